Context: an optimization exercise on an open-source flow, tuned for small area, a short achievable clock period and few clock cycles. The choices shown serve that exercise and are no tape-out recipe.
In this exercise RTL edits were held to simulation tests only and were not proved equivalent to the original.
Order is by start time. A run may have started before the one above it ended, and the first run may already hold edits.
Not every run is shown, and edits may drop behaviour that the tests do not exercise.
Power and IR drop assume default switching activity.

**run.sh**
```bash
#!/bin/bash
# synth_recipe.tcl (not shown) runs the flow's synth.tcl, then flattens the netlist and writes it again
# the make line also repeats each setting of config.mk as NAME=value (left out here)
make -C /OpenROAD-flow-scripts/flow DESIGN_CONFIG=/design/flow/config.mk WORK_HOME=/design/flow/orfs CLKGATE_MAP_FILE= SYNTH_SCRIPT=/design/flow/synth_recipe.tcl finish
```
**config.mk**
```make
export PLATFORM = sky130hd
export DESIGN_NAME = integer_alu
export DESIGN_NICKNAME = integer_alu
export VERILOG_FILES = /design/flow/design.v
export SDC_FILE = /design/flow/constraint.sdc
export NUM_CORES = 4
export LEC_CHECK = 0
export CAP_MARGIN = 20
export CORE_MARGIN = 2
export CORE_UTILIZATION = 40
export PLACE_DENSITY = 0.6
export SLEW_MARGIN = 20
```
**design.v**
```verilog
package exe_pkg;
    localparam int BUS_W = 256;
    localparam logic [3:0] MainMemEn    = 4'd1;
    localparam logic [3:0] MatrixAluEn  = 4'd2;
    localparam logic [3:0] IntegerAluEn = 4'd3;
    localparam logic [3:0] ExecuteEn    = 4'd4;
    localparam logic [7:0] MMult1     = 8'h00;
    localparam logic [7:0] MAdd       = 8'h01;
    localparam logic [7:0] MSub       = 8'h02;
    localparam logic [7:0] MTranspose = 8'h03;
    localparam logic [7:0] MScale     = 8'h04;
    localparam logic [7:0] MScaleImm  = 8'h05;
    localparam logic [7:0] IntAdd     = 8'h10;
    localparam logic [7:0] IntSub     = 8'h11;
    localparam logic [7:0] IntMult    = 8'h12;
    localparam logic [7:0] IntDiv     = 8'h13;
    localparam logic [7:0] STOP       = 8'hFF;
    typedef enum logic [1:0] {IDLE, CALC, DONE} alu_state_t;
    typedef enum logic {MD_MULT, MD_DIV} md_mode_t;
endpackage
module int_seq_muldiv
#(
    parameter int DATA_W = 64
) (
    input  logic              clk_i,
    input  logic              rst_ni,
    input  logic              start_i,
    input  logic              mode_i,   
    input  logic [DATA_W-1:0] a_i,
    input  logic [DATA_W-1:0] b_i,
    output logic              done_o,
    output logic [DATA_W-1:0] result_o,
    output logic              divzero_o
);
    localparam int CNT_W = $clog2(DATA_W);
    localparam logic [CNT_W-1:0] LAST = CNT_W'(DATA_W - 1);
    logic              active_q;
    logic              mode_q;     
    logic              dz_q;
    logic [CNT_W-1:0]  cnt_q;
    logic [DATA_W-1:0] x_q, y_q, acc_q;
    logic [DATA_W-1:0] x_d, y_d, acc_d;
    logic [DATA_W:0]   rem_sh, trial;
    always_comb begin
        rem_sh = {acc_q, y_q[DATA_W-1]};
        trial  = rem_sh - {1'b0, x_q};
        if (mode_q == exe_pkg::MD_MULT) begin
            acc_d = acc_q + (y_q[0] ? x_q : '0);
            x_d   = x_q << 1;
            y_d   = y_q >> 1;
        end else begin
            acc_d = trial[DATA_W] ? rem_sh[DATA_W-1:0] : trial[DATA_W-1:0];
            x_d   = x_q;
            y_d   = {y_q[DATA_W-2:0], ~trial[DATA_W]};
        end
    end
    assign done_o    = active_q && (dz_q || (cnt_q == LAST));
    assign divzero_o = dz_q;
    assign result_o  = dz_q ? '1 : ((mode_q == exe_pkg::MD_MULT) ? acc_d : y_d);
    always_ff @(posedge clk_i) begin
        if (!rst_ni) begin
            active_q <= 1'b0;
            mode_q   <= exe_pkg::MD_MULT;
            dz_q     <= 1'b0;
            cnt_q    <= '0;
            x_q      <= '0;
            y_q      <= '0;
            acc_q    <= '0;
        end else if (start_i) begin
            active_q <= 1'b1;
            mode_q   <= mode_i;
            dz_q     <= (mode_i == exe_pkg::MD_DIV) && (b_i == '0);
            cnt_q    <= '0;
            x_q      <= (mode_i == exe_pkg::MD_DIV) ? b_i : a_i;
            y_q      <= (mode_i == exe_pkg::MD_DIV) ? a_i : b_i;
            acc_q    <= '0;
        end else if (active_q) begin
            x_q   <= x_d;
            y_q   <= y_d;
            acc_q <= acc_d;
            cnt_q <= cnt_q + CNT_W'(1);
            if (done_o) begin
                active_q <= 1'b0;
            end
        end
    end
endmodule
module integer_alu
#(
    parameter int         DATA_W  = 64,
    parameter logic [3:0] UNIT_ID = exe_pkg::IntegerAluEn
) (
    input  logic                Clk,
    input  logic                nReset,
    input  logic [15:0]         address,
    input  logic [7:0]          opcode,
    input  logic                nRead,
    input  logic                nWrite,
    input  logic [2*DATA_W-1:0] ExeDataOut,
    output logic [DATA_W-1:0]   IntDataOut,
    output logic                IntBusy,
    output logic                IntDivZero
);
    logic [1:0]        state_q;    
    logic [DATA_W-1:0] a_q, b_q, res_q, out_q;
    logic [7:0]        op_q;
    logic              busy_q, divzero_q, dz_pend_q;
    logic              sel, accept;
    logic [DATA_W-1:0] src1, src2, addsub_d;
    logic              md_start, md_done, md_divzero;
    logic              md_mode;    
    logic [DATA_W-1:0] md_result;
    logic              unused_bus;
    function automatic logic is_muldiv(input logic [7:0] op);
        is_muldiv = (op == exe_pkg::IntMult) || (op == exe_pkg::IntDiv);
    endfunction
    function automatic logic [DATA_W-1:0] alu_addsub(input logic [7:0] op,
                                                     input logic [DATA_W-1:0] a,
                                                     input logic [DATA_W-1:0] b);
        case (op)
            exe_pkg::IntAdd:  alu_addsub = a + b;
            exe_pkg::IntSub:  alu_addsub = a - b;
            default: alu_addsub = '0;
        endcase
    endfunction
    assign sel      = (address[15:12] == UNIT_ID);
    assign accept   = sel && !nWrite && (state_q == exe_pkg::IDLE);
    assign src1     = ExeDataOut[DATA_W-1:0];
    assign src2     = ExeDataOut[2*DATA_W-1:DATA_W];
    assign addsub_d = alu_addsub(op_q, a_q, b_q);
    assign md_start = accept && is_muldiv(opcode);
    assign md_mode  = (opcode == exe_pkg::IntDiv) ? exe_pkg::MD_DIV : exe_pkg::MD_MULT;
    assign unused_bus = ^{nRead, address[11:0]};
    int_seq_muldiv #(
        .DATA_W (DATA_W)
    ) u_muldiv (
        .clk_i     (Clk),
        .rst_ni    (nReset),
        .start_i   (md_start),
        .mode_i    (md_mode),
        .a_i       (src1),
        .b_i       (src2),
        .done_o    (md_done),
        .result_o  (md_result),
        .divzero_o (md_divzero)
    );
    always_ff @(posedge Clk) begin
        if (!nReset) begin
            state_q   <= exe_pkg::IDLE;
            a_q       <= '0;
            b_q       <= '0;
            op_q      <= '0;
            res_q     <= '0;
            dz_pend_q <= 1'b0;
            out_q     <= '0;
            busy_q    <= 1'b0;
            divzero_q <= 1'b0;
        end else begin
            case (state_q)
                exe_pkg::IDLE: begin
                    if (accept) begin
                        a_q     <= src1;
                        b_q     <= src2;
                        op_q    <= opcode;
                        busy_q  <= 1'b1;
                        state_q <= exe_pkg::CALC;
                    end
                end
                exe_pkg::CALC: begin
                    if (!is_muldiv(op_q)) begin
                        res_q     <= addsub_d;
                        dz_pend_q <= 1'b0;
                        state_q   <= exe_pkg::DONE;
                    end else if (md_done) begin
                        res_q     <= md_result;
                        dz_pend_q <= md_divzero;
                        state_q   <= exe_pkg::DONE;
                    end
                end
                exe_pkg::DONE: begin
                    out_q     <= res_q;
                    divzero_q <= dz_pend_q;
                    busy_q    <= 1'b0;
                    state_q   <= exe_pkg::IDLE;
                end
                default: state_q <= exe_pkg::IDLE;
            endcase
        end
    end
    assign IntDataOut = out_q;
    assign IntBusy    = busy_q;
    assign IntDivZero = divzero_q;
endmodule
```
**constraint.sdc**
```tcl
create_clock -name core_clock -period 6.5 [get_ports {Clk}]
set_input_delay 1.3000 -clock core_clock [delete_from_list [all_inputs] [get_ports {Clk}]]
set_output_delay 1.3000 -clock core_clock [all_outputs]
set_load 0.01 [all_outputs]
```
==> flow_summary.ini, run 1 <==
[final_layout]
nFillCells = 8987
drive_above_1_share_pct = 4.32
fin_nets = 5151
area_growth_pct = 13.1
diodes = 0

[power]
total_leakage_power_nw = 16.8
peakVddDrop_uv = 183
pwr-share-seq_pct = 40.3
p_per_area_mw_per_mm2 = 181
pwr-share-clk_pct = 43.4
p_switching_mw = 2.06
p_comb_share_pct = 16.3
swShare_pct = 28.5
p_int_mw = 5.17

[placed_design]
dp_slack_ps = 235
hpwlAfterDp_um = 97000
globalplace.congestion = 0.919
port_buffers = 208

[sta]
fin_skew_ps = 24.1
period_share_pct = 93.3
setup_tns_ps = 0
finalCriticalPeriod_ps = 6070
setup_violations = 0
setup_slack_ps = 432
hold_viol = 0
fmax_mhz = 165
slew_headroom_pct = 22.1
slew_viol_final = 0
worst_pin_slew_ps = 1160
rsz0062_at_grt = no

[run]
maxCapViolations = 0

[floorplanning]
io_pins = 222
fp.dieW_um = 301
die_h_um = 301
rows = 108
die-area_mm2 = 0.0905
core-area_mm2 = 0.0870
start_util_pct = 40.5

[worst_setup_path]
crit_slowest_cell = or4_4
crit_required_ps = 7010
crit_family = compound AO/OA/AOI/OAI gates
r2r_start = b_q[6]
r2r_cells = 20
crit_fanout = 6
criticalPathCategory = reg2reg
critical_path_arrival_ps = 6570
critPathCaptureType = register
r2r_slack_ps = 430
r2r_end = res_q[62]
worst-path-buf-inv = 0
worstPathCellList = or4_4 -> or3_4 -> nor4_4 -> nand2_2 -> or3_4 -> o21ai_0 -> xor2_1 -> ha_1 -> a221oi_1 -> o21ai_0 -> a311oi_1 -> o21ai_0 -> a221oi_1 -> o41ai_2 -> a21oi_1 -> o21ai_0 -> a221oi_1 -> xnor2_1 -> a221oi_1 -> nor2_1
slowest_delay_ps = 570
cp-start-kind = register

[route]
drtIter0Drc = 2798
vias = 34648
wl_per_cell_um = 21.5
drc = 0
via_per_inst = 5.78
wl_um = 129000
first_pass_iters = 5
final_antenna_net_count = 0

[worst_hold_path]
hold_path.class = reg2reg
min_path_cells = 2
hp-start = out_q[15]
min_to = out_q[15]

[clock_tree]
clock_path_buffers = 3
tritoncts = done
cts_max_level = 2
clk_pin_slew_ps = 60
clock_latency_ps = 630
post_cts.repair.setup_buffers = 0
ctsRootBufferMaster = clkbuf_16
cts_buffers = 53
hold_buffers = 0
clkSinkCount = 470

[synthesis]
yosys.area_share.simple_pct = 22.7
syn_avg_cell_area_um2 = 7.30
yosysTopAreaCell = dfxtp_1
synth_cell_types = 85
synth_edf_count = 0
synthTopCellsByArea = dfxtp_1, nand2_1, ha_1
synth_comb_area_leader = compound AO/OA/AOI/OAI gates
synthesis.nets = 5177
synth_area_mm2 = 0.0352
ys_ff_latch = 470
synth_compound_area_share_pct = 26.7
synth.area.mux_share_pct = 5.93
seq_area_frac_synth_pct = 26.7
synth-adder-area-share_pct = 6.99
synth-xor-area-share_pct = 6.04
synth_top_area_share_pct = 26.7
async_flop_share_pct = 0
synth_cells = 4826
ys_warn_count = 2
synth_ff_type = dfxtp_1

[grt]
global_route.overflow_total = 0
antenna_found_initial = 0
first_global_vias = 32784
grt_util_all_layers_pct = 27.7
grt_max_degree = 239
grt_pass1_wl_um = 196000

[status]
status = finished clean
[cell type report]
| type | instances | area [µm²] | share of cell area [%] |
|---|---|---|---|
| Multi-Input combinational cell | 3889 | 24200 | 60.7 |
| Sequential cell | 470 | 9420 | 23.6 |
| Timing Repair Buffer | 260 | 2540 | 6.37 |
| Clock buffer | 81 | 1610 | 4.04 |
| Tap cell | 1155 | 1450 | 3.63 |
| Inverter | 126 | 473 | 1.19 |
| Clock inverter | 15 | 165 | 0.414 |
[cells in the mapped netlist (54+ instances only)]
cell and instances:
nand2_1 992, and3_1 148, xnor2_1 126, o211ai_1 109
a21boi_0 212, a21oi_1 405, inv_1 124, nand4_1 58
mux2i_1 203, dfxtp_1 470, nor3_1 54, ha_1 192
clkbuf_1 306, nor2_1 237, and2_1 83, o21ai_0 312
a21o_1 116, xor2_1 117
[registers in the layout, indices dropped and copies added (netlist names)]
name	count
u_muldiv.x_q	64
b_q	64
u_muldiv.y_q	64
u_muldiv.active_q	1
op_q	8
u_muldiv.dz_q	1
res_q	64
out_q	64
u_muldiv.cnt_q	6
a_q	64
busy_q	1
u_muldiv.acc_q	64
dz_pend_q	1
state_q	2
u_muldiv.mode_q	1
divzero_q	1
[layer usage]
layer	share of wire [%]	up-vias	global-route usage, %
met5	0	-	0
li1	-	17025	-
met2	48	988	48.0
met1	42	16370	34.2
met4	5.5	0	13.7
met3	4.9	265	2.87
[tightest hold or removal path, stage by stage, from the launching register on]
cell	delay, ps
dfxtp_1	300
nand2_1	50
a21boi_0	60
[power by group through the flow]
stage,Clock [mW],Combinational (mW),Sequential [mW]
floorplan,0,0.740,2.97
global placement,0,1.16,2.97
detailed placement,0,1.15,2.97
CTS,3.18,1.16,2.91
global route,3.30,1.27,2.91
finish,3.14,1.18,2.91
[cell families (layout without fill, tap and decap cells)]
logic type               count (synthesis)  after routing
AND/OR/NAND/NOR                       1769           1769
multiplexers                           208            208
flip-flops                             470            470
AO/OA/AOI/OAI                         1474           1474
buffers and inverters                  467            482
XOR/XNOR                               243            243
adder cells (fa/ha/maj)                195            195
[per-stage QoR]
step | total power [mW] | instance area, µm² | std cells | utilization, % | hold WS [ps]
3_5_place_dp | 4.13 | 38000 | 5900 | 43.7 | 454
6_report | 7.22 | 39800 | 5996 | 45.8 | 464
3_3_place_gp | 4.13 | 38000 | 5900 | 43.7 | 450
2_1_floorplan | 3.71 | 35200 | 4826 | - | 438
5_1_grt | 7.48 | 39800 | 5996 | 45.8 | 486
4_1_cts | 7.26 | 39800 | 5996 | 45.7 | 464
[layout by cell type (no fill, tap or decap), types with 17 or more instances in the layout]
cell               n
nand2_1          990
dfxtp_1          467
a21oi_1          405
o21ai_0          312
nor2_1           235
a21boi_0         212
clkdlybuf4s50_1  207
mux2i_1          203
ha_1             192
and3_1           146
xnor2_1          126
inv_1            124
xor2_1           117
a21o_1           116
o211ai_1         109
and2_1            83
nand4_1           58
clkbuf_16         53
nor3_1            52
nand3_1           47
buf_4             47
a31oi_1           44
a211oi_1          42
o21a_1            31
o21bai_1          31
nand2b_1          27
nor4_1            25
nor2b_1           23
o22ai_1           22
o31ai_1           18
clkbuf_8          18
a221oi_1          17
[how the worst max path moves through the flow]
stage           endpoint  slack [ps]  depth (start not counted)  startpoint
2_1_floorplan  res_q[59]        1300                         22      b_q[6]
4_1_cts        res_q[59]         220                         22      b_q[6]
5_1_grt        res_q[59]          30                         22      b_q[6]
3_5_place_dp   res_q[59]         240                         22      b_q[6]
3_3_place_gp   res_q[59]         320                         22      b_q[6]
6_report       res_q[62]         430                         20      b_q[6]
[timing repair]
action | in CTS | in global routing
gates resized for setup | 0 | 6
endpoints found under the setup margin | 0 | 4
hold endpoints to repair | 0 | 0
Testbench counts, summed over its fixed seeds: cycles 83,052.
==> run 2: changes to the inputs <==
==> design.v (replaced) <==
package exe_pkg;
    localparam int BUS_W = 256;
    localparam logic [3:0] MainMemEn    = 4'd1;
    localparam logic [3:0] MatrixAluEn  = 4'd2;
    localparam logic [3:0] IntegerAluEn = 4'd3;
    localparam logic [3:0] ExecuteEn    = 4'd4;
    localparam logic [7:0] MMult1     = 8'h00;
    localparam logic [7:0] MAdd       = 8'h01;
    localparam logic [7:0] MSub       = 8'h02;
    localparam logic [7:0] MTranspose = 8'h03;
    localparam logic [7:0] MScale     = 8'h04;
    localparam logic [7:0] MScaleImm  = 8'h05;
    localparam logic [7:0] IntAdd     = 8'h10;
    localparam logic [7:0] IntSub     = 8'h11;
    localparam logic [7:0] IntMult    = 8'h12;
    localparam logic [7:0] IntDiv     = 8'h13;
    localparam logic [7:0] STOP       = 8'hFF;
    typedef enum logic [1:0] {IDLE, CALC, DONE} alu_state_t;
    typedef enum logic {MD_MULT, MD_DIV} md_mode_t;
endpackage
module integer_alu
#(
    parameter int         DATA_W  = 64,
    parameter logic [3:0] UNIT_ID = exe_pkg::IntegerAluEn
) (
    input  logic                Clk,
    input  logic                nReset,
    input  logic [15:0]         address,
    input  logic [7:0]          opcode,
    input  logic                nRead,
    input  logic                nWrite,
    input  logic [2*DATA_W-1:0] ExeDataOut,
    output logic [DATA_W-1:0]   IntDataOut,
    output logic                IntBusy,
    output logic                IntDivZero
);
    localparam logic [1:0] S_FIRST = 2'd0;
    localparam logic [1:0] S_MUL   = 2'd1;
    localparam logic [1:0] S_SKIP  = 2'd2;
    localparam logic [1:0] S_DIV   = 2'd3;
    logic [DATA_W-1:0] x_q, y_q, p_q;
    logic [1:0]        st_q;
    logic [1:0]        op_q;       
    logic              known_q;    
    logic              busy_q, dz_q, bc_q;
    logic [5:0]        cnt_q;      
    logic              accept, unused_bus;
    logic [DATA_W-1:0] op_a, op_b_raw, op_b, sum;
    logic              inv, cout, borrow;
    logic              b_one, b_two, b_neg;
    logic              y_hi_zero, y_zero, succ, skip;
    logic [DATA_W-1:0] div_sh1, div_sh8;
    assign accept     = (address[15:12] == UNIT_ID) && !nWrite && !busy_q;
    assign unused_bus = ^{nRead, address[11:0]};
    always_comb begin
        b_one = y_q[0] ^ bc_q;
        b_two = (y_q[1] & ~y_q[0] & ~bc_q) | (~y_q[1] & y_q[0] & bc_q);
        b_neg = y_q[1] & ~(y_q[0] & bc_q);
    end
    assign div_sh1 = {x_q[DATA_W-2:0], p_q[DATA_W-1]};
    assign div_sh8 = {x_q[DATA_W-9:0], p_q[DATA_W-1:DATA_W-8]};
    always_comb begin
        case (st_q)
            S_FIRST: begin
                op_a     = x_q;
                op_b_raw = y_q;
                inv      = (op_q != 2'd0);
            end
            S_MUL: begin
                op_a     = p_q;
                op_b_raw = b_two ? {x_q[DATA_W-2:0], 1'b0} : (b_one ? x_q : '0);
                inv      = b_neg;
            end
            S_SKIP: begin
                op_a     = div_sh8;
                op_b_raw = y_q;
                inv      = 1'b1;
            end
            default: begin
                op_a     = div_sh1;
                op_b_raw = y_q;
                inv      = 1'b1;
            end
        endcase
        op_b = inv ? ~op_b_raw : op_b_raw;
    end
    assign {cout, sum} = {1'b0, op_a} + {1'b0, op_b} + {{DATA_W{1'b0}}, inv};
    assign borrow      = ~cout;
    assign y_hi_zero = (y_q[DATA_W-1:1] == '0);
    assign y_zero    = y_hi_zero && !y_q[0];
    assign succ      = !borrow || x_q[DATA_W-1];
    assign skip      = borrow && (x_q[DATA_W-1:DATA_W-8] == '0);
    always_ff @(posedge Clk) begin
        if (!nReset) begin
            busy_q  <= 1'b0;
            dz_q    <= 1'b0;
            p_q     <= '0;
            st_q    <= S_FIRST;
            op_q    <= 2'd0;
            known_q <= 1'b0;
            bc_q    <= 1'b0;
            cnt_q   <= '0;
        end else if (!busy_q) begin
            if (accept) begin
                busy_q  <= 1'b1;
                st_q    <= S_FIRST;
                op_q    <= opcode[1:0];
                known_q <= (opcode[7:2] == 6'b000100);
                x_q     <= ExeDataOut[DATA_W-1:0];
                y_q     <= ExeDataOut[2*DATA_W-1:DATA_W];
                p_q     <= ExeDataOut[DATA_W-1:0];
            end
        end else begin
            case (st_q)
                S_FIRST: begin
                    bc_q  <= 1'b0;
                    cnt_q <= '0;
                    dz_q  <= 1'b0;
                    if (!known_q) begin
                        p_q    <= '0;
                        busy_q <= 1'b0;
                    end else if (!op_q[1]) begin
                        p_q    <= sum;
                        busy_q <= 1'b0;
                    end else if (!op_q[0]) begin
                        p_q  <= '0;
                        st_q <= S_MUL;
                        if (borrow) begin
                            x_q <= y_q;
                            y_q <= x_q;
                        end
                    end else if (y_zero) begin
                        p_q    <= '1;
                        dz_q   <= 1'b1;
                        busy_q <= 1'b0;
                    end else if (borrow) begin
                        p_q    <= '0;
                        busy_q <= 1'b0;
                    end else begin
                        x_q  <= '0;
                        st_q <= S_SKIP;
                    end
                end
                S_MUL: begin
                    p_q  <= sum;
                    x_q  <= {x_q[DATA_W-3:0], 2'b00};
                    y_q  <= {2'b00, y_q[DATA_W-1:2]};
                    bc_q <= y_q[1];
                    if (y_hi_zero) busy_q <= 1'b0;
                end
                S_SKIP: begin
                    if (skip) begin
                        x_q   <= div_sh8;
                        p_q   <= {p_q[DATA_W-9:0], 8'h00};
                        cnt_q <= cnt_q + 6'd8;
                    end else begin
                        st_q <= S_DIV;
                    end
                end
                default: begin
                    x_q   <= succ ? sum : div_sh1;
                    p_q   <= {p_q[DATA_W-2:0], succ};
                    cnt_q <= cnt_q + 6'd1;
                    if (cnt_q == 6'd63) busy_q <= 1'b0;
                end
            endcase
        end
    end
    assign IntDataOut = p_q;
    assign IntBusy    = busy_q;
    assign IntDivZero = dz_q;
endmodule
==> run 2 against run 1 <==
  * Final area down 39%
  * Sequential power decreased by 51%
  * First-iteration DRC count increased by 52%
  * Combinational power decreased by about 60%
  * Worst hold slack gained 24 ps
  * Sequential share of layout area down 1.3 points
  * Setup slack improved by 420 ps
  * Largest power group unchanged
==> flow_summary.ini, run 2 <==
[status]
status = finished clean

[sta]
fin_skew_ps = 21.8
finalCriticalPeriod_ps = 5650
hold_viol = 0
fmax_mhz = 177
rsz0062_at_grt = no
whs_ps = 488
worst_pin_slew_ps = 1160
setup_tns_ps = 0
setup_violations = 0
slew_headroom_pct = 21.7
period_share_pct = 87.0
slew_viol_final = 0

[synthesis]
yosysTopAreaCell = edfxtp_1
synth.area.mux_share_pct = 4.99
ys_warn_count = 1
synth-xor-area-share_pct = 4.95
synth_area_mm2 = 0.0209
yosys.cell_count.top_type = a21oi_1
synthesis.nets = 3041
synth_common_cells = a21oi_1, nand2_1, nor2_1
synth_comb_area_leader = compound AO/OA/AOI/OAI gates
synth_cells = 2813
ys_ff_latch = 206
synth_top_area_share_pct = 18.4
synth_edf_count = 128
synth_compound_area_share_pct = 33.9
seq_area_frac_synth_pct = 25.9
synth_ff_type = edfxtp_1
synth_cell_types = 91
async_flop_share_pct = 0
yosys.area_share.simple_pct = 19.2
synth-adder-area-share_pct = 4.35
synthTopCellsByArea = edfxtp_1, a21oi_1, dfxtp_1
syn_avg_cell_area_um2 = 7.42

[worst_setup_path]
cp-start-kind = register
critical_path_arrival_ps = 6090
crit_fanout = 19
criticalPathCategory = reg2reg
crit_required_ps = 6940
critPathCaptureType = register

[final_layout]
post-route-util_pct = 47.2
nFillCells = 5153
multi_input_area_mm2 = 0.0142
seq_area_mm2 = 0.00541
drive_above_1_share_pct = 6.51
reg_top3 = p_q x64, x_q x64, y_q x64
diodes = 0
fin_nets = 3032
layout_commonest_cell = a21oi_1
area_growth_pct = 16.2
fin_area_mm2 = 0.0243
final_cell_mix = a21oi_1, nand2_1, nor2_1, clkdlybuf4s50_1, o21ai_0

[clock_tree]
cts_buffers = 28
tritoncts = done
ctsResizeCount = 0
post_cts.repair.setup_buffers = 0
clkSinkCount = 206
clock_path_buffers = 3
cts_max_level = 1
clock_latency_ps = 590
clk_pin_slew_ps = 60
ctsRootBufferMaster = clkbuf_16
hold_buffers = 0

[floorplanning]
start_util_pct = 40.6
die_h_um = 232
core-area_mm2 = 0.0514
io_pins = 222
fp.dieW_um = 232
rows = 83
die-area_mm2 = 0.0540

[grt]
grt_util_all_layers_pct = 33.7
first_global_vias = 22461
global_route.overflow_total = 0
grt_max_degree = 145
antenna_found_initial = 2
grt_pass1_wl_um = 141000

[route]
first_pass_iters = 10
final_antenna_net_count = 0
drc = 0
vias = 23733
wl_per_cell_um = 26.9
via_per_inst = 6.77
wl_um = 94300
drtIter0Drc = 4263

[placed_design]
port_buffers = 208
globalplace.congestion = 0.942
place_area_mm2 = 0.0234
hpwlAfterDp_um = 66400

[power]
swShare_pct = 27.3
p_int_mw = 2.52
power.total_mw = 3.46
p_switching_mw = 0.946
p_comb_share_pct = 13.8
total_leakage_power_nw = 8.20
pwr-share-clk_pct = 44.8
p_per_area_mw_per_mm2 = 143
pwr-share-seq_pct = 41.4
peakVddDrop_uv = 178

[run]
maxCapViolations = 0

[worst_hold_path]
hold_path.class = reg2reg
[run 2: changes by cell type after synthesis, sizes merged, moves of 84 or more]
cell / previous run / this run
ha: 192 / 71
and3: 148 / 19
mux2i: 203 / 95
a21boi: 212 / 2
xor2: 117 / 25
o21ai: 315 / 177
a21o: 116 / 26
edfxtp: 0 / 128
nand2: 994 / 310
a222oi: 0 / 96
dfxtp: 470 / 78
inv: 125 / 41
[run 2: cell families after synthesis]
family / Yosys count
AOI/OAI and AO/OA: 1091
xor gates and xnor gates: 118
adders and majority gates: 72
buffers and inverters: 355
DFF: 206
muxes: 103
and+or+nand+nor: 868
[run 2: layout make-up]
cell class | count | area share (%)
flip-flops and latches | 206 | 22.3
clock inverters | 9 | 0.346
clock buffers | 43 | 3.33
inverters | 43 | 0.697
well taps | 680 | 3.51
multi-input cells | 2252 | 58.5
repair buffers | 273 | 11.4
[run 2: metrics by stage]
stage,std cells,setup WS (ps)
after global routing,3506,566
final,3506,848
after CTS,3506,1050
after global placement,3454,1010
after floorplan,2813,196
after detailed placement,3454,1080
[run 2: power by group through the flow]
stage / Combinational [mW] / Sequential (mW) / Clock [mW]
after floorplan: 0.268 / 1.44 / 0
after global placement: 0.464 / 1.46 / 0
after detailed placement: 0.467 / 1.46 / 0
after CTS: 0.471 / 1.43 / 1.56
after global routing: 0.514 / 1.43 / 1.61
final: 0.476 / 1.43 / 1.55
[run 2: path summary, 6_finish.rpt]
kind	start	to	cells after the start	slack, ps
max	y_q[1]	p_q[50]	18	850
min	cnt_q[5]	cnt_q[5]	2	490
max reg2reg	y_q[1]	p_q[50]	18	850
min reg2reg	cnt_q[5]	cnt_q[5]	2	490
[run 2: routing by layer]
layer / global-route usage (%) / wire, µm / up-vias
met2: 52.4 / 41100 / 1661
met5: 0 / 13 / -
met3: 7.45 / 11100 / 295
met4: 14.2 / 4440 / 2
li1: - / - / 10569
met1: 44.9 / 37600 / 11206
[run 2: worst max-delay path, stage by stage, from the launching register on]
cell and delay (ps):
edfxtp_1 560, nand2b_1 190, o21ai_4 530, buf_4 360
nand2_1 90, a21oi_1 140, a21oi_1 70, xnor2_1 160
ha_1 410, nand4_1 150, nor3_1 460, o2111ai_1 350
a31oi_1 430, a31oi_1 210, o31ai_1 330, a31oi_1 160
xnor2_1 190, a2111oi_0 540, o22ai_1 170
Testbench counts for the RTL of run 2, summed over its fixed seeds: cycles 19,695.
==> run 3: changes to the inputs <==
--- a/config.mk
+++ b/config.mk
@@ -5,8 +5,10 @@
 export SDC_FILE = /design/flow/constraint.sdc
 export NUM_CORES = 4
 export LEC_CHECK = 0
+export ABC_CLOCK_PERIOD_IN_PS = 3000
 export CAP_MARGIN = 20
 export CORE_MARGIN = 2
 export CORE_UTILIZATION = 40
 export PLACE_DENSITY = 0.6
+export SETUP_SLACK_MARGIN = 3.0
 export SLEW_MARGIN = 20
==> run 3 against run 2 <==
  * Sequential share of layout area shrank 4.1 points
  * Critical path depth grew 6
  * First-iteration DRC count grew 12%
  * Clock power is essentially flat
  * Final cell count grew 7.3%
  * Combinational power grew 36%
  * Setup slack gained 620 ps
  * Fmax grew 12%
  * Non-clock buffer count grew 257
  * Via count grew 11%
==> flow_summary.ini, run 3 <==
[sta]
worst_pin_slew_ps = 1080
fmax_mhz = 199
rsz0062_at_grt = yes
setup_tns_ps = 0
slew_headroom_pct = 27.8
hold_viol = 0
slew_viol_final = 0
fin_skew_ps = 32.0
finalCriticalPeriod_ps = 5030
period_share_pct = 77.4
whs_ps = 490
setup_violations = 0

[grt]
grtUsageMet2_pct = 61.0
first_global_vias = 24939
global_route.overflow_total = 0
use_met3_pct = 10.3
grt_pass1_wl_um = 163000
grt_max_degree = 102
antenna_found_initial = 4
grtUsageMet1_pct = 50.1
busiest_layer = met2
grt_util_all_layers_pct = 39.7

[worst_setup_path]
critical_path_arrival_ps = 5320
worstPathCellList = nand3b_1 -> o21a_4 -> buf_12 -> nand3_1 -> a21oi_1 -> a21oi_1 -> xnor2_1 -> fa_2 -> a211oi_4 -> nor4b_4 -> o2111ai_4 -> a2111oi_4 -> buf_4 -> o211ai_4 -> nand2_2 -> buf_6 -> nand2_4 -> a21oi_4 -> o21ai_2 -> a21oi_4 -> buf_12 -> buf_16 -> buf_12 -> buf_16
r2r_cells = 24
worst-path-buf-inv = 7
r2r_slack_ps = 1470
critPathCaptureType = register
r2r_end = x_q[49]
r2r_start = y_q[0]
crit_fanout = 10
crit_family = compound AO/OA/AOI/OAI gates
criticalPathCategory = reg2reg
crit_slowest_cell = edfxtp_1
path_common_cell = buf_12
cp-start-kind = register
crit_required_ps = 6790
slowest_delay_ps = 500

[synthesis]
async_flop_share_pct = 0
synth_cell_types = 91
ys_ff_latch = 206
syn_avg_cell_area_um2 = 7.42
seq_area_frac_synth_pct = 25.9
yosys.cell_count.top_type = a21oi_1
synthTopCellsByArea = edfxtp_1, a21oi_1, dfxtp_1
synth_cells = 2813
yosysTopAreaCell = edfxtp_1
synth_area_mm2 = 0.0209
synth_top_area_share_pct = 18.4
synth_edf_count = 128
synthesis.nets = 3041
ys_warn_count = 1
synth_common_cells = a21oi_1, nand2_1, nor2_1
synth_ff_type = edfxtp_1

[floorplanning]
fp.dieW_um = 232
io_pins = 222
rows = 83
die_h_um = 232
core-area_mm2 = 0.0514
die-area_mm2 = 0.0540
start_util_pct = 40.6

[power]
total_leakage_power_nw = 10.4
power.total_mw = 3.61
peakVddDrop_uv = 150
p_per_area_mw_per_mm2 = 122

[route]
via_per_inst = 7.02
drc = 0
first_pass_iters = 10
drtIter0Drc = 4757
final_antenna_net_count = 0
wl_per_cell_um = 29.8
wl_um = 112000
vias = 26389

[placed_design]
port_buffers = 208
hpwlAfterDp_um = 66400
globalplace.congestion = 0.981

[final_layout]
final_cell_mix = a21oi_1, nand2_1, nor2_1, clkdlybuf4s50_1, buf_4
drive_above_1_share_pct = 22.8
fin_nets = 3287
layout_commonest_cell = a21oi_1
area_growth_pct = 42.4
reg_top3 = p_q x64, x_q x64, y_q x64
nFillCells = 4544

[run]
maxCapViolations = 0

[clock_tree]
ctsRootBufferMaster = clkbuf_16
clkSinkCount = 206
clock_latency_ps = 580
clock_path_buffers = 3
clk_pin_slew_ps = 70
cts_buffers = 26
tritoncts = done
cts_max_level = 1

[worst_hold_path]
hold_path.class = reg2reg
hp-start = cnt_q[5]
min_path_cells = 2
min_to = cnt_q[5]

[status]
status = finished clean
run 3: layout make-up:
type / instances / area, µm² / area share (%)
flip-flops and latches: 206 / 5420 / 18.2
repair buffers: 530 / 6610 / 22.2
diodes: 2 / 5.00 / 0.0168
clock buffers: 31 / 701 / 2.36
well taps: 680 / 851 / 2.86
clock inverters: 17 / 160 / 0.539
multi-input cells: 2252 / 15800 / 53.1
inverters: 43 / 191 / 0.644
run 3: timing repair:
item,in CTS,in global routing
resized for setup,447,103
endpoints found under the hold margin,0,0
endpoints found under the setup margin,265,265
gates cloned,45,1
pin swaps,115,63
hold buffers,0,0
setup buffers,171,34
run 3: report_power, final:
| group | internal (mW) | switching [mW] | leakage [nW] |
|---|---|---|---|
| sequential | 1.40 | 0.0340 | 1.79 |
| combinational | 0.315 | 0.330 | 8.16 |
| clock | 0.883 | 0.649 | 0.415 |
run 3: worst register-to-register path: stages (launching register included):
cell,delay (ps)
edfxtp_1,500
nand3b_1,210
o21a_4,230
buf_12,160
nand3_1,90
a21oi_1,200
a21oi_1,70
xnor2_1,260
fa_2,300
a211oi_4,90
nor4b_4,390
o2111ai_4,210
a2111oi_4,330
buf_4,200
o211ai_4,130
nand2_2,140
buf_6,130
nand2_4,60
a21oi_4,190
o21ai_2,110
a21oi_4,180
buf_12,160
buf_16,170
buf_12,130
buf_16,130
run 3: worst max-delay path by stage:
stage	depth (start not counted)	from	end	slack, ps
6_report	24	y_q[0]	x_q[49]	1470
3_3_place_gp	16	st_q[1]	x_q[9]	1060
2_1_floorplan	16	st_q[0]	y_q[0]	1350
5_1_grt	24	y_q[0]	x_q[47]	1340
3_5_place_dp	16	st_q[1]	x_q[18]	990
4_1_cts	23	y_q[1]	y_q[53]	1690
run 3: through the flow:
step	cell area [µm²]	util [%]	setup slack [ps]	instances
finish	29700	57.8	1470	3761
CTS	28900	56.2	1690	3724
detailed placement	23400	45.5	990	3460
global placement	23400	45.5	1060	3460
global route	29700	57.8	1340	3760
floorplan	21100	-	1350	2813
run 3: logic make-up after synthesis:
group | Yosys count | synth area share (%)
buf+inv | 355 | 6.73
simple gates | 868 | 19.2
xor+xnor | 118 | 4.95
mux | 103 | 4.99
flops | 206 | 25.9
compound gates | 1091 | 33.9
fa+ha+maj | 72 | 4.35
run 3: metal layers:
metal | routed length, µm | part of all wire (%)
met1 | 40100 | 36
met2 | 47600 | 43
met3 | 15500 | 14
met4 | 8760 | 7.8
met5 | 0 | 0
==> run 4: changes to the inputs <==
==> design.v (replaced) <==
package exe_pkg;
    localparam int BUS_W = 256;
    localparam logic [3:0] MainMemEn    = 4'd1;
    localparam logic [3:0] MatrixAluEn  = 4'd2;
    localparam logic [3:0] IntegerAluEn = 4'd3;
    localparam logic [3:0] ExecuteEn    = 4'd4;
    localparam logic [7:0] MMult1     = 8'h00;
    localparam logic [7:0] MAdd       = 8'h01;
    localparam logic [7:0] MSub       = 8'h02;
    localparam logic [7:0] MTranspose = 8'h03;
    localparam logic [7:0] MScale     = 8'h04;
    localparam logic [7:0] MScaleImm  = 8'h05;
    localparam logic [7:0] IntAdd     = 8'h10;
    localparam logic [7:0] IntSub     = 8'h11;
    localparam logic [7:0] IntMult    = 8'h12;
    localparam logic [7:0] IntDiv     = 8'h13;
    localparam logic [7:0] STOP       = 8'hFF;
    typedef enum logic [1:0] {IDLE, CALC, DONE} alu_state_t;
    typedef enum logic {MD_MULT, MD_DIV} md_mode_t;
endpackage
module integer_alu
#(
    parameter int         DATA_W  = 64,
    parameter logic [3:0] UNIT_ID = exe_pkg::IntegerAluEn
) (
    input  logic                Clk,
    input  logic                nReset,
    input  logic [15:0]         address,
    input  logic [7:0]          opcode,
    input  logic                nRead,
    input  logic                nWrite,
    input  logic [2*DATA_W-1:0] ExeDataOut,
    output logic [DATA_W-1:0]   IntDataOut,
    output logic                IntBusy,
    output logic                IntDivZero
);
    localparam int LG = $clog2(DATA_W);
    logic [DATA_W-1:0] x_q, y_q, p_q;
    logic              s_first_q, s_mul_q, s_skip_q, s_div_q;
    logic [1:0]        op_q;       
    logic              known_q;    
    logic              busy_q, dz_q;
    logic [5:0]        cnt_q;      
    logic              a_x_q, a_p_q, a_s8_q, a_s1_q;
    logic              b_y_q, b_one_q, b_two_q, inv_q;
    logic              accept, unused_bus;
    logic [DATA_W-1:0] op_a, op_b, sum;
    logic              cout, borrow;
    logic              y_hi_zero, y_zero, succ, skip;
    logic [DATA_W-1:0] div_sh1, div_sh8;
    logic [1:0]        m_y;
    logic              f_mul, f_div_go, f_done;
    assign accept     = (address[15:12] == UNIT_ID) && !nWrite && !busy_q;
    assign unused_bus = ^{nRead, address[11:0]};
    assign div_sh1 = {x_q[DATA_W-2:0], p_q[DATA_W-1]};
    assign div_sh8 = {x_q[DATA_W-9:0], p_q[DATA_W-1:DATA_W-8]};
    assign op_a = ({DATA_W{a_x_q}}  & x_q)
                | ({DATA_W{a_p_q}}  & p_q)
                | ({DATA_W{a_s8_q}} & div_sh8)
                | ({DATA_W{a_s1_q}} & div_sh1);
    assign op_b = (({DATA_W{b_y_q}}   & y_q)
                |  ({DATA_W{b_one_q}} & x_q)
                |  ({DATA_W{b_two_q}} & {x_q[DATA_W-2:0], 1'b0})) ^ {DATA_W{inv_q}};
    logic [DATA_W-1:0] pg_g [0:LG];
    logic [DATA_W-1:0] pg_p [0:LG];
    assign pg_g[0] = (op_a & op_b) | {{(DATA_W-1){1'b0}}, (op_a[0] ^ op_b[0]) & inv_q};
    assign pg_p[0] = op_a ^ op_b;
    for (genvar l = 0; l < LG; l++) begin : g_lvl
        for (genvar i = 0; i < DATA_W; i++) begin : g_bit
            if ((i >> l) & 1) begin : g_op
                localparam int J = ((i >> l) << l) - 1;
                assign pg_g[l+1][i] = pg_g[l][i] | (pg_p[l][i] & pg_g[l][J]);
                assign pg_p[l+1][i] = pg_p[l][i] & pg_p[l][J];
            end else begin : g_pass
                assign pg_g[l+1][i] = pg_g[l][i];
                assign pg_p[l+1][i] = pg_p[l][i];
            end
        end
    end
    assign sum    = pg_p[0] ^ {pg_g[LG][DATA_W-2:0], inv_q};
    assign cout   = pg_g[LG][DATA_W-1];
    assign borrow = ~cout;
    assign y_hi_zero = (y_q[DATA_W-1:1] == '0);
    assign y_zero    = y_hi_zero && !y_q[0];
    assign succ      = cout || x_q[DATA_W-1];
    assign skip      = borrow && (x_q[DATA_W-1:DATA_W-8] == '0);
    assign m_y       = borrow ? x_q[1:0] : y_q[1:0];
    assign f_mul    = known_q && (op_q == 2'd2);
    assign f_div_go = known_q && (op_q == 2'd3) && !y_zero && !borrow;
    assign f_done   = !f_mul && !f_div_go;
    always_ff @(posedge Clk) begin
        if (!nReset) begin
            busy_q    <= 1'b0;
            s_first_q <= 1'b0;
            s_mul_q   <= 1'b0;
            s_skip_q  <= 1'b0;
            s_div_q   <= 1'b0;
            dz_q      <= 1'b0;
        end else begin
            if (accept) begin
                busy_q    <= 1'b1;
                s_first_q <= 1'b1;
            end
            if (s_first_q) begin
                s_first_q <= 1'b0;
                s_mul_q   <= f_mul;
                s_skip_q  <= f_div_go;
                busy_q    <= !f_done;
                dz_q      <= known_q && (op_q == 2'd3) && y_zero;
            end
            if (s_mul_q && y_hi_zero) begin
                s_mul_q <= 1'b0;
                busy_q  <= 1'b0;
            end
            if (s_skip_q && !skip) begin
                s_skip_q <= 1'b0;
                s_div_q  <= 1'b1;
            end
            if (s_div_q && cnt_q == 6'd63) begin
                s_div_q <= 1'b0;
                busy_q  <= 1'b0;
            end
        end
    end
    always_ff @(posedge Clk) begin
        if (accept) begin
            op_q    <= opcode[1:0];
            known_q <= (opcode[7:2] == 6'b000100);
        end
        if (s_first_q) cnt_q <= '0;
        else if (s_skip_q && skip) cnt_q <= cnt_q + 6'd8;
        else if (s_div_q) cnt_q <= cnt_q + 6'd1;
    end
    always_ff @(posedge Clk) begin
        if (!busy_q) begin
            a_x_q   <= 1'b1;
            a_p_q   <= 1'b0;
            a_s8_q  <= 1'b0;
            a_s1_q  <= 1'b0;
            b_y_q   <= 1'b1;
            b_one_q <= 1'b0;
            b_two_q <= 1'b0;
            inv_q   <= (opcode[1:0] != 2'd0);
        end else if (s_first_q) begin
            a_x_q   <= 1'b0;
            a_p_q   <= f_mul;
            a_s8_q  <= !f_mul;
            a_s1_q  <= 1'b0;
            b_y_q   <= !f_mul;
            b_one_q <= f_mul && m_y[0];
            b_two_q <= f_mul && m_y[1] && !m_y[0];
            inv_q   <= !f_mul || m_y[1];
        end else if (s_mul_q) begin
            b_one_q <= y_q[2] ^ y_q[1];
            b_two_q <= (y_q[3] & ~y_q[2] & ~y_q[1]) | (~y_q[3] & y_q[2] & y_q[1]);
            inv_q   <= y_q[3] & ~(y_q[2] & y_q[1]);
        end else if (s_skip_q && !skip) begin
            a_s8_q <= 1'b0;
            a_s1_q <= 1'b1;
        end
    end
    always_ff @(posedge Clk) begin
        if (!nReset) begin
            p_q <= '0;
        end else if (accept) begin
            p_q <= ExeDataOut[DATA_W-1:0];
        end else if (s_first_q) begin
            if (known_q && !op_q[1]) p_q <= sum;
            else if (!f_div_go)      p_q <= {DATA_W{known_q && (op_q == 2'd3) && y_zero}};
        end else if (s_mul_q) begin
            p_q <= sum;
        end else if (s_skip_q) begin
            if (skip) p_q <= {p_q[DATA_W-9:0], 8'h00};
        end else if (s_div_q) begin
            p_q <= {p_q[DATA_W-2:0], succ};
        end
    end
    always_ff @(posedge Clk) begin
        if (accept) begin
            x_q <= ExeDataOut[DATA_W-1:0];
            y_q <= ExeDataOut[2*DATA_W-1:DATA_W];
        end else if (s_first_q) begin
            if (f_mul && borrow) begin
                x_q <= y_q;
                y_q <= x_q;
            end else if (f_div_go) begin
                x_q <= '0;
            end
        end else if (s_mul_q) begin
            x_q <= {x_q[DATA_W-3:0], 2'b00};
            y_q <= {2'b00, y_q[DATA_W-1:2]};
        end else if (s_skip_q) begin
            if (skip) x_q <= op_a;
        end else if (s_div_q) begin
            x_q <= succ ? sum : op_a;
        end
    end
    assign IntDataOut = p_q;
    assign IntBusy    = busy_q;
    assign IntDivZero = dz_q;
endmodule
--- a/config.mk
+++ b/config.mk
@@ -5,10 +5,8 @@
 export SDC_FILE = /design/flow/constraint.sdc
 export NUM_CORES = 4
 export LEC_CHECK = 0
-export ABC_CLOCK_PERIOD_IN_PS = 3000
 export CAP_MARGIN = 20
 export CORE_MARGIN = 2
 export CORE_UTILIZATION = 40
 export PLACE_DENSITY = 0.6
-export SETUP_SLACK_MARGIN = 3.0
 export SLEW_MARGIN = 20
==> run 4 against run 3 <==
  * Critical path type unchanged
  * Largest power group is now sequential cells
  * Sequential power is 8% higher
  * Clock-buffer cell count is 10 higher
  * Non-clock buffer count is 269 lower
  * Worst hold slack worse by 7.3 ps
==> flow_summary.ini, run 4 <==
[status]
status = finished clean

[sta]
fin_skew_ps = 13.8
slew_headroom_pct = 20.7
fmax_mhz = 186
rsz0062_at_grt = no
hold_viol = 0
slew_viol_final = 0
period_share_pct = 82.5
worst_pin_slew_ps = 1190
setup_violations = 0
setup_tns_ps = 0
finalCriticalPeriod_ps = 5360

[floorplanning]
rows = 78
core-area_mm2 = 0.0455
fp.dieW_um = 219
die-area_mm2 = 0.0480
die_h_um = 219
io_pins = 222
start_util_pct = 40.7

[clock_tree]
ctsRootBufferMaster = clkbuf_16
clock_path_buffers = 3
clkSinkCount = 215
cts_max_level = 1
tritoncts = done
clock_latency_ps = 570
clk_pin_slew_ps = 60
post_cts.repair.setup_buffers = 0
hold_buffers = 0
cts_buffers = 27
ctsResizeCount = 0

[route]
first_pass_iters = 11
wl_um = 82700
drc = 0
vias = 20085
final_antenna_net_count = 0
wl_per_cell_um = 28.4
drtIter0Drc = 2962
via_per_inst = 6.91

[worst_setup_path]
path_common_cell = o21ai_1
criticalPathCategory = reg2reg
worst-path-buf-inv = 2
crit_family = compound AO/OA/AOI/OAI gates
cp-start-kind = register
critical_path_arrival_ps = 5600
crit_fanout = 52
slowest_delay_ps = 770
critPathCaptureType = register
r2r_start = b_y_q
crit_slowest_cell = dfxtp_2
crit_required_ps = 6740
worstPathCellList = buf_4 -> a222oi_1 -> xnor2_1 -> ha_1 -> a21oi_1 -> o21ai_1 -> a31oi_1 -> a211oi_2 -> o21ai_1 -> and2_4 -> o21ai_2 -> nor2_4 -> or3_2 -> buf_12
crit_start = b_y_q

[final_layout]
final_cell_mix = nand2_1, clkdlybuf4s50_1, a21oi_1, o21ai_0, edfxtp_1
drive_above_1_share_pct = 6.98
area_growth_pct = 18.9
reg_top3 = p_q x64, x_q x64, y_q x64
final_cells = 2908
layout_commonest_cell = nand2_1
fin_nets = 2516
diodes = 0

[grt]
first_global_vias = 19321
grt_max_degree = 74
grt_util_all_layers_pct = 33.7
grt_pass1_wl_um = 123000
antenna_found_initial = 1
global_route.overflow_total = 0

[synthesis]
yosys.cell_count.top_type = nand2_1
synthTopCellsByArea = edfxtp_1, dfxtp_1, mux2i_1
synth_top_area_share_pct = 21.4
synthesis.nets = 2419
ys_warn_count = 3
async_flop_share_pct = 0
synth_edf_count = 132
synth_ff_type = edfxtp_1
synth_cells = 2191
synth_area_mm2 = 0.0185
synth_common_cells = nand2_1, a21oi_1, o21ai_0
yosysTopAreaCell = edfxtp_1
seq_area_frac_synth_pct = 30.4
synth_cell_types = 89
ys_ff_latch = 215
syn_avg_cell_area_um2 = 8.44

[worst_hold_path]
hp-start = dz_q
hold_path.class = reg2reg

[power]
p_per_area_mw_per_mm2 = 178
peakVddDrop_uv = 182
total_leakage_power_nw = 7.29

[placed_design]
dpl.cell_count = 2857
globalplace.congestion = 1.00
port_buffers = 208
hpwlAfterDp_um = 55100

[run]
maxCapViolations = 0
-- run 4: cell count changes after synthesis, sizes merged, moves of 23 or more --
cell	delta
a21oi	-271
nor2	-106
a22oi	+99
clkbuf	-98
nand2	-70
nand3	-52
a221oi	+37
a222oi	-33
o221ai	+32
nor2b	-30
a31oi	-29
mux2i	+25
nand2b	-24
nor3	+23
-- run 4: final timing paths --
| check | endpoint | slack (ps) | depth (start not counted) |
|---|---|---|---|
| min reg2reg | dz_q | 480 | 2 |
| min | dz_q | 480 | 2 |
| max | y_q[38] | 1140 | 14 |
| max reg2reg | y_q[38] | 1140 | 14 |
-- run 4: per-stage QoR --
| step | area, µm² | util, % | setup WS, ps | hold slack (ps) | power [mW] |
|---|---|---|---|---|---|
| 2_1_floorplan | 18500 | - | 720 | 473 | 2.11 |
| 3_3_place_gp | 21100 | 46.4 | 1380 | 469 | 2.40 |
| 3_5_place_dp | 21100 | 46.4 | 1330 | 467 | 2.41 |
| 4_1_cts | 22000 | 48.3 | 1320 | 484 | 3.91 |
| 5_1_grt | 22000 | 48.4 | 1070 | 495 | 4.05 |
| 6_report | 22000 | 48.4 | 1140 | 483 | 3.92 |
-- run 4: area by class of cell --
class | count | area [µm²]
fillers | 4455 | 23500
multi-input cells | 1747 | 12000
flip-flops and latches | 215 | 5640
repair buffers | 261 | 2620
clock buffers | 41 | 798
well taps | 600 | 751
inverters | 36 | 141
clock inverters | 8 | 68.8
-- run 4: tightest hold or removal path, cell delays in order (launching register included) --
cell and delay [ps]:
dfxtp_1 310, nand2_1 60, a21oi_1 60
-- run 4: kinds of logic after synthesis --
family                   synth area share [%]
flip-flops                               30.4
multiplexers                             7.17
AO/OA/AOI/OAI                            30.9
XOR/XNOR                                 5.49
AND/OR/NAND/NOR                          15.6
buffers and inverters                    5.27
adder cells (fa/ha/maj)                  5.12
-- run 4: routing by layer --
layer	share of wire (%)	wire length (µm)	track usage [%]
met1	40	32800	45.7
met2	44	36100	51.5
met5	0	0	0
met3	12	10000	7.12
met4	4.6	3780	15.0
-- run 4: report_power, final --
| part | switching (mW) | total [mW] | internal, mW | leakage, nW |
|---|---|---|---|---|
| Clock | 0.638 | 1.52 | 0.879 | 0.425 |
| Sequential | 0.0592 | 1.55 | 1.49 | 1.87 |
| Combinational | 0.478 | 0.855 | 0.377 | 5.00 |
Testbench counts for the RTL of run 4, summed over its fixed seeds: cycles 19,695.
==> run 5: changes to the inputs <==
--- a/config.mk
+++ b/config.mk
@@ -9,4 +9,6 @@
 export CORE_MARGIN = 2
 export CORE_UTILIZATION = 40
 export PLACE_DENSITY = 0.6
+export SETUP_SLACK_MARGIN = 2.5
 export SLEW_MARGIN = 20
+export TNS_END_PERCENT = 0
==> run 5 against run 4 <==
  * Largest cell class unchanged
  * Fmax grew 25%
  * Non-clock buffer count is 98 higher
  * Clock-buffer cell count stayed put
  * First-iteration DRC count rose by 4.1%
  * Final area is 7.0% higher
  * Still clean on timing, DRC and antenna
  * Final cell count rose by 3.5%
  * Combinational power increased by 14%
  * Clock skew rose by 9.7 ps
  * Global-route usage up 1.4 points
  * Synthesized area unchanged
==> flow_summary.ini, run 5 <==
[status]
status = finished clean

[synthesis]
seq_area_frac_synth_pct = 30.4
synth_cells = 2191
synth_cell_types = 89
synthesis.nets = 2419
async_flop_share_pct = 0
synth_edf_count = 132
synth_top_area_share_pct = 21.4
syn_avg_cell_area_um2 = 8.44
yosys.cell_count.top_type = nand2_1
synth_area_mm2 = 0.0185
yosysTopAreaCell = edfxtp_1
ys_ff_latch = 215
synthTopCellsByArea = edfxtp_1, dfxtp_1, mux2i_1
synth_common_cells = nand2_1, a21oi_1, o21ai_0
synth_ff_type = edfxtp_1
ys_warn_count = 3

[final_layout]
drive_above_1_share_pct = 13.3
fin_nets = 2615
nFillCells = 4302
area_growth_pct = 27.2
layout_commonest_cell = nand2_1
reg_top3 = p_q x64, x_q x64, y_q x64
final_cell_mix = nand2_1, clkdlybuf4s50_1, a21oi_1, o21ai_0, edfxtp_1

[grt]
grt_max_degree = 87
global_route.overflow_total = 0
grt_pass1_wl_um = 128000
antenna_found_initial = 0
grt_util_all_layers_pct = 35.1
first_global_vias = 20308

[sta]
period_share_pct = 65.8
slew_viol_final = 0
worst_pin_slew_ps = 1260
slew_headroom_pct = 16.1
setup_violations = 0
fin_skew_ps = 23.6
fmax_mhz = 234
setup_tns_ps = 0
rsz0062_at_grt = yes
finalCriticalPeriod_ps = 4280
hold_viol = 0
whs_ps = 487

[clock_tree]
ctsRootBufferMaster = clkbuf_16
cts_buffers = 27
clock_latency_ps = 580
clock_path_buffers = 3
cts_max_level = 1
tritoncts = done
clk_pin_slew_ps = 60
clkSinkCount = 215

[power]
peakVddDrop_uv = 194
total_leakage_power_nw = 7.99
p_per_area_mw_per_mm2 = 174
power.total_mw = 4.10

[placed_design]
globalplace.congestion = 0.972
hpwlAfterDp_um = 55900
port_buffers = 208

[floorplanning]
rows = 78
die-area_mm2 = 0.0480
fp.dieW_um = 219
io_pins = 222
core-area_mm2 = 0.0455
die_h_um = 219
start_util_pct = 40.7

[route]
drc = 0
via_per_inst = 6.96
first_pass_iters = 10
wl_um = 86900
wl_per_cell_um = 28.9
final_antenna_net_count = 0
vias = 20944
drtIter0Drc = 3082

[worst_setup_path]
crit_fanout = 14
crit_required_ps = 6990
cp-start-kind = register
critPathCaptureType = register
critical_path_arrival_ps = 4770
criticalPathCategory = reg2reg

[run]
maxCapViolations = 0

[worst_hold_path]
hold_path.class = reg2reg
## run 5: cell families (layout without fill, tap and decap cells)
group	after synthesis	count (layout)	share of synthesized area (%)
compound gates	818	819	30.9
simple gates	610	610	15.6
buf+inv	229	445	5.27
flops	215	215	30.4
mux	131	131	7.17
xor+xnor	116	116	5.49
fa+ha+maj	72	72	5.12
other cells	0	1	0
## run 5: through the flow
step                worst slack, ps  cells  util, %  cell area (µm²)
finish                         2220   3009     51.7            23500
global route                   2150   3008     51.7            23500
CTS                            2410   2997     51.2            23300
detailed placement             1250   2873     46.6            21200
global placement               1290   2873     46.6            21200
floorplan                      1660   2191        -            18600
## run 5: final cells by class
| type | count | area (µm²) | share of cell area, % |
|---|---|---|---|
| multi-input cells | 1748 | 12400 | 52.8 |
| inverters | 36 | 140 | 0.596 |
| clock buffers | 41 | 820 | 3.48 |
| flip-flops and latches | 215 | 5660 | 24.1 |
| repair buffers | 359 | 3630 | 15.4 |
| clock inverters | 9 | 103 | 0.436 |
| well taps | 600 | 751 | 3.19 |
| diodes | 1 | 2.50 | 0.0106 |
## run 5: metal layers
layer  wire length (µm)  up-vias  track usage [%]  share of wire, %
met5                  0        -                0                 0
met3              11100      350             7.44                13
met4               5280        0             18.2               6.1
li1                   -     8953                -                 -
met2              37500     1628             53.7                43
met1              33100    10013             46.6                38
## run 5: power breakdown
group / internal [mW] / leakage (nW) / switching (mW)
registers: 1.49 / 1.87 / 0.0528
logic: 0.438 / 5.66 / 0.534
clock network: 0.945 / 0.459 / 0.642
## run 5: worst paths after layout
| check | startpoint | to | slack (ps) | cells after the start |
|---|---|---|---|---|
| setup / recovery | y_q[1] | p_q[33] | 2220 | 12 |
| hold / removal | dz_q | dz_q | 490 | 2 |
| setup reg to reg | y_q[1] | p_q[33] | 2220 | 12 |
| hold reg to reg | dz_q | dz_q | 490 | 2 |
## run 5: critical path, cell delays in order (launching register included)
cell and delay, ps:
edfxtp_1 510, inv_1 170, ha_1 150, nor4b_1 570, nand4_1 230, or4_1 620
nor2_2 370, nor3_1 90, o21ai_0 500, a31o_4 350, buf_4 280, o221ai_1 150
a21oi_1 180
## run 5: timing repair
item,CTS,global route
endpoints found under the setup margin,270,266
pin swaps,47,20
setup buffers,71,7
resized for setup,97,18
gates cloned,3,3
hold buffers,0,0
endpoints found under the hold margin,0,0
==> run 6: changes to the inputs <==
--- a/design.v
+++ b/design.v
@@ -48,10 +48,24 @@
     logic              cout, borrow;
     logic              y_hi_zero, y_zero, succ, skip;
     logic [DATA_W-1:0] div_sh1, div_sh8;
-    logic [1:0]        m_y;
-    logic              f_mul, f_div_go, f_done;
+    logic [DATA_W-1:0] in_a, in_b;
+    logic [DATA_W/8-1:0] nz_a, nz_b, th_a, th_b;
+    logic              c_mul, c_swap;
+    logic [1:0]        c_my;
+    logic              f_div_go, f_done;
     assign accept     = (address[15:12] == UNIT_ID) && !nWrite && !busy_q;
     assign unused_bus = ^{nRead, address[11:0]};
+    assign in_a  = ExeDataOut[DATA_W-1:0];
+    assign in_b  = ExeDataOut[2*DATA_W-1:DATA_W];
+    assign c_mul = (opcode == exe_pkg::IntMult);
+    for (genvar k = 0; k < DATA_W/8; k++) begin : g_nz
+        assign nz_a[k] = |in_a[8*k+7:8*k];
+        assign nz_b[k] = |in_b[8*k+7:8*k];
+        assign th_a[k] = |nz_a[DATA_W/8-1:k];
+        assign th_b[k] = |nz_b[DATA_W/8-1:k];
+    end
+    assign c_swap = |(th_b & ~th_a);
+    assign c_my   = c_swap ? in_a[1:0] : in_b[1:0];
     assign div_sh1 = {x_q[DATA_W-2:0], p_q[DATA_W-1]};
     assign div_sh8 = {x_q[DATA_W-9:0], p_q[DATA_W-1:DATA_W-8]};
     assign op_a = ({DATA_W{a_x_q}}  & x_q)
@@ -84,10 +98,8 @@
     assign y_zero    = y_hi_zero && !y_q[0];
     assign succ      = cout || x_q[DATA_W-1];
     assign skip      = borrow && (x_q[DATA_W-1:DATA_W-8] == '0);
-    assign m_y       = borrow ? x_q[1:0] : y_q[1:0];
-    assign f_mul    = known_q && (op_q == 2'd2);
     assign f_div_go = known_q && (op_q == 2'd3) && !y_zero && !borrow;
-    assign f_done   = !f_mul && !f_div_go;
+    assign f_done   = !f_div_go;
     always_ff @(posedge Clk) begin
         if (!nReset) begin
             busy_q    <= 1'b0;
@@ -99,11 +111,12 @@
         end else begin
             if (accept) begin
                 busy_q    <= 1'b1;
-                s_first_q <= 1'b1;
+                s_first_q <= !c_mul;
+                s_mul_q   <= c_mul;
+                dz_q      <= 1'b0;
             end
             if (s_first_q) begin
                 s_first_q <= 1'b0;
-                s_mul_q   <= f_mul;
                 s_skip_q  <= f_div_go;
                 busy_q    <= !f_done;
                 dz_q      <= known_q && (op_q == 2'd3) && y_zero;
@@ -133,24 +146,20 @@
     end
     always_ff @(posedge Clk) begin
         if (!busy_q) begin
-            a_x_q   <= 1'b1;
+            a_x_q   <= !c_mul;
             a_p_q   <= 1'b0;
             a_s8_q  <= 1'b0;
             a_s1_q  <= 1'b0;
-            b_y_q   <= 1'b1;
-            b_one_q <= 1'b0;
-            b_two_q <= 1'b0;
-            inv_q   <= (opcode[1:0] != 2'd0);
+            b_y_q   <= !c_mul;
+            b_one_q <= c_mul && c_my[0];
+            b_two_q <= c_mul && c_my[1] && !c_my[0];
+            inv_q   <= c_mul ? c_my[1] : (opcode[1:0] != 2'd0);
         end else if (s_first_q) begin
             a_x_q   <= 1'b0;
-            a_p_q   <= f_mul;
-            a_s8_q  <= !f_mul;
-            a_s1_q  <= 1'b0;
-            b_y_q   <= !f_mul;
-            b_one_q <= f_mul && m_y[0];
-            b_two_q <= f_mul && m_y[1] && !m_y[0];
-            inv_q   <= !f_mul || m_y[1];
+            a_s8_q  <= 1'b1;
+            inv_q   <= 1'b1;
         end else if (s_mul_q) begin
+            a_p_q   <= 1'b1;
             b_one_q <= y_q[2] ^ y_q[1];
             b_two_q <= (y_q[3] & ~y_q[2] & ~y_q[1]) | (~y_q[3] & y_q[2] & y_q[1]);
             inv_q   <= y_q[3] & ~(y_q[2] & y_q[1]);
@@ -177,15 +186,10 @@
     end
     always_ff @(posedge Clk) begin
         if (accept) begin
-            x_q <= ExeDataOut[DATA_W-1:0];
-            y_q <= ExeDataOut[2*DATA_W-1:DATA_W];
+            x_q <= (c_mul && c_swap) ? in_b : in_a;
+            y_q <= (c_mul && c_swap) ? in_a : in_b;
         end else if (s_first_q) begin
-            if (f_mul && borrow) begin
-                x_q <= y_q;
-                y_q <= x_q;
-            end else if (f_div_go) begin
-                x_q <= '0;
-            end
+            if (f_div_go) x_q <= '0;
         end else if (s_mul_q) begin
             x_q <= {x_q[DATA_W-3:0], 2'b00};
             y_q <= {2'b00, y_q[DATA_W-1:2]};
==> run 6 against run 5 <==
  * Still clean
  * Clock-buffer cell count increased by 2
  * Global-route usage increased by 0.057 points
  * Final cell count decreased by 0.30%
  * Synthesized cell count increased by 0.82%
  * Via count decreased by 1.6%
  * Final area decreased by 2.4%
  * Critical path type unchanged
  * Largest power group unchanged
==> flow_summary.ini, run 6 <==
[status]
status = finished clean

[sta]
period_share_pct = 69.1
setup_slack_ps = 2010
slew_viol_final = 0
hold_viol = 0
fin_skew_ps = 22.3
worst_pin_slew_ps = 1210
rsz0062_at_grt = yes
setup_violations = 0
setup_tns_ps = 0
slew_headroom_pct = 18.9
finalCriticalPeriod_ps = 4490
fmax_mhz = 223

[synthesis]
synth_top_area_share_pct = 22.3
synthesis.nets = 2437
synth_common_cells = nand2_1, nor2_1, edfxtp_1
ys_warn_count = 3
synthTopCellsByArea = edfxtp_1, dfxtp_1, nand2_1
synth_area_mm2 = 0.0183
synth_cells = 2209
synth_ff_type = edfxtp_1
synth_edf_count = 136
seq_area_frac_synth_pct = 30.9
ys_ff_latch = 215
yosysTopAreaCell = edfxtp_1
synth_cell_types = 83
syn_avg_cell_area_um2 = 8.30
yosys.cell_count.top_type = nand2_1
async_flop_share_pct = 0

[power]
p_comb_share_pct = 27.3
peakVddDrop_uv = 185
p_switching_mw = 1.35
p_per_area_mw_per_mm2 = 185
power.total_mw = 4.25
pwr-share-clk_pct = 36.7
p_int_mw = 2.89
total_leakage_power_nw = 8.36
swShare_pct = 31.9
pwr-share-seq_pct = 36.0

[run]
maxCapViolations = 0

[worst_setup_path]
crit_fanout = 17
cp-start-kind = register
critical_path_arrival_ps = 5000
criticalPathCategory = reg2reg
critPathCaptureType = register
crit_required_ps = 7010

[final_layout]
nFillCells = 4373
layout_commonest_cell = nand2_1
drive_above_1_share_pct = 10.6
final_cell_mix = nand2_1, clkdlybuf4s50_1, nor2_1, edfxtp_1, a22oi_1
post-route-util_pct = 50.7
fin_nets = 2605
reg_top3 = p_q x64, x_q x64, y_q x64
area_growth_pct = 25.3

[clock_tree]
ctsRootBufferMaster = clkbuf_16
clkSinkCount = 215
tritoncts = done
cts_buffers = 28
clock_path_buffers = 3
clock_latency_ps = 590
clk_pin_slew_ps = 70
cts_max_level = 1
hold_buffers = 0

[route]
wl_per_cell_um = 28.9
first_pass_iters = 12
final_antenna_net_count = 0
vias = 20606
via_per_inst = 6.87
wl_um = 86600
drtIter0Drc = 3285
drc = 0

[floorplanning]
fp.dieW_um = 218
die_h_um = 218
start_util_pct = 40.5
die-area_mm2 = 0.0475
rows = 78
io_pins = 222
core-area_mm2 = 0.0453

[grt]
first_global_vias = 19961
grt_pass1_wl_um = 127000
grt_util_all_layers_pct = 35.2
antenna_found_initial = 1
global_route.overflow_total = 0
grt_max_degree = 77

[worst_hold_path]
hold_path.class = reg2reg

[placed_design]
port_buffers = 208
globalplace.congestion = 0.951
hpwlAfterDp_um = 57900
dp_slack_ps = 702
==> run 6: kinds of logic after synthesis <==
logic type,synth area share [%]
muxes,6.58
DFF,30.9
and+or+nand+nor,16.8
AOI/OAI and AO/OA,30.0
adders and majority gates,5.16
xor gates and xnor gates,5.64
buffers and inverters,4.82
==> run 6: power by group through the flow <==
stage	clock (mW)	combinational (mW)	sequential [mW]
floorplan	0	0.668	1.54
global placement	0	1.00	1.55
detailed placement	0	1.02	1.55
CTS	1.57	1.09	1.53
global route	1.61	1.24	1.53
finish	1.56	1.16	1.53
==> run 6: metrics by stage <==
step           std cells  hold slack [ps]  cell area, µm²
3_3_place_gp        2891              516           21100
6_report            3000              522           23000
4_1_cts             2991              526           22700
2_1_floorplan       2209              485           18400
5_1_grt             2999              558           23000
3_5_place_dp        2891              518           21100
==> run 6: final cells by class <==
type | count | area, µm² | share of cell area [%]
inverters | 33 | 126 | 0.550
repair buffers | 321 | 3330 | 14.5
clock buffers | 43 | 818 | 3.56
well taps | 600 | 751 | 3.27
flip-flops and latches | 215 | 5670 | 24.7
multi-input cells | 1778 | 12200 | 53.1
clock inverters | 9 | 72.6 | 0.316
diodes | 1 | 2.50 | 0.0109
==> run 6: worst max-delay path: stages (launching register included) <==
cell	delay, ps
edfxtp_1	520
or4_1	570
nor2_1	300
nand3_1	220
or4_4	590
or2_1	640
nand2_1	770
buf_4	380
a21oi_1	60
o21ai_0	90
o211ai_1	110
a21boi_1	160
==> run 6: path summary, 6_finish.rpt <==
kind / from / to / slack [ps] / cells past startpoint
worst min register to register: p_q[39] / p_q[39] / 520 / 2
worst max-delay path: y_q[46] / p_q[7] / 2010 / 11
worst max register to register: y_q[46] / p_q[7] / 2010 / 11
worst min-delay path: p_q[39] / p_q[39] / 520 / 2
==> run 6: what timing repair did <==
action / CTS / global route
endpoints found under the setup margin: 270 / 311
setup buffers: 41 / 6
resized for setup: 72 / 32
pin swaps: 33 / 24
hold endpoints to repair: 0 / 0
cloned: 7 / 2
==> run 6: metal layers <==
metal	GRT usage (%)	vias to the layer above	wire length (µm)
met5	0	-	10
met4	16.8	2	4830
met3	8.40	303	10400
met2	54.5	1552	37800
met1	46.0	9836	33500
li1	-	8913	-
Testbench counts for the RTL of run 6, summed over its fixed seeds: cycles 19,036.
==> run 7: changes to the inputs <==
==> design.v (replaced) <==
package exe_pkg;
    localparam int BUS_W = 256;
    localparam logic [3:0] MainMemEn    = 4'd1;
    localparam logic [3:0] MatrixAluEn  = 4'd2;
    localparam logic [3:0] IntegerAluEn = 4'd3;
    localparam logic [3:0] ExecuteEn    = 4'd4;
    localparam logic [7:0] MMult1     = 8'h00;
    localparam logic [7:0] MAdd       = 8'h01;
    localparam logic [7:0] MSub       = 8'h02;
    localparam logic [7:0] MTranspose = 8'h03;
    localparam logic [7:0] MScale     = 8'h04;
    localparam logic [7:0] MScaleImm  = 8'h05;
    localparam logic [7:0] IntAdd     = 8'h10;
    localparam logic [7:0] IntSub     = 8'h11;
    localparam logic [7:0] IntMult    = 8'h12;
    localparam logic [7:0] IntDiv     = 8'h13;
    localparam logic [7:0] STOP       = 8'hFF;
    typedef enum logic [1:0] {IDLE, CALC, DONE} alu_state_t;
    typedef enum logic {MD_MULT, MD_DIV} md_mode_t;
endpackage
module integer_alu
#(
    parameter int         DATA_W  = 64,
    parameter logic [3:0] UNIT_ID = exe_pkg::IntegerAluEn
) (
    input  logic                Clk,
    input  logic                nReset,
    input  logic [15:0]         address,
    input  logic [7:0]          opcode,
    input  logic                nRead,
    input  logic                nWrite,
    input  logic [2*DATA_W-1:0] ExeDataOut,
    output logic [DATA_W-1:0]   IntDataOut,
    output logic                IntBusy,
    output logic                IntDivZero
);
    localparam int AW = DATA_W + 1;         
    localparam int LG = $clog2(AW);
    localparam int NB = DATA_W / 4;         
    logic [DATA_W-1:0] x_q, y_q, p_q;
    logic              x64_q;               
    logic              s_first_q, s_mul_q, s_div_q;
    logic [1:0]        op_q;                
    logic              known_q;             
    logic              busy_q, dz_q;
    logic [6:0]        cnt_q;               
    logic              a_x_q, a_p_q, a_s1_q;
    logic              b_y_q, b_one_q, b_two_q, inv_q;
    logic              accept, unused_bus;
    logic [DATA_W-1:0] in_a, in_b;
    logic [DATA_W/8-1:0] nz_a, nz_b, th_a, th_b;
    logic              c_mul, c_swap;
    logic [1:0]        c_my;
    logic [AW-1:0]     op_a, op_b, sum;
    logic              neg;
    logic              y_hi_zero, y_zero, f_div_go;
    logic [DATA_W-1:0] r8;
    logic [NB-1:0]     nz_r, nz_d, hi_d;
    logic              skip;
    logic [6:0]        cnt_d;
    assign accept     = (address[15:12] == UNIT_ID) && !nWrite && !busy_q;
    assign unused_bus = ^{nRead, address[11:0]};
    assign in_a  = ExeDataOut[DATA_W-1:0];
    assign in_b  = ExeDataOut[2*DATA_W-1:DATA_W];
    assign c_mul = (opcode == exe_pkg::IntMult);
    for (genvar k = 0; k < DATA_W/8; k++) begin : g_nz
        assign nz_a[k] = |in_a[8*k+7:8*k];
        assign nz_b[k] = |in_b[8*k+7:8*k];
        assign th_a[k] = |nz_a[DATA_W/8-1:k];
        assign th_b[k] = |nz_b[DATA_W/8-1:k];
    end
    assign c_swap = |(th_b & ~th_a);
    assign c_my   = c_swap ? in_a[1:0] : in_b[1:0];
    assign op_a = ({AW{a_x_q}}  & {1'b0, x_q})
                | ({AW{a_p_q}}  & {1'b0, p_q})
                | ({AW{a_s1_q}} & {x_q, p_q[DATA_W-1]});
    assign op_b = (({AW{b_y_q}}   & {1'b0, y_q})
                |  ({AW{b_one_q}} & {1'b0, x_q})
                |  ({AW{b_two_q}} & {1'b0, x_q[DATA_W-2:0], 1'b0})) ^ {AW{inv_q}};
    logic [AW-1:0] pg_g [0:LG];
    logic [AW-1:0] pg_p [0:LG];
    assign pg_g[0] = (op_a & op_b) | {{(AW-1){1'b0}}, (op_a[0] ^ op_b[0]) & inv_q};
    assign pg_p[0] = op_a ^ op_b;
    for (genvar l = 0; l < LG; l++) begin : g_lvl
        for (genvar i = 0; i < AW; i++) begin : g_bit
            if ((i >> l) & 1) begin : g_op
                localparam int J = ((i >> l) << l) - 1;
                assign pg_g[l+1][i] = pg_g[l][i] | (pg_p[l][i] & pg_g[l][J]);
                assign pg_p[l+1][i] = pg_p[l][i] & pg_p[l][J];
            end else begin : g_pass
                assign pg_g[l+1][i] = pg_g[l][i];
                assign pg_p[l+1][i] = pg_p[l][i];
            end
        end
    end
    assign sum = pg_p[0] ^ {pg_g[LG][AW-2:0], inv_q};
    assign neg = sum[AW-1];
    assign y_hi_zero = (y_q[DATA_W-1:1] == '0);
    assign y_zero    = y_hi_zero && !y_q[0];
    assign f_div_go  = known_q && (op_q == 2'd3) && !y_zero && !neg;
    assign r8 = {x_q[DATA_W-9:0], p_q[DATA_W-1:DATA_W-8]};
    for (genvar k = 0; k < NB; k++) begin : g_nib
        assign nz_r[k] = |r8[4*k+3:4*k];
        assign nz_d[k] = |y_q[4*k+3:4*k];
        if (k == NB - 1) begin : g_top
            assign hi_d[k] = 1'b1;
        end else begin : g_low
            assign hi_d[k] = ~|nz_d[NB-1:k+1];
        end
    end
    assign skip  = inv_q && !x64_q && (x_q[DATA_W-1:DATA_W-8] == '0) && !cnt_q[6]
                && (cnt_q[5:3] != 3'd7) && !(|(nz_r & hi_d));
    assign cnt_d = cnt_q + (skip ? 7'd8 : 7'd1);
    always_ff @(posedge Clk) begin
        if (!nReset) begin
            busy_q    <= 1'b0;
            s_first_q <= 1'b0;
            s_mul_q   <= 1'b0;
            s_div_q   <= 1'b0;
            dz_q      <= 1'b0;
        end else begin
            if (accept) begin
                busy_q    <= 1'b1;
                s_first_q <= !c_mul;
                s_mul_q   <= c_mul;
                dz_q      <= 1'b0;
            end
            if (s_first_q) begin
                s_first_q <= 1'b0;
                s_div_q   <= f_div_go;
                busy_q    <= f_div_go;
                dz_q      <= known_q && (op_q == 2'd3) && y_zero;
            end
            if (s_mul_q && y_hi_zero) begin
                s_mul_q <= 1'b0;
                busy_q  <= 1'b0;
            end
            if (s_div_q && cnt_d[6]) begin
                s_div_q <= 1'b0;
                busy_q  <= 1'b0;
            end
        end
    end
    always_ff @(posedge Clk) begin
        if (accept) begin
            op_q    <= opcode[1:0];
            known_q <= (opcode[7:2] == 6'b000100);
        end
        if (s_first_q) cnt_q <= '0;
        else if (s_div_q) cnt_q <= cnt_d;
    end
    always_ff @(posedge Clk) begin
        if (!busy_q) begin
            a_x_q   <= !c_mul;
            a_p_q   <= 1'b0;
            a_s1_q  <= 1'b0;
            b_y_q   <= !c_mul;
            b_one_q <= c_mul && c_my[0];
            b_two_q <= c_mul && c_my[1] && !c_my[0];
            inv_q   <= c_mul ? c_my[1] : (opcode[1:0] != 2'd0);
        end else if (s_first_q) begin
            a_x_q   <= 1'b0;
            a_s1_q  <= 1'b1;
            inv_q   <= 1'b1;
        end else if (s_mul_q) begin
            a_p_q   <= 1'b1;
            b_one_q <= y_q[2] ^ y_q[1];
            b_two_q <= (y_q[3] & ~y_q[2] & ~y_q[1]) | (~y_q[3] & y_q[2] & y_q[1]);
            inv_q   <= y_q[3] & ~(y_q[2] & y_q[1]);
        end else if (s_div_q) begin
            inv_q   <= skip || !neg;
        end
    end
    always_ff @(posedge Clk) begin
        if (!nReset) begin
            p_q <= '0;
        end else if (accept) begin
            p_q <= in_a;
        end else if (s_first_q) begin
            if (known_q && !op_q[1]) p_q <= sum[DATA_W-1:0];
            else if (!f_div_go)      p_q <= {DATA_W{known_q && (op_q == 2'd3) && y_zero}};
        end else if (s_mul_q) begin
            p_q <= sum[DATA_W-1:0];
        end else if (s_div_q) begin
            p_q <= skip ? {p_q[DATA_W-9:0], 8'h00} : {p_q[DATA_W-2:0], !neg};
        end
    end
    always_ff @(posedge Clk) begin
        if (accept) begin
            x_q <= (c_mul && c_swap) ? in_b : in_a;
            y_q <= (c_mul && c_swap) ? in_a : in_b;
        end else if (s_first_q) begin
            if (op_q[0]) begin
                x_q   <= '0;
                x64_q <= 1'b0;
            end
        end else if (s_mul_q) begin
            x_q <= {x_q[DATA_W-3:0], 2'b00};
            y_q <= {2'b00, y_q[DATA_W-1:2]};
        end else if (s_div_q) begin
            x_q   <= skip ? r8 : sum[DATA_W-1:0];
            x64_q <= skip ? 1'b0 : sum[DATA_W];
        end
    end
    assign IntDataOut = p_q;
    assign IntBusy    = busy_q;
    assign IntDivZero = dz_q;
endmodule
==> flow/run.sh (new file) <==
#!/bin/bash
set -euo pipefail
bash standard.sh "BUFFER_PORTS_ARGS=-buffer_cell sky130_fd_sc_hd__buf_1" finish > standard.log 2>&1
==> standard.sh (new file) <==
#!/bin/bash
# synth_recipe.tcl (not shown) runs the flow's synth.tcl, then flattens the netlist and writes it again
# the make line also repeats each setting of config.mk as NAME=value (left out here)
make -C /OpenROAD-flow-scripts/flow DESIGN_CONFIG=/design/flow/config.mk WORK_HOME=/design/flow/orfs CLKGATE_MAP_FILE= SYNTH_SCRIPT=/design/flow/synth_recipe.tcl "${@:-finish}"
removed: run.sh
==> run 7 against run 6 <==
  * Fmax grew 0.94%
  * Synthesized area grew 0.29%
  * Non-clock buffer count shrank 10
  * Clock power is essentially flat
  * Largest power group unchanged
  * Sequential share of layout area grew 1.7 points
  * Largest cell class unchanged
  * Highest routed layer is now met4
  * Die area grew 0.29%
  * Global-route usage shrank 2.8 points
  * Final area shrank 6.3%
  * Critical path depth grew 1
  * Core utilization shrank 3.3 points
  * Clock skew shrank 7.7 ps
==> flow_summary.ini, run 7 <==
[clock_tree]
clock_latency_ps = 580
ctsRootBufferMaster = clkbuf_16
hold_buffers = 0
cts_buffers = 27
cts_max_level = 1
clk_pin_slew_ps = 70
clkSinkCount = 215
tritoncts = done
clock_path_buffers = 3

[sta]
setup_violations = 0
finalCriticalPeriod_ps = 4450
rsz0062_at_grt = yes
hold_viol = 0
period_share_pct = 68.4
worst_pin_slew_ps = 1090
fmax_mhz = 225
setup_tns_ps = 0
fin_skew_ps = 14.6
slew_viol_final = 0
slew_headroom_pct = 27.3

[synthesis]
synth_cell_types = 80
ys_ff_latch = 215
synth_common_cells = nand2_1, a21oi_1, mux2i_1
yosys.cell_count.top_type = nand2_1
synth_top_area_share_pct = 22.4
synth_edf_count = 137
synthTopCellsByArea = edfxtp_1, mux2i_1, dfxtp_1
syn_avg_cell_area_um2 = 8.71
synth_cells = 2111
ys_warn_count = 3
synthesis.nets = 2340
async_flop_share_pct = 0
yosysTopAreaCell = edfxtp_1
synth_ff_type = edfxtp_1
synth_area_mm2 = 0.0184
seq_area_frac_synth_pct = 30.9

[placed_design]
port_buffers = 208
hpwlAfterDp_um = 52900
globalplace.congestion = 0.956
dpl.cell_count = 2777

[final_layout]
seq_area_mm2 = 0.00568
fin_nets = 2496
area_growth_pct = 17.0
multi_input_area_mm2 = 0.0119
reg_top3 = p_q x64, x_q x64, y_q x64
layout_commonest_cell = nand2_1
post-route-util_pct = 47.4
nFillCells = 4395
final_cell_mix = nand2_1, buf_1, mux2i_1, a21oi_1, edfxtp_1
final_cells = 2887
drive_above_1_share_pct = 10.7
diodes = 0

[grt]
grt_pass1_wl_um = 118000
first_global_vias = 18744
global_route.overflow_total = 0
grt_max_degree = 70
antenna_found_initial = 0
grt_util_all_layers_pct = 32.4

[worst_setup_path]
r2r_slack_ps = 2060
cp-start-kind = input pin
critical_path_arrival_ps = 4750
r2r_cells = 17
critPathCaptureType = register
crit_fanout = 36
criticalPathCategory = in2reg
crit_required_ps = 6800

[run]
maxCapViolations = 0

[route]
wl_per_cell_um = 27.9
drtIter0Drc = 3540
vias = 19892
via_per_inst = 6.89
first_pass_iters = 12
final_antenna_net_count = 0
drc = 0
wl_um = 80400

[status]
status = finished clean

[floorplanning]
die-area_mm2 = 0.0477
fp.dieW_um = 218
die_h_um = 218
core-area_mm2 = 0.0454
io_pins = 222
start_util_pct = 40.5
rows = 78

[power]
p_per_area_mw_per_mm2 = 191
power.total_mw = 4.11
peakVddDrop_uv = 157
total_leakage_power_nw = 7.29

[worst_hold_path]
min_path_cells = 2
hold_path.class = reg2reg
## run 7: cell count changes after synthesis, moves of 20 or more
cell,delta
a22oi_1,-125
nand2_1,-110
mux2i_1,+72
nor2_1,-70
a21oi_1,+65
a31oi_1,-65
o21ai_0,+65
a222oi_1,+63
inv_1,+61
nand3_1,-30
o22ai_1,+30
a21boi_1,-20
## run 7: repair_timing
| item | 4_1_cts | 5_1_grt |
|---|---|---|
| endpoints found under the setup margin | 196 | 196 |
| hold endpoints to repair | 0 | 0 |
| pin swaps | 67 | 32 |
| setup buffers | 42 | 12 |
| gates resized for setup | 70 | 38 |
| gates cloned | 6 | 1 |
## run 7: critical path: stages
cell and delay (ps):
buf_1 150, nor4_1 380, a31oi_1 340, o211ai_1 310, a31oi_1 230, o21a_1 310
o31ai_4 480, nor2b_4 250, buf_12 160, buf_16 230, mux2i_1 380, o22ai_1 130
## run 7: metrics by stage
step	setup slack, ps	cell area [µm²]	hold WS (ps)
CTS	2200	21200	518
finish	2050	21500	515
global placement	1200	19500	485
floorplan	2260	18400	467
detailed placement	1110	19500	502
global route	1930	21500	538
## run 7: final timing paths
check	from	endpoint
worst max-delay path	ExeDataOut[0]	x_q[32]
worst min-delay path	cnt_q[0]	cnt_q[0]
worst max register to register	b_y_q	p_q[61]
worst min register to register	cnt_q[0]	cnt_q[0]
## run 7: layout make-up
type                            count  area share (%)
Inverter                           94            1.64
Multi-Input combinational cell   1618            55.5
Sequential cell                   215            26.4
Timing Repair Buffer              311            8.87
Clock inverter                     14           0.710
Clock buffer                       35            3.37
Tap cell                          600            3.49
## run 7: kinds of logic (layout without fill, tap and decap cells)
| kind of cell | Yosys count | count (layout) | share of synthesized area [%] |
|---|---|---|---|
| muxes | 188 | 188 | 10.3 |
| DFF | 215 | 215 | 30.9 |
| buffers and inverters | 278 | 454 | 6.61 |
| AOI/OAI and AO/OA | 737 | 737 | 28.3 |
| adders and majority gates | 73 | 73 | 5.22 |
| and+or+nand+nor | 498 | 498 | 12.9 |
| xor gates and xnor gates | 122 | 122 | 5.86 |
## run 7: layer usage
layer  track usage [%]  up-vias  part of all wire, %
met5                 0        -                    0
li1                  -     8576                    -
met3              6.46      262                   12
met1              44.4     9569                   40
met4              14.9        0                  5.0
met2              48.8     1485                   43
## run 7: power by group
part | switching [mW] | internal [mW]
Clock | 0.656 | 0.902
Combinational | 0.590 | 0.431
Sequential | 0.0370 | 1.50
Testbench counts for the RTL of run 7, summed over its fixed seeds: cycles 19,096.
==> run 8: changes to the inputs <==
==> design.v: back to that of run 6 <==
--- a/config.mk
+++ b/config.mk
@@ -7,8 +7,8 @@
 export LEC_CHECK = 0
 export CAP_MARGIN = 20
 export CORE_MARGIN = 2
-export CORE_UTILIZATION = 40
-export PLACE_DENSITY = 0.6
+export CORE_UTILIZATION = 60
+export PLACE_DENSITY = 0.75
 export SETUP_SLACK_MARGIN = 2.5
 export SLEW_MARGIN = 20
 export TNS_END_PERCENT = 0
==> run 8 against run 7 <==
  * Still clean
  * Flip-flop and latch count stayed put
  * Combinational power increased by 8%
  * Synthesized area is 0.29% lower
  * First-iteration DRC count up 16%
  * Core utilization is 24 points higher
  * Global-route usage rose by 18 points
  * Sequential power about the same
  * Register-to-register slack worse by 20 ps
  * Setup slack worse by 69 ps
  * Final cell count fell by 2.7%
  * Non-clock buffer count grew 30
  * Largest power group is now sequential cells
==> flow_summary.ini, run 8 <==
[worst_hold_path]
hold_path.class = reg2reg

[sta]
setup_tns_ps = 0
rsz0062_at_grt = yes
fmax_mhz = 221
setup_violations = 0
worst_pin_slew_ps = 1110
slew_headroom_pct = 26.2
fin_skew_ps = 18.1
period_share_pct = 69.5
hold_viol = 0
slew_viol_final = 0
finalCriticalPeriod_ps = 4520

[grt]
grt_util_all_layers_pct = 50.2
antenna_found_initial = 4
grt_pass1_wl_um = 121000
global_route.overflow_total = 0
first_global_vias = 20182
grt_max_degree = 137

[final_layout]
post-route-util_pct = 71.7
final_cell_mix = nand2_1, buf_1, nor2_1, edfxtp_1, a22oi_1
drive_above_1_share_pct = 10.9
layout_commonest_cell = nand2_1
area_growth_pct = 16.9
reg_top3 = p_q x64, x_q x64, y_q x64
fin_nets = 2624

[floorplanning]
rows = 63
fp.dieW_um = 179
die-area_mm2 = 0.0320
core-area_mm2 = 0.0299
start_util_pct = 61.3
die_h_um = 179
io_pins = 222

[power]
p_per_area_mw_per_mm2 = 193
total_leakage_power_nw = 7.86
peakVddDrop_uv = 223

[worst_setup_path]
critical_path_arrival_ps = 4880
cp-start-kind = input pin
r2r_slack_ps = 2040
crit_required_ps = 6870
criticalPathCategory = in2reg
critPathCaptureType = register
crit_fanout = 33

[synthesis]
yosys.cell_count.top_type = nand2_1
synthTopCellsByArea = edfxtp_1, dfxtp_1, nand2_1
syn_avg_cell_area_um2 = 8.30
synthesis.nets = 2437
synth_ff_type = edfxtp_1
yosysTopAreaCell = edfxtp_1
synth_edf_count = 136
synth_area_mm2 = 0.0183
synth_cell_types = 83
synth_top_area_share_pct = 22.3
synth_common_cells = nand2_1, nor2_1, edfxtp_1
synth_cells = 2209
ys_warn_count = 3
seq_area_frac_synth_pct = 30.9
async_flop_share_pct = 0
ys_ff_latch = 215

[clock_tree]
cts_max_level = 1
clock_path_buffers = 3
clk_pin_slew_ps = 60
tritoncts = done
clkSinkCount = 215
clock_latency_ps = 570
cts_buffers = 26
hold_buffers = 0
ctsRootBufferMaster = clkbuf_16

[run]
maxCapViolations = 0

[route]
final_antenna_net_count = 0
wl_per_cell_um = 29.5
vias = 21623
drtIter0Drc = 4115
wl_um = 82800
drc = 0
first_pass_iters = 11
via_per_inst = 7.70

[placed_design]
port_buffers = 208
globalplace.congestion = 0.994
hpwlAfterDp_um = 52600

[status]
status = finished clean
run 8: cell families (layout without fill, tap and decap cells):
group / count (synthesis) / count (layout) / share of synthesized area, %
DFF: 215 / 215 / 30.9
adders and majority gates: 72 / 72 / 5.16
other: 0 / 2 / 0
xor gates and xnor gates: 118 / 118 / 5.64
and+or+nand+nor: 694 / 697 / 16.8
buffers and inverters: 219 / 422 / 4.82
AOI/OAI and AO/OA: 772 / 773 / 30.0
muxes: 119 / 119 / 6.58
run 8: critical path: stages:
cell and delay (ps):
buf_1 150, nor4_1 340, o211ai_1 230, a31oi_2 340
o211ai_1 270, a21oi_2 410, a21oi_2 120, buf_6 180
nor2_4 630, buf_4 510, nand2_1 100, a31oi_1 270
run 8: cell type report:
class,count,area [µm²]
sequential,215,5680
fill,2445,8460
tap,390,488
inverter,33,126
timing repair buffer,341,2120
antenna,2,5.00
clock inverter,14,129
multi-input combinational,1779,12100
clock buffer,34,732
run 8: report_power, final:
group	total (mW)	switching, mW	leakage (nW)	internal, mW
registers	1.53	0.0374	1.86	1.49
clock network	1.51	0.643	0.419	0.871
logic	1.10	0.656	5.58	0.447
run 8: worst paths after layout:
path                               startpoint       end  cells after the start
worst max-delay path            ExeDataOut[1]    y_q[2]                     12
worst min-delay path                 cnt_q[1]  cnt_q[1]                      2
worst max register to register          b_y_q   x_q[40]                     16
worst min register to register       cnt_q[1]  cnt_q[1]                      2
run 8: timing repair:
action	CTS	global route
cloned	8	1
pin swaps	47	31
setup buffers	61	13
resized for setup	69	20
setup endpoints to repair	271	270
run 8: per-stage QoR:
stage	area (µm²)	setup slack, ps	power, mW	cells	hold slack (ps)
final	21400	1980	4.14	2808	527
after global routing	21400	1890	4.25	2806	566
after CTS	21200	2280	4.04	2791	523
after detailed placement	19400	1190	2.49	2674	516
after global placement	19400	1260	2.46	2674	509
after floorplan	18400	1850	2.20	2209	485
run 8: metal layers:
layer | vias to the layer above | GRT usage (%) | routed length, µm
li1 | 8928 | - | -
met1 | 9949 | 63.1 | 28500
met2 | 2170 | 73.0 | 33600
met3 | 570 | 16.1 | 13300
met4 | 6 | 34.6 | 7190
met5 | - | 0 | 123
Testbench counts for the RTL of run 8, summed over its fixed seeds: cycles 19,036.
==> run 9: changes to the inputs <==
==> design.v (replaced) <==
package exe_pkg;
    localparam int BUS_W = 256;
    localparam logic [3:0] MainMemEn    = 4'd1;
    localparam logic [3:0] MatrixAluEn  = 4'd2;
    localparam logic [3:0] IntegerAluEn = 4'd3;
    localparam logic [3:0] ExecuteEn    = 4'd4;
    localparam logic [7:0] MMult1     = 8'h00;
    localparam logic [7:0] MAdd       = 8'h01;
    localparam logic [7:0] MSub       = 8'h02;
    localparam logic [7:0] MTranspose = 8'h03;
    localparam logic [7:0] MScale     = 8'h04;
    localparam logic [7:0] MScaleImm  = 8'h05;
    localparam logic [7:0] IntAdd     = 8'h10;
    localparam logic [7:0] IntSub     = 8'h11;
    localparam logic [7:0] IntMult    = 8'h12;
    localparam logic [7:0] IntDiv     = 8'h13;
    localparam logic [7:0] STOP       = 8'hFF;
    typedef enum logic [1:0] {IDLE, CALC, DONE} alu_state_t;
    typedef enum logic {MD_MULT, MD_DIV} md_mode_t;
endpackage
module integer_alu
#(
    parameter int         DATA_W  = 64,
    parameter logic [3:0] UNIT_ID = exe_pkg::IntegerAluEn
) (
    input  logic                Clk,
    input  logic                nReset,
    input  logic [15:0]         address,
    input  logic [7:0]          opcode,
    input  logic                nRead,
    input  logic                nWrite,
    input  logic [2*DATA_W-1:0] ExeDataOut,
    output logic [DATA_W-1:0]   IntDataOut,
    output logic                IntBusy,
    output logic                IntDivZero
);
    localparam int AW = DATA_W + 1;         
    localparam int LG = $clog2(AW);
    localparam int NB = DATA_W / 4;         
    logic [DATA_W-1:0] x_q, y_q, p_q;
    logic              y64_q;               
    logic              s_first_q, s_mul_q, s_div_q;
    logic [1:0]        op_q;                
    logic              known_q;             
    logic              busy_q, dz_q;
    logic              xz_q;                
    logic              yhz_q;               
    logic [6:0]        cnt_q;               
    logic              a_p_q, a_s1_q;
    logic              b_one_q, b_two_q, inv_q;
    logic              accept, unused_bus;
    logic [DATA_W-1:0] in_a, in_b, in_m;
    logic [DATA_W/8-1:0] nz_a, nz_b, th_a, th_b;
    logic              c_mul, c_swap;
    logic [AW-1:0]     op_a, op_b, sum;
    logic              neg;
    logic              f_div_go;
    logic [DATA_W-1:0] r8;
    logic [NB-1:0]     nz_r, nz_d, hi_d;
    logic              skip;
    logic [6:0]        cnt_d;
    assign accept     = (address[15:12] == UNIT_ID) && !nWrite && !busy_q;
    assign unused_bus = ^{nRead, address[11:0]};
    assign in_a  = ExeDataOut[DATA_W-1:0];
    assign in_b  = ExeDataOut[2*DATA_W-1:DATA_W];
    assign c_mul = (opcode == exe_pkg::IntMult);
    for (genvar k = 0; k < DATA_W/8; k++) begin : g_nz
        assign nz_a[k] = |in_a[8*k+7:8*k];
        assign nz_b[k] = |in_b[8*k+7:8*k];
        assign th_a[k] = |nz_a[DATA_W/8-1:k];
        assign th_b[k] = |nz_b[DATA_W/8-1:k];
    end
    assign c_swap = |(th_b & ~th_a);
    assign in_m   = c_swap ? in_a : in_b;
    assign op_a = ({AW{a_p_q}}  & {1'b0, p_q})
                | ({AW{a_s1_q}} & {y_q, p_q[DATA_W-1]});
    assign op_b = (({AW{b_one_q}} & {1'b0, x_q})
                |  ({AW{b_two_q}} & {1'b0, x_q[DATA_W-2:0], 1'b0})) ^ {AW{inv_q}};
    logic [AW-1:0] pg_g [0:LG];
    logic [AW-1:0] pg_p [0:LG];
    assign pg_g[0] = (op_a & op_b) | {{(AW-1){1'b0}}, (op_a[0] ^ op_b[0]) & inv_q};
    assign pg_p[0] = op_a ^ op_b;
    for (genvar l = 0; l < LG; l++) begin : g_lvl
        for (genvar i = 0; i < AW; i++) begin : g_bit
            if ((i >> l) & 1) begin : g_op
                localparam int J = ((i >> l) << l) - 1;
                assign pg_g[l+1][i] = pg_g[l][i] | (pg_p[l][i] & pg_g[l][J]);
                assign pg_p[l+1][i] = pg_p[l][i] & pg_p[l][J];
            end else begin : g_pass
                assign pg_g[l+1][i] = pg_g[l][i];
                assign pg_p[l+1][i] = pg_p[l][i];
            end
        end
    end
    assign sum = pg_p[0] ^ {pg_g[LG][AW-2:0], inv_q};
    assign neg = sum[AW-1];
    assign f_div_go = known_q && (op_q == 2'd3) && !xz_q && !neg;
    assign r8 = {y_q[DATA_W-9:0], p_q[DATA_W-1:DATA_W-8]};
    for (genvar k = 0; k < NB; k++) begin : g_nib
        assign nz_r[k] = |r8[4*k+3:4*k];
        assign nz_d[k] = |x_q[4*k+3:4*k];
        if (k == NB - 1) begin : g_top
            assign hi_d[k] = 1'b1;
        end else begin : g_low
            assign hi_d[k] = ~|nz_d[NB-1:k+1];
        end
    end
    assign skip  = inv_q && !y64_q && (y_q[DATA_W-1:DATA_W-8] == '0) && !cnt_q[6]
                && (cnt_q[5:3] != 3'd7) && !(|(nz_r & hi_d));
    assign cnt_d = cnt_q + (skip ? 7'd8 : 7'd1);
    always_ff @(posedge Clk) begin
        if (!nReset) begin
            busy_q    <= 1'b0;
            s_first_q <= 1'b0;
            s_mul_q   <= 1'b0;
            s_div_q   <= 1'b0;
            dz_q      <= 1'b0;
        end else begin
            if (accept) begin
                busy_q    <= 1'b1;
                s_first_q <= !c_mul;
                s_mul_q   <= c_mul;
                dz_q      <= 1'b0;
            end
            if (s_first_q) begin
                s_first_q <= 1'b0;
                s_div_q   <= f_div_go;
                busy_q    <= f_div_go;
                dz_q      <= known_q && (op_q == 2'd3) && xz_q;
            end
            if (s_mul_q && yhz_q) begin
                s_mul_q <= 1'b0;
                busy_q  <= 1'b0;
            end
            if (s_div_q && cnt_d[6]) begin
                s_div_q <= 1'b0;
                busy_q  <= 1'b0;
            end
        end
    end
    always_ff @(posedge Clk) begin
        if (accept) begin
            op_q    <= opcode[1:0];
            known_q <= (opcode[7:2] == 6'b000100);
            xz_q    <= (in_b == '0);
        end
        if (s_first_q) cnt_q <= '0;
        else if (s_div_q) cnt_q <= cnt_d;
    end
    always_ff @(posedge Clk) begin
        if (!busy_q) begin
            a_p_q   <= !c_mul;
            a_s1_q  <= 1'b0;
            b_one_q <= !c_mul || in_m[0];
            b_two_q <= c_mul && in_m[1] && !in_m[0];
            inv_q   <= c_mul ? in_m[1] : (opcode[1:0] != 2'd0);
        end else if (s_first_q) begin
            a_p_q   <= 1'b0;
            a_s1_q  <= 1'b1;
            inv_q   <= 1'b1;
        end else if (s_mul_q) begin
            a_p_q   <= 1'b1;
            b_one_q <= y_q[2] ^ y_q[1];
            b_two_q <= (y_q[3] & ~y_q[2] & ~y_q[1]) | (~y_q[3] & y_q[2] & y_q[1]);
            inv_q   <= y_q[3] & ~(y_q[2] & y_q[1]);
        end else if (s_div_q) begin
            inv_q   <= skip || !neg;
        end
    end
    always_ff @(posedge Clk) begin
        if (!nReset) begin
            p_q <= '0;
        end else if (accept) begin
            p_q <= in_a;
        end else if (s_first_q) begin
            if (known_q && !op_q[1]) p_q <= sum[DATA_W-1:0];
            else if (!f_div_go)      p_q <= {DATA_W{known_q && (op_q == 2'd3) && xz_q}};
        end else if (s_mul_q) begin
            p_q <= sum[DATA_W-1:0];
        end else if (s_div_q) begin
            p_q <= skip ? {p_q[DATA_W-9:0], 8'h00} : {p_q[DATA_W-2:0], !neg};
        end
    end
    always_ff @(posedge Clk) begin
        if (accept) begin
            x_q   <= (c_mul && !c_swap) ? in_a : in_b;
            y_q   <= in_m;
            yhz_q <= (in_m[DATA_W-1:1] == '0);
        end else if (s_first_q) begin
            y_q   <= '0;
            y64_q <= 1'b0;
        end else if (s_mul_q) begin
            x_q   <= {x_q[DATA_W-3:0], 2'b00};
            y_q   <= {2'b00, y_q[DATA_W-1:2]};
            yhz_q <= (y_q[DATA_W-1:3] == '0);
        end else if (s_div_q) begin
            y_q   <= skip ? r8 : sum[DATA_W-1:0];
            y64_q <= skip ? 1'b0 : sum[DATA_W];
        end
    end
    assign IntDataOut = p_q;
    assign IntBusy    = busy_q;
    assign IntDivZero = dz_q;
endmodule
--- a/config.mk
+++ b/config.mk
@@ -7,8 +7,8 @@
 export LEC_CHECK = 0
 export CAP_MARGIN = 20
 export CORE_MARGIN = 2
-export CORE_UTILIZATION = 60
-export PLACE_DENSITY = 0.75
+export CORE_UTILIZATION = 40
+export PLACE_DENSITY = 0.6
 export SETUP_SLACK_MARGIN = 2.5
 export SLEW_MARGIN = 20
 export TNS_END_PERCENT = 0
==> run 9 against run 8 <==
  * Setup slack improved by 410 ps
  * Synthesized cell count shrank 4.8%
  * Die area up 49%
  * Clock-buffer cell count unchanged
  * Fmax increased by 9.9%
  * Wire length decreased by 2.5%
  * Worst hold slack got worse by 16 ps
  * Still clean on timing, DRC and antenna
  * Register-to-register slack better by 350 ps
  * Total power fell by 8.6%
  * Critical endpoint is now p_q[48]
  * Largest cell class unchanged
  * Sequential share of layout area is 0.60 points lower
==> flow_summary.ini, run 9 <==
[status]
status = finished clean

[final_layout]
layout_commonest_cell = nand2_1
fin_area_mm2 = 0.0220
diodes = 0
drive_above_1_share_pct = 15.7
area_growth_pct = 19.6
final_cell_mix = nand2_1, buf_1, mux2i_1, edfxtp_1, a21oi_1
fin_nets = 2507
final_cells = 2901
post-route-util_pct = 48.4
reg_top3 = p_q x64, x_q x64, y_q x64

[worst_setup_path]
crit_slowest_cell = edfxtp_1
r2r_slack_ps = 2390
criticalPathCategory = reg2reg
crit_required_ps = 6950
critical_path_arrival_ps = 4560
path_common_cell = buf_6
critPathCaptureType = register
worstPathCellList = buf_6 -> buf_12 -> a22oi_2 -> xnor2_2 -> ha_2 -> and3_2 -> a221o_1 -> a31oi_4 -> o221ai_4 -> nand3b_1 -> a21oi_4 -> or3_4 -> and3_4 -> buf_6 -> buf_4 -> o2111ai_2 -> o21ai_2
slowest_delay_ps = 470
cp-start-kind = register
crit_fanout = 8

[placed_design]
dp_slack_ps = 1170
port_buffers = 208
hpwlAfterDp_um = 53400
dpl.cell_count = 2777
place_area_mm2 = 0.0195
globalplace.congestion = 0.982

[grt]
first_global_vias = 17644
grt_util_all_layers_pct = 31.7
grtUsageMet1_pct = 43.2
grt_pass1_wl_um = 115000
use_met3_pct = 5.21
grt_max_degree = 188
busiest_layer = met2
grtUsageMet2_pct = 49.0
antenna_found_initial = 1
global_route.overflow_total = 0

[floorplanning]
start_util_pct = 40.5
core-area_mm2 = 0.0454
die-area_mm2 = 0.0477
rows = 78
fp.dieW_um = 218
io_pins = 222
die_h_um = 218

[synthesis]
synthTopCellsByArea = edfxtp_1, mux2i_1, dfxtp_1
yosysTopAreaCell = edfxtp_1
synthesis.nets = 2330
synth_ff_type = edfxtp_1
synth_top_area_share_pct = 22.6
yosys.cell_count.top_type = nand2_1
syn_avg_cell_area_um2 = 8.74
seq_area_frac_synth_pct = 31.0
synth_cells = 2102
async_flop_share_pct = 0
ys_ff_latch = 215
synth_cell_types = 83
synth_common_cells = nand2_1, mux2i_1, edfxtp_1
synth_edf_count = 138
ys_warn_count = 3
synth_area_mm2 = 0.0184

[sta]
worst_pin_slew_ps = 1160
hold_viol = 0
slew_viol_final = 0
rsz0062_at_grt = yes
period_share_pct = 63.2
setup_slack_ps = 2390
fin_skew_ps = 11.4
setup_tns_ps = 0
slew_headroom_pct = 22.9
finalCriticalPeriod_ps = 4110
whs_ps = 511
setup_violations = 0
fmax_mhz = 243

[route]
via_per_inst = 6.63
drtIter0Drc = 2599
drc = 0
wl_per_cell_um = 27.8
vias = 19235
final_antenna_net_count = 0
first_pass_iters = 7
wl_um = 80700

[run]
maxCapViolations = 0

[worst_hold_path]
hold_path.class = reg2reg

[clock_tree]
clkSinkCount = 215
clk_pin_slew_ps = 60
ctsRootBufferMaster = clkbuf_16
cts_buffers = 28
clock_path_buffers = 3
cts_max_level = 1
tritoncts = done
clock_latency_ps = 580

[power]
p_switching_mw = 1.05
pwr-share-clk_pct = 45.1
p_int_mw = 2.73
p_comb_share_pct = 15.3
pwr-share-seq_pct = 39.6
peakVddDrop_uv = 133
swShare_pct = 27.8
p_per_area_mw_per_mm2 = 172
total_leakage_power_nw = 8.37
power.total_mw = 3.79
run 9: area by class of cell:
| class | instances | area [µm²] |
|---|---|---|
| clock buffers | 34 | 797 |
| clock inverters | 18 | 193 |
| fillers | 4363 | 23400 |
| inverters | 27 | 106 |
| multi-input cells | 1689 | 12500 |
| flip-flops and latches | 215 | 5690 |
| well taps | 600 | 751 |
| repair buffers | 318 | 1960 |
run 9: logic make-up after synthesis:
family	Yosys count	synth area share [%]
and+or+nand+nor	590	14.9
xor gates and xnor gates	121	5.77
muxes	171	9.35
DFF	215	31.0
AOI/OAI and AO/OA	734	28.6
adders and majority gates	72	5.15
buffers and inverters	199	5.20
run 9: critical path: cells and delay by family (launching register included):
kind	cells	cell delay (ps)
compound gates	7	1180
simple gates	4	1120
buf+inv	4	660
flops	1	470
fa+ha+maj	1	350
xor+xnor	1	170
run 9: metal layers:
layer | vias up | wire (µm)
met2 | 1254 | 35200
met1 | 9249 | 31700
li1 | 8448 | -
met5 | - | 12
met3 | 282 | 8890
met4 | 2 | 4860
run 9: timing repair:
item / CTS / global route
cloned: 4 / 5
setup buffers: 15 / 48
hold buffers: 0 / 0
resized for setup: 40 / 143
setup endpoints to repair: 157 / 195
pin swaps: 4 / 66
run 9: path summary, 6_finish.rpt:
check,start,to,cells past startpoint
max,b_one_q,p_q[48],17
min,cnt_q[3],cnt_q[3],2
max reg2reg,b_one_q,p_q[48],17
min reg2reg,cnt_q[3],cnt_q[3],2
run 9: power groups by stage:
stage,clock network [mW],logic (mW),registers (mW)
4_1_cts,1.72,0.513,1.50
3_3_place_gp,0,0.484,1.53
6_report,1.71,0.579,1.50
5_1_grt,1.76,0.620,1.50
2_1_floorplan,0,0.329,1.51
3_5_place_dp,0,0.491,1.53
Testbench counts for the RTL of run 9, summed over its fixed seeds: cycles 19,096.
==> run 10: changes to the inputs <==
--- a/config.mk
+++ b/config.mk
@@ -7,8 +7,8 @@
 export LEC_CHECK = 0
 export CAP_MARGIN = 20
 export CORE_MARGIN = 2
-export CORE_UTILIZATION = 40
-export PLACE_DENSITY = 0.6
+export CORE_UTILIZATION = 60
+export PLACE_DENSITY = 0.75
 export SETUP_SLACK_MARGIN = 2.5
 export SLEW_MARGIN = 20
 export TNS_END_PERCENT = 0
==> run 10 against run 9 <==
  * Critical endpoint is now p_q[29]
  * Non-clock buffer count fell by 9
  * Combinational power fell by 4.1%
  * Largest power group unchanged
  * Still clean
  * Worst hold slack got worse by 5.2 ps
  * Clock-buffer cell count rose by 3
==> flow_summary.ini, run 10 <==
[route]
first_pass_iters = 10
vias = 20172
drc = 0
wl_um = 77100
wl_per_cell_um = 28.7
via_per_inst = 7.51
final_antenna_net_count = 0
drtIter0Drc = 3354

[sta]
fin_skew_ps = 21.2
hold_viol = 0
whs_ps = 506
setup_slack_ps = 2340
setup_violations = 0
finalCriticalPeriod_ps = 4160
worst_pin_slew_ps = 1120
period_share_pct = 64.0
rsz0062_at_grt = yes
fmax_mhz = 240
slew_viol_final = 0
setup_tns_ps = 0
slew_headroom_pct = 25.0

[placed_design]
port_buffers = 208
hpwlAfterDp_um = 49700
dpl.cell_count = 2569
dp_slack_ps = 1330
globalplace.congestion = 1.01

[worst_setup_path]
path_common_cell = buf_12
crit_required_ps = 6940
critical_path_arrival_ps = 4600
cp-start-kind = register
crit_slowest_cell = or3_4
slowest_delay_ps = 420
r2r_start = b_one_q
worstPathCellList = buf_6 -> buf_12 -> a22oi_2 -> xnor2_1 -> ha_4 -> a21o_1 -> a31o_4 -> a211o_1 -> a21o_4 -> o21ai_4 -> a21oi_4 -> or3_4 -> and3_4 -> buf_12 -> buf_16 -> o2111ai_1 -> nand2_1
r2r_slack_ps = 2340
crit_fanout = 26
criticalPathCategory = reg2reg
critPathCaptureType = register
r2r_cells = 17
r2r_end = p_q[29]

[run]
maxCapViolations = 0

[grt]
grt_pass1_wl_um = 110000
grt_max_degree = 103
global_route.overflow_total = 0
first_global_vias = 18091
antenna_found_initial = 0
grt_util_all_layers_pct = 45.6

[floorplanning]
io_pins = 222
die_h_um = 179
start_util_pct = 60.5
die-area_mm2 = 0.0320
fp.dieW_um = 179
rows = 64
core-area_mm2 = 0.0303

[worst_hold_path]
hp-start = cnt_q[0]
min_path_cells = 2
hold_path.class = reg2reg
min_to = cnt_q[0]

[synthesis]
yosys.cell_count.top_type = nand2_1
yosysTopAreaCell = edfxtp_1
synth_top_area_share_pct = 22.6
ys_warn_count = 3
ys_ff_latch = 215
syn_avg_cell_area_um2 = 8.74
synth_cell_types = 83
synthesis.nets = 2330
synthTopCellsByArea = edfxtp_1, mux2i_1, dfxtp_1
seq_area_frac_synth_pct = 31.0
synth_area_mm2 = 0.0184
synth_common_cells = nand2_1, mux2i_1, edfxtp_1
synth_edf_count = 138
synth_cells = 2102
async_flop_share_pct = 0
synth_ff_type = edfxtp_1

[clock_tree]
clock_latency_ps = 560
cts_buffers = 26
tritoncts = done
hold_buffers = 0
clkSinkCount = 215
clock_path_buffers = 3
clk_pin_slew_ps = 60
cts_max_level = 1
ctsRootBufferMaster = clkbuf_16

[power]
total_leakage_power_nw = 8.17
p_per_area_mw_per_mm2 = 171
peakVddDrop_uv = 201

[final_layout]
reg_top3 = p_q x64, x_q x64, y_q x64
final_cell_mix = nand2_1, buf_1, mux2i_1, edfxtp_1, a21oi_1
diodes = 0
fin_nets = 2498
drive_above_1_share_pct = 13.4
area_growth_pct = 15.8
final_cells = 2686
layout_commonest_cell = nand2_1

[status]
status = finished clean
run 10: cell counts after synthesis:
Identical to the previous run, type by type.
run 10: power by group:
| group | switching, mW | internal (mW) |
|---|---|---|
| sequential | 0.0236 | 1.47 |
| clock | 0.643 | 0.950 |
| combinational | 0.335 | 0.220 |
run 10: critical path, delay by kind of cell (launching register included):
| family | cells | cell delay, ps |
|---|---|---|
| fa+ha+maj | 1 | 270 |
| buf+inv | 4 | 630 |
| compound gates | 8 | 1790 |
| flops | 1 | 380 |
| xor+xnor | 1 | 190 |
| simple gates | 3 | 720 |
run 10: cell families (layout without fill, tap and decap cells):
family                   count (synthesis)  in the layout  synth area share, %
AND/OR/NAND/NOR                        590            593                 14.9
XOR/XNOR                               121            121                 5.77
AO/OA/AOI/OAI                          734            734                 28.6
adder cells (fa/ha/maj)                 72             72                 5.15
multiplexers                           171            171                 9.35
buffers and inverters                  199            384                 5.20
flip-flops                             215            215                 31.0
run 10: metrics by stage:
stage / total power, mW / utilization [%] / instance area (µm²)
after floorplan: 1.84 / - / 18400
after global placement: 2.00 / 63.3 / 19200
after detailed placement: 2.01 / 63.3 / 19200
after CTS: 3.58 / 68.0 / 20700
after global routing: 3.73 / 70.1 / 21300
final: 3.65 / 70.1 / 21300
run 10: layer usage:
metal / GRT usage, % / share of wire (%)
met1: 61.6 / 36
met5: 0 / 0
met2: 67.3 / 42
met4: 23.5 / 7.0
met3: 11.1 / 15
run 10: how the worst max path moves through the flow:
stage / start / to / slack [ps]
2_1_floorplan: nWrite / y64_q / 2050
3_3_place_gp: a_p_q / p_q[10] / 1470
3_5_place_dp: a_p_q / p_q[10] / 1330
4_1_cts: b_one_q / y_q[45] / 2340
5_1_grt: b_one_q / p_q[51] / 2230
6_report: b_one_q / p_q[29] / 2340
run 10: what timing repair did:
item,CTS,global route
resized for setup,48,79
setup buffers,27,34
pin swaps,15,49
cloned,5,3
endpoints found under the setup margin,203,186
run 10: final cells by class:
type / count / area [µm²]
multi-input cells: 1691 / 12300
fillers: 2515 / 9070
flip-flops and latches: 215 / 5690
repair buffers: 309 / 1820
clock buffers: 37 / 743
well taps: 396 / 495
clock inverters: 11 / 156
inverters: 27 / 104
==> run 11: changes to the inputs <==
--- a/design.v
+++ b/design.v
@@ -183,19 +183,28 @@
     end
     always_ff @(posedge Clk) begin
         if (accept) begin
-            x_q   <= (c_mul && !c_swap) ? in_a : in_b;
+            x_q <= (c_mul && !c_swap) ? in_a : in_b;
+        end else if (s_mul_q) begin
+            x_q <= {x_q[DATA_W-3:0], 2'b00};
+        end
+    end
+    always_ff @(posedge Clk) begin
+        if (!busy_q) begin
             y_q   <= in_m;
+            y64_q <= 1'b0;
             yhz_q <= (in_m[DATA_W-1:1] == '0);
         end else if (s_first_q) begin
             y_q   <= '0;
             y64_q <= 1'b0;
-        end else if (s_mul_q) begin
-            x_q   <= {x_q[DATA_W-3:0], 2'b00};
+            yhz_q <= 1'b1;
+        end else if (s_mul_q) begin
             y_q   <= {2'b00, y_q[DATA_W-1:2]};
+            y64_q <= 1'b0;
             yhz_q <= (y_q[DATA_W-1:3] == '0);
-        end else if (s_div_q) begin
+        end else begin
             y_q   <= skip ? r8 : sum[DATA_W-1:0];
             y64_q <= skip ? 1'b0 : sum[DATA_W];
+            yhz_q <= 1'b1;
         end
     end
     assign IntDataOut = p_q;
--- a/config.mk
+++ b/config.mk
@@ -7,8 +7,8 @@
 export LEC_CHECK = 0
 export CAP_MARGIN = 20
 export CORE_MARGIN = 2
-export CORE_UTILIZATION = 60
-export PLACE_DENSITY = 0.75
+export CORE_UTILIZATION = 40
+export PLACE_DENSITY = 0.6
 export SETUP_SLACK_MARGIN = 2.5
 export SLEW_MARGIN = 20
 export TNS_END_PERCENT = 0
==> run 11 against run 10 <==
  * Still clean
  * Die area grew 44%
  * Total power shrank 1.6%
  * Critical path depth shrank 4
  * Flip-flop and latch count is the same
  * Setup slack lost 41 ps
  * Critical path type unchanged
  * Critical endpoint is now p_q[53]
  * Largest power group unchanged
  * Highest routed layer unchanged
==> flow_summary.ini, run 11 <==
[status]
status = finished clean

[route]
final_antenna_net_count = 0
drc = 0
first_pass_iters = 6
drtIter0Drc = 2258
wl_per_cell_um = 27.3
vias = 18754
via_per_inst = 6.57
wl_um = 78000

[clock_tree]
cts_buffers = 27
tritoncts = done
clk_pin_slew_ps = 70
ctsRootBufferMaster = clkbuf_16
clock_latency_ps = 580
clock_path_buffers = 3
clkSinkCount = 215
cts_max_level = 1

[placed_design]
hpwlAfterDp_um = 54300
globalplace.congestion = 0.978
dpl.cell_count = 2776
dp_slack_ps = 1280
port_buffers = 208

[sta]
setup_tns_ps = 0
slew_headroom_pct = 18.9
setup_violations = 0
period_share_pct = 64.7
slew_viol_final = 0
fin_skew_ps = 18.0
setup_slack_ps = 2300
worst_pin_slew_ps = 1210
finalCriticalPeriod_ps = 4200
hold_viol = 0
rsz0062_at_grt = yes
fmax_mhz = 238

[floorplanning]
rows = 77
core-area_mm2 = 0.0440
fp.dieW_um = 215
start_util_pct = 40.3
io_pins = 222
die_h_um = 215
die-area_mm2 = 0.0461

[power]
pwr-share-seq_pct = 41.5
total_leakage_power_nw = 7.97
power.total_mw = 3.59
p_int_mw = 2.52
pwr-share-clk_pct = 42.7
p_per_area_mw_per_mm2 = 177
p_switching_mw = 1.07
swShare_pct = 29.7
peakVddDrop_uv = 142
p_comb_share_pct = 15.8

[worst_setup_path]
critPathCaptureType = register
crit_fanout = 28
critical_path_arrival_ps = 4630
crit_required_ps = 6930
r2r_slack_ps = 2300
setup.worst_path.end = p_q[53]
r2r_cells = 13
criticalPathCategory = reg2reg
r2r_start = b_one_q
r2r_end = p_q[53]
crit_start = b_one_q
cp-start-kind = register

[final_layout]
final_cells = 2854
diodes = 0
area_growth_pct = 14.5
layout_commonest_cell = nand2_1
drive_above_1_share_pct = 8.53
final_cell_mix = nand2_1, buf_1, mux2i_1, o21ai_0, dfxtp_1
reg_top3 = p_q x64, x_q x64, y_q x64
fin_nets = 2469

[grt]
grt_max_degree = 89
antenna_found_initial = 0
first_global_vias = 18187
grt_util_all_layers_pct = 32.1
grt_pass1_wl_um = 114000
global_route.overflow_total = 0

[synthesis]
ys_ff_latch = 215
ys_warn_count = 3
synth_edf_count = 72
synth_top_area_share_pct = 16.1
synth_common_cells = nand2_1, mux2i_1, o21ai_0
syn_avg_cell_area_um2 = 8.46
synthesis.nets = 2326
async_flop_share_pct = 0
synth_area_mm2 = 0.0178
yosys.cell_count.top_type = nand2_1
synth_cell_types = 85
synth_cells = 2098
seq_area_frac_synth_pct = 28.3
synthTopCellsByArea = dfxtp_1, edfxtp_1, mux2i_1
yosysTopAreaCell = dfxtp_1
synth_ff_type = dfxtp_1

[worst_hold_path]
hold_path.class = reg2reg
hp-start = cnt_q[3]

[run]
maxCapViolations = 0
run 11: changes by cell type after synthesis, sizes merged, moves of 20 or more:
cell     delta
edfxtp     -66
o21ai      -25
mux2i      +25
o221ai     +28
a21boi     +30
dfxtp      +66
o2111ai    -42
nand3      -20
nand2      -53
run 11: cell families (layout without fill, tap and decap cells):
kind of cell               after synthesis  count (layout)  synth area share, %
AOI/OAI and AO/OA                      760             762                 29.9
and+or+nand+nor                        542             542                 14.5
DFF                                    215             215                 28.3
muxes                                  203             203                 11.5
buffers and inverters                  192             354                 4.80
xor gates and xnor gates               114             114                 5.62
adders and majority gates               72              72                 5.33
run 11: cell type report:
| class | count | area, µm² |
|---|---|---|
| repair buffers | 276 | 1490 |
| inverters | 28 | 105 |
| fillers | 4444 | 23700 |
| clock inverters | 14 | 118 |
| clock buffers | 36 | 749 |
| well taps | 592 | 741 |
| flip-flops and latches | 215 | 5030 |
| multi-input cells | 1693 | 12100 |
run 11: worst max-delay path: stages, from the launching register on:
cell,delay [ps]
edfxtp_1,480
buf_6,240
a22oi_1,260
xnor2_1,110
ha_1,400
a21o_1,220
a31oi_1,240
o211ai_1,230
a21oi_1,530
a21boi_2,230
o21ai_0,250
nand2_1,120
a221oi_1,580
a21oi_1,150
run 11: power by group through the flow:
stage                     logic (mW)  registers [mW]  clock network [mW]
after global routing           0.614            1.49                1.60
final                          0.567            1.49                1.53
after detailed placement       0.535            1.51                   0
after CTS                      0.543            1.48                1.55
after global placement         0.527            1.51                   0
after floorplan                0.360            1.48                   0
run 11: routing by layer:
metal,part of all wire [%],GRT usage (%)
met4,4.5,13.3
met1,41,43.3
met5,0,0
met2,44,50.6
met3,9.8,5.69
run 11: worst min-delay path by stage:
stage | to | slack [ps] | cells after the start
3_5_place_dp | s_mul_q | 500 | 3
4_1_cts | cnt_q[3] | 510 | 2
6_report | cnt_q[3] | 510 | 2
5_1_grt | s_mul_q | 540 | 3
3_3_place_gp | cnt_q[0] | 480 | 2
2_1_floorplan | y_q[57] | 460 | 2
run 11: stage by stage:
stage / utilization (%) / area [µm²] / hold slack (ps)
finish: 46.2 / 20300 / 512
global route: 46.2 / 20300 / 542
CTS: 45.5 / 20000 / 514
detailed placement: 43.1 / 19000 / 502
global placement: 43.0 / 18900 / 485
floorplan: - / 17800 / 459
run 11: timing repair:
item | 4_1_cts | 5_1_grt
endpoints found under the setup margin | 188 | 195
pin swaps | 6 | 5
hold buffers | 0 | 0
cloned | 1 | 4
setup buffers | 11 | 11
gates resized for setup | 23 | 25
Testbench counts for the RTL of run 11, summed over its fixed seeds: cycles 19,096.
==> run 12: changes to the inputs <==
--- a/config.mk
+++ b/config.mk
@@ -7,8 +7,9 @@
 export LEC_CHECK = 0
 export CAP_MARGIN = 20
 export CORE_MARGIN = 2
-export CORE_UTILIZATION = 40
-export PLACE_DENSITY = 0.6
+export CORE_UTILIZATION = 60
+export CTS_BUF_LIST = sky130_fd_sc_hd__clkbuf_8
+export PLACE_DENSITY = 0.75
 export SETUP_SLACK_MARGIN = 2.5
 export SLEW_MARGIN = 20
 export TNS_END_PERCENT = 0
==> run 12 against run 11 <==
  * First-iteration DRC count increased by 26%
  * Critical endpoint is now s_div_q
  * Wire length is 2.5% lower
  * Final cell count shrank 4.4%
  * Flip-flop and latch count unchanged
  * Still clean
  * Clock power is 7% lower
  * Via count rose by 6.5%
  * Global-route usage increased by 13 points
  * Largest power group is now sequential cells
  * Worst hold slack got worse by 18 ps
  * Critical path depth increased by 1
==> flow_summary.ini, run 12 <==
[synthesis]
synth-adder-area-share_pct = 5.33
yosysTopAreaCell = dfxtp_1
synth-xor-area-share_pct = 5.62
synth_common_cells = nand2_1, mux2i_1, o21ai_0
async_flop_share_pct = 0
syn_avg_cell_area_um2 = 8.46
ys_ff_latch = 215
ys_warn_count = 3
synth.area.mux_share_pct = 11.5
synth_edf_count = 72
synth_cells = 2098
synth_cell_types = 85
synth_comb_area_leader = compound AO/OA/AOI/OAI gates
synth_area_mm2 = 0.0178
seq_area_frac_synth_pct = 28.3
synth_top_area_share_pct = 16.1
synthesis.nets = 2326
synth_compound_area_share_pct = 29.9
synth_ff_type = dfxtp_1
yosys.area_share.simple_pct = 14.5
synthTopCellsByArea = dfxtp_1, edfxtp_1, mux2i_1
yosys.cell_count.top_type = nand2_1

[sta]
setup_tns_ps = 0
setup_slack_ps = 2460
whs_ps = 493
slew_viol_final = 0
fmax_mhz = 247
worst_pin_slew_ps = 1130
finalCriticalPeriod_ps = 4040
hold_viol = 0
slew_headroom_pct = 24.2
period_share_pct = 62.2
rsz0062_at_grt = yes
setup_violations = 0
fin_skew_ps = 16.2

[clock_tree]
cts_buffers = 42
tritoncts = done
ctsRootBufferMaster = clkbuf_8
cts_max_level = 2
clock_latency_ps = 580
hold_buffers = 0
clk_pin_slew_ps = 60
clock_path_buffers = 3
clkSinkCount = 215

[worst_setup_path]
crit_fanout = 27
critical_path_arrival_ps = 4560
criticalPathCategory = reg2reg
cp-start-kind = register
crit_required_ps = 7010
crit_start = y_q[13]
critPathCaptureType = register
r2r_start = y_q[13]

[placed_design]
globalplace.congestion = 0.987
port_buffers = 208
place_area_mm2 = 0.0187
dp_slack_ps = 1290
hpwlAfterDp_um = 49800
dpl.cell_count = 2565

[power]
total_leakage_power_nw = 8.40
p_comb_share_pct = 17.8
pwr-share-clk_pct = 40.2
p_per_area_mw_per_mm2 = 169
pwr-share-seq_pct = 42.0
swShare_pct = 31.1
p_switching_mw = 1.10
peakVddDrop_uv = 210
p_int_mw = 2.44

[grt]
first_global_vias = 18410
antenna_found_initial = 0
grt_max_degree = 89
grt_util_all_layers_pct = 45.4
global_route.overflow_total = 0
grt_pass1_wl_um = 109000

[floorplanning]
die_h_um = 176
die-area_mm2 = 0.0310
io_pins = 222
rows = 62
fp.dieW_um = 176
core-area_mm2 = 0.0289
start_util_pct = 61.4

[final_layout]
fin_nets = 2538
final_cell_mix = nand2_1, buf_1, mux2i_1, o21ai_0, dfxtp_1
area_growth_pct = 18.5
fin_area_mm2 = 0.0210
diodes = 0
layout_commonest_cell = nand2_1
nFillCells = 2352
reg_top3 = p_q x64, x_q x64, y_q x64
final_cells = 2727
drive_above_1_share_pct = 14.6

[route]
final_antenna_net_count = 0
route.top_layer_used = met4
first_pass_iters = 6
wl_met1_um = 28000
met3WireLength_um = 10300
wl_per_cell_um = 27.9
wl_met2_um = 32000
via_per_inst = 7.33
wl_um = 76100
vias = 19978
drtIter0Drc = 2840
drc = 0

[status]
status = finished clean

[worst_hold_path]
hp-start = yhz_q
hold_path.class = reg2reg

[run]
maxCapViolations = 0
run 12: cell types whose count changed in the layout (fill, tap and decap cells not counted), moves of 6 or more:
| cell | before | now |
|---|---|---|
| a22oi_2 | 3 | 24 |
| clkbuf_16 | 30 | 3 |
| o221ai_2 | 1 | 11 |
| ha_4 | 0 | 6 |
| inv_1 | 26 | 40 |
| a22oi_1 | 78 | 57 |
| buf_4 | 49 | 97 |
| ha_2 | 2 | 9 |
| xnor2_1 | 90 | 82 |
| ha_1 | 64 | 51 |
| o221ai_1 | 49 | 37 |
| xnor2_2 | 0 | 8 |
| clkbuf_8 | 4 | 50 |
run 12: per-layer routing:
layer / track usage (%) / vias up
met2: 68.7 / 1689
li1: - / 8490
met3: 10.2 / 449
met5: 0 / -
met4: 26.8 / 0
met1: 59.4 / 9350
run 12: final cells by class:
cell class,count,area [µm²],area share (%)
tap,384,480,2.28
multi-input combinational,1694,12600,59.9
inverter,28,105,0.500
timing repair buffer,329,1970,9.34
sequential,215,5030,23.9
clock buffer,49,674,3.21
clock inverter,28,170,0.809
run 12: power by group through the flow:
stage / sequential [mW] / combinational [mW] / clock [mW]
finish: 1.49 / 0.632 / 1.43
global route: 1.49 / 0.672 / 1.47
CTS: 1.48 / 0.548 / 1.41
detailed placement: 1.51 / 0.526 / 0
global placement: 1.51 / 0.516 / 0
floorplan: 1.48 / 0.360 / 0
run 12: what timing repair did:
| item | CTS | global route |
|---|---|---|
| setup endpoints to repair | 183 | 164 |
| setup buffers | 30 | 45 |
| pin swaps | 18 | 54 |
| resized for setup | 32 | 113 |
| cloned | 4 | 5 |
run 12: kinds of logic (layout without fill, tap and decap cells):
logic type,Yosys count,after routing
AOI/OAI and AO/OA,760,763
and+or+nand+nor,542,542
xor gates and xnor gates,114,114
DFF,215,215
muxes,203,203
adders and majority gates,72,72
buffers and inverters,192,434
run 12: through the flow:
| step | util (%) | power (mW) |
|---|---|---|
| after global placement | 64.6 | 2.03 |
| final | 72.7 | 3.55 |
| after global routing | 72.7 | 3.63 |
| after CTS | 69.1 | 3.44 |
| after detailed placement | 64.6 | 2.04 |
| after floorplan | - | 1.84 |
run 12: final timing paths:
| check | cells after the start | slack [ps] | endpoint |
|---|---|---|---|
| min | 3 | 490 | s_mul_q |
| max reg2reg | 14 | 2460 | s_div_q |
| min reg2reg | 3 | 490 | s_mul_q |
| max | 14 | 2460 | s_div_q |
run 12: critical path, cell delays in order (launching register included):
cell	delay, ps
dfxtp_1	410
nor4_1	820
o21ai_0	200
a21oi_1	180
o211ai_1	100
buf_4	160
a21o_4	340
inv_2	580
ha_1	400
a31oi_1	230
nor2_1	100
xor2_1	140
nand2_1	110
nand2_1	70
nor2_1	110
==> run 13: changes to the inputs <==
--- a/design.v
+++ b/design.v
@@ -139,7 +139,7 @@
         end
     end
     always_ff @(posedge Clk) begin
-        if (accept) begin
+        if (!busy_q) begin
             op_q    <= opcode[1:0];
             known_q <= (opcode[7:2] == 6'b000100);
             xz_q    <= (in_b == '0);
@@ -182,7 +182,7 @@
         end
     end
     always_ff @(posedge Clk) begin
-        if (accept) begin
+        if (!busy_q) begin
             x_q <= (c_mul && !c_swap) ? in_a : in_b;
         end else if (s_mul_q) begin
             x_q <= {x_q[DATA_W-3:0], 2'b00};
--- a/config.mk
+++ b/config.mk
@@ -7,9 +7,8 @@
 export LEC_CHECK = 0
 export CAP_MARGIN = 20
 export CORE_MARGIN = 2
-export CORE_UTILIZATION = 60
-export CTS_BUF_LIST = sky130_fd_sc_hd__clkbuf_8
-export PLACE_DENSITY = 0.75
+export CORE_UTILIZATION = 40
+export PLACE_DENSITY = 0.6
 export SETUP_SLACK_MARGIN = 2.5
 export SLEW_MARGIN = 20
 export TNS_END_PERCENT = 0
==> run 13 against run 12 <==
  * Still clean on timing, DRC and antenna
  * Sequential share of layout area up 0.33 points
  * Sequential power up 7%
  * Fmax down 6.6%
  * Critical path type is now in2reg
  * Highest routed layer is now met5
==> flow_summary.ini, run 13 <==
[floorplanning]
io_pins = 222
die-area_mm2 = 0.0453
die_h_um = 213
core-area_mm2 = 0.0431
rows = 76
fp.dieW_um = 213
start_util_pct = 40.5

[sta]
rsz0062_at_grt = yes
fmax_mhz = 231
finalCriticalPeriod_ps = 4330
setup_violations = 0
fin_skew_ps = 16.1
slew_viol_final = 0
slew_headroom_pct = 27.7
setup_slack_ps = 2170
period_share_pct = 66.6
whs_ps = 507
hold_viol = 0
setup_tns_ps = 0
worst_pin_slew_ps = 1080

[placed_design]
globalplace.congestion = 0.978
hpwlAfterDp_um = 55600
dp_slack_ps = 1140
port_buffers = 208
place_area_mm2 = 0.0187
dpl.cell_count = 2797

[run]
maxCapViolations = 0

[clock_tree]
clk_pin_slew_ps = 70
cts_buffers = 29
clkSinkCount = 215
clock_latency_ps = 590
clock_path_buffers = 3
cts_max_level = 1
ctsRootBufferMaster = clkbuf_16
tritoncts = done

[synthesis]
yosys.cell_count.top_type = nand2_1
synth_common_cells = nand2_1, mux2i_1, nor2_1
synth_ff_type = dfxtp_1
synthTopCellsByArea = dfxtp_1, edfxtp_1, mux2i_1
seq_area_frac_synth_pct = 28.8
syn_avg_cell_area_um2 = 8.23
synth_cells = 2119
synth_cell_types = 88
synth_top_area_share_pct = 16.4
async_flop_share_pct = 0
synth_edf_count = 72
ys_ff_latch = 215
synth_area_mm2 = 0.0174
ys_warn_count = 3
yosysTopAreaCell = dfxtp_1
synthesis.nets = 2347

[grt]
first_global_vias = 18533
grt_pass1_wl_um = 119000
grtUsageMet2_pct = 53.7
antenna_found_initial = 1
grtUsageMet1_pct = 46.9
use_met3_pct = 7.32
busiest_layer = met2
grt_max_degree = 88
grt_util_all_layers_pct = 35.2
global_route.overflow_total = 0

[final_layout]
fin_area_mm2 = 0.0207
reg_top3 = p_q x64, x_q x64, y_q x64
fin_nets = 2530
final_cell_mix = nand2_1, buf_1, mux2i_1, nor2_1, dfxtp_1
final_cells = 2909
area_growth_pct = 19.0
drive_above_1_share_pct = 12.3
post-route-util_pct = 48.2
diodes = 0
layout_commonest_cell = nand2_1

[power]
peakVddDrop_uv = 188
p_int_mw = 2.84
swShare_pct = 32.4
power.total_mw = 4.20
p_comb_share_pct = 22.3
pwr-share-seq_pct = 37.9
total_leakage_power_nw = 7.84
p_switching_mw = 1.36
p_per_area_mw_per_mm2 = 202
pwr-share-clk_pct = 39.8

[worst_setup_path]
criticalPathCategory = in2reg
cp-start-kind = input pin
critPathCaptureType = register
crit_required_ps = 6970
critical_path_arrival_ps = 4800
crit_fanout = 42

[route]
wl_um = 82100
drtIter0Drc = 2645
wl_per_cell_um = 28.2
final_antenna_net_count = 0
vias = 19474
via_per_inst = 6.69
first_pass_iters = 7
drc = 0

[status]
status = finished clean

[worst_hold_path]
hold_path.class = reg2reg
## run 13: per-layer routing
layer | up-vias | part of all wire (%)
li1 | 8463 | -
met1 | 9380 | 40
met2 | 1347 | 43
met3 | 282 | 11
met4 | 2 | 5.7
met5 | - | 0.013
## run 13: area by class of cell
type / count / area (µm²)
fillers: 4234 / 22300
multi-input cells: 1704 / 12100
flip-flops and latches: 215 / 5030
repair buffers: 309 / 1780
clock buffers: 40 / 808
well taps: 585 / 732
inverters: 43 / 161
clock inverters: 13 / 140
## run 13: logic make-up after synthesis
family / share of synthesized area, %
fa+ha+maj: 5.42
compound gates: 29.1
buf+inv: 5.20
mux: 9.50
simple gates: 16.6
flops: 28.8
xor+xnor: 5.42
## run 13: worst max-delay path, cell delays in order
cell	delay (ps)
buf_1	140
nor4_1	500
nand4_1	310
nor3_2	390
a21boi_1	520
o22a_4	450
buf_12	360
mux2_2	420
a222oi_1	260
o21ai_1	100
## run 13: power groups by stage
stage,clock network [mW],logic [mW],registers [mW]
after global routing,1.72,1.01,1.59
after global placement,0,0.816,1.61
after CTS,1.67,0.892,1.58
after floorplan,0,0.583,1.56
final,1.67,0.936,1.59
after detailed placement,0,0.827,1.61
## run 13: final timing paths
check,to,cells after the start,from,slack [ps]
min reg2reg,cnt_q[6],2,cnt_q[6],510
max,y_q[43],10,ExeDataOut[112],2170
max reg2reg,p_q[56],20,b_one_q,2220
min,cnt_q[6],2,cnt_q[6],510
## run 13: timing repair
item / 4_1_cts / 5_1_grt
endpoints found under the setup margin: 187 / 181
resized for setup: 107 / 30
hold buffers: 0 / 0
gates cloned: 8 / 0
pin swaps: 32 / 12
setup buffers: 43 / 8
Testbench counts for the RTL of run 13, summed over its fixed seeds: cycles 19,096.
==> run 14: changes to the inputs <==
--- a/design.v
+++ b/design.v
@@ -139,7 +139,7 @@
         end
     end
     always_ff @(posedge Clk) begin
-        if (!busy_q) begin
+        if (accept) begin
             op_q    <= opcode[1:0];
             known_q <= (opcode[7:2] == 6'b000100);
             xz_q    <= (in_b == '0);
@@ -182,7 +182,7 @@
         end
     end
     always_ff @(posedge Clk) begin
-        if (!busy_q) begin
+        if (accept) begin
             x_q <= (c_mul && !c_swap) ? in_a : in_b;
         end else if (s_mul_q) begin
             x_q <= {x_q[DATA_W-3:0], 2'b00};
--- a/config.mk
+++ b/config.mk
@@ -11,4 +11,4 @@
 export PLACE_DENSITY = 0.6
 export SETUP_SLACK_MARGIN = 2.5
 export SLEW_MARGIN = 20
-export TNS_END_PERCENT = 0
+export TNS_END_PERCENT = 10
==> run 14 against run 13 <==
  * Still clean
  * Combinational power down 34%
  * Non-clock buffer count rose by 10
  * Sequential power is 6% lower
  * Worst hold slack better by 6.6 ps
  * Final area rose by 1.8%
  * Wire length shrank 3.5%
  * Via count shrank 2.1%
  * First-iteration DRC count shrank 11%
  * Critical endpoint is now p_q[55]
  * Highest routed layer is now met4
==> flow_summary.ini, run 14 <==
[grt]
antenna_found_initial = 0
global_route.overflow_total = 0
grt_pass1_wl_um = 116000
grt_util_all_layers_pct = 32.7
grt_max_degree = 89
first_global_vias = 18393

[status]
status = finished clean

[sta]
period_share_pct = 63.3
slew_viol_final = 0
hold_viol = 0
setup_violations = 0
fmax_mhz = 243
worst_pin_slew_ps = 1160
slew_headroom_pct = 22.4
fin_skew_ps = 21.7
finalCriticalPeriod_ps = 4110
rsz0062_at_grt = yes
setup_tns_ps = 0

[placed_design]
port_buffers = 208
hpwlAfterDp_um = 54300
globalplace.congestion = 0.978

[clock_tree]
cts_buffers = 27
ctsRootBufferMaster = clkbuf_16
hold_buffers = 0
cts_max_level = 1
tritoncts = done
clk_pin_slew_ps = 60
clock_latency_ps = 590
clock_path_buffers = 3
clkSinkCount = 215

[final_layout]
reg_top3 = p_q x64, x_q x64, y_q x64
area_growth_pct = 18.9
layout_commonest_cell = nand2_1
nFillCells = 4378
post-route-util_pct = 48.0
diodes = 0
drive_above_1_share_pct = 12.3
final_cell_mix = nand2_1, buf_1, mux2i_1, o21ai_0, dfxtp_1
fin_nets = 2512

[synthesis]
synthesis.nets = 2326
synth_cells = 2098
synth_common_cells = nand2_1, mux2i_1, o21ai_0
synth_top_area_share_pct = 16.1
synth_edf_count = 72
seq_area_frac_synth_pct = 28.3
syn_avg_cell_area_um2 = 8.46
async_flop_share_pct = 0
synth_ff_type = dfxtp_1
synth_area_mm2 = 0.0178
synthTopCellsByArea = dfxtp_1, edfxtp_1, mux2i_1
ys_ff_latch = 215
ys_warn_count = 3
synth_cell_types = 85
yosysTopAreaCell = dfxtp_1
yosys.cell_count.top_type = nand2_1

[floorplanning]
io_pins = 222
start_util_pct = 40.3
fp.dieW_um = 215
die-area_mm2 = 0.0461
die_h_um = 215
core-area_mm2 = 0.0440
rows = 77

[worst_setup_path]
crit_slowest_cell = a221oi_1
worst-path-buf-inv = 5
slowest_delay_ps = 530
cp-start-kind = register
critical_path_arrival_ps = 4550
criticalPathCategory = reg2reg
worstPathCellList = buf_6 -> buf_8 -> a22o_1 -> ha_1 -> buf_4 -> a21o_1 -> a31oi_1 -> o211ai_1 -> a21o_2 -> o21ai_4 -> buf_4 -> buf_4 -> nand2_1 -> a21o_1 -> a221oi_1 -> a21oi_1
path_common_cell = buf_4
crit_family = compound AO/OA/AOI/OAI gates
critPathCaptureType = register
crit_required_ps = 6940
crit_fanout = 34

[route]
drc = 0
final_antenna_net_count = 0
wl_met1_um = 32400
vias = 19065
route.top_layer_used = met4
wl_um = 79200
met3WireLength_um = 8200
wl_per_cell_um = 27.4
via_per_inst = 6.58
first_pass_iters = 6
drtIter0Drc = 2349
wl_met2_um = 34800

[power]
p_per_area_mw_per_mm2 = 172
total_leakage_power_nw = 8.33
peakVddDrop_uv = 143

[worst_hold_path]
hold_path.class = reg2reg

[run]
maxCapViolations = 0
[run 14: changes by cell type after synthesis, sizes merged, moves of 26 or more]
cell	previous run	this run
a21boi	10	36
nor2	152	81
a21oi	143	116
mux2i	161	191
o221ai	7	50
a221oi	39	8
[run 14: final cells by class]
type	instances	area, µm²	area share (%)
Multi-Input combinational cell	1693	12400	58.8
Clock buffer	36	749	3.55
Sequential cell	215	5030	23.8
Timing Repair Buffer	319	1950	9.23
Tap cell	592	741	3.51
Inverter	28	108	0.510
Clock inverter	14	118	0.557
[run 14: stage by stage]
step	setup WS, ps	total power [mW]	hold slack, ps	instance area (µm²)	cells
after detailed placement	1280	2.05	502	19000	2776
after floorplan	2470	1.84	459	17800	2098
after global routing	2240	3.74	542	21100	2897
final	2390	3.64	514	21100	2897
after global placement	1380	2.04	485	18900	2775
after CTS	2370	3.58	514	20300	2851
[run 14: final timing paths]
| path | from | to | slack [ps] | cells after the start |
|---|---|---|---|---|
| worst max register to register | a_s1_q | p_q[55] | 2390 | 16 |
| worst min-delay path | cnt_q[6] | cnt_q[6] | 510 | 2 |
| worst min register to register | cnt_q[6] | cnt_q[6] | 510 | 2 |
| worst max-delay path | a_s1_q | p_q[55] | 2390 | 16 |
[run 14: power by group]
group          leakage, nW  switching, mW  internal [mW]
combinational         6.04          0.367          0.247
clock                0.431          0.653          0.883
sequential            1.85         0.0656           1.42
[run 14: routing by layer]
layer  vias up  global-route usage, %
met5         -                      0
met4         0                   14.0
met3       223                   6.43
met2      1202                   51.5
met1      9206                   43.6
li1       8434                      -
[run 14: cell families (layout without fill, tap and decap cells)]
family | count (synthesis) | count (layout) | share of synthesized area [%]
mux | 203 | 203 | 11.5
fa+ha+maj | 72 | 72 | 5.33
buf+inv | 192 | 397 | 4.80
xor+xnor | 114 | 114 | 5.62
compound gates | 760 | 762 | 29.9
simple gates | 542 | 542 | 14.5
flops | 215 | 215 | 28.3
[run 14: tightest hold or removal path, delay by kind of cell, from the launching register on]
kind / cells / cell delay, ps
and+or+nand+nor: 1 / 70
AOI/OAI and AO/OA: 1 / 60
DFF: 1 / 330
[run 14: repair_timing]
action,CTS,global route
cloned,4,5
endpoints found under the setup margin,188,196
setup buffers,21,40
pin swaps,12,39
gates resized for setup,49,73
Testbench counts for the RTL of run 14, summed over its fixed seeds: cycles 19,096.

-- static timing again, ports no longer ideal --
The flow's constraints put no driver on any port. The routed layouts listed below were extracted and timed again, unchanged, in two steps.
Step 1 assumes that a clkbuf_16 drives the clock port and a buf_2 every other input.
Step 2, shift: input delay + t, output delay - t, t = (earliest + latest rising clock arrival at the registers) / 2. This alone moves slack from input paths to output paths.
a / b / c = ideal ports / drivers / drivers and shift; a / b = the first two.
run | shift t [ns] | setup WS [ns] | latest minus earliest clock arrival (ns) | worst data-port slew with drivers (ns) | pins driven straight from the clock port
run 1 | 0.683 | 0.432 / 0.432 / 0.432 | 0.025 / 0.025 | 0.08 | 1
run 2 | 0.635 | 0.848 / 0.848 / 0.848 | 0.022 / 0.022 | 0.08 | 1
run 3 | 0.623 | 1.468 / 1.468 / 1.468 | 0.032 / 0.032 | 0.06 | 1
run 4 | 0.620 | 1.138 / 1.138 / 1.138 | 0.014 / 0.014 | 0.06 | 1
run 5 | 0.635 | 2.224 / 2.224 / 1.824 | 0.024 / 0.023 | 0.05 | 1
run 6 | 0.637 | 2.010 / 2.010 / 1.489 | 0.023 / 0.023 | 0.05 | 1
run 7 | 0.626 | 2.051 / 2.064 / 1.457 | 0.014 / 0.014 | 0.06 | 1
run 8 | 0.618 | 1.982 / 2.020 / 1.402 | 0.018 / 0.018 | 0.05 | 1
run 9 | 0.629 | 2.390 / 2.390 / 1.996 | 0.012 / 0.012 | 0.07 | 1
run 10 | 0.608 | 2.338 / 2.338 / 1.834 | 0.021 / 0.022 | 0.04 | 1
run 11 | 0.626 | 2.296 / 2.296 / 1.757 | 0.018 / 0.018 | 0.08 | 1
run 12 | 0.622 | 2.456 / 2.456 / 1.939 | 0.016 / 0.016 | 0.06 | 1
run 13 | 0.640 | 2.171 / 2.201 / 1.561 | 0.016 / 0.016 | 0.05 | 1
run 14 | 0.633 | 2.388 / 2.388 / 1.971 | 0.022 / 0.021 | 0.08 | 1
After both steps setup and hold are still met in every run listed. For run 13, which loses most, drivers alone change the setup slack by +0.030 ns; drivers and shift together by -0.610 ns.
